Source: an optimization exercise on an open RTL-to-GDS flow (aim: small area, a short achievable clock period and few clock cycles per item). Production flows keep margins and buffers that such runs may drop. Function was checked by simulation only, so behaviour that the tests miss may differ from the original. Runs are listed by start time; runs that overlapped did not see each other's results, and the first one shown may already differ from the original design. Some runs may be left out. An edit can pass the tests and still lose a function that they never use. Power and IR drop assume default switching activity.

$ cat flow/run.sh
#!/bin/bash
# synth_recipe.tcl (not shown) runs the flow's synth.tcl, then flattens the netlist and writes it again
# the make line also repeats each setting of config.mk as NAME=value (left out here)
make -C /OpenROAD-flow-scripts/flow DESIGN_CONFIG=/design/flow/config.mk WORK_HOME=/design/flow/orfs CLKGATE_MAP_FILE= SYNTH_SCRIPT=/design/flow/synth_recipe.tcl finish
$ cat flow/config.mk
export PLATFORM = sky130hd
export DESIGN_NAME = sorted_remap_table_unit
export DESIGN_NICKNAME = sorted_remap_table_unit
export VERILOG_FILES = /design/flow/design.v
export SDC_FILE = /design/flow/constraint.sdc
export NUM_CORES = 4
export LEC_CHECK = 0
export CAP_MARGIN = 40
export CORE_MARGIN = 2
export CORE_UTILIZATION = 30
export PLACE_DENSITY = 0.55
export SLEW_MARGIN = 40
$ cat flow/constraint.sdc
create_clock -name core_clock -period 8.0 [get_ports {clk_i}]
set_input_delay 1.6000 -clock core_clock [delete_from_list [all_inputs] [get_ports {clk_i}]]
set_output_delay 1.6000 -clock core_clock [all_outputs]
set_load 0.01 [all_outputs]
$ cat flow/design.v
`timescale 1ns / 1ps
package srt_pkg;
  localparam int unsigned CFG_W = 6;
  localparam logic [CFG_W-1:0] CAP_RESET = 6'd32;
  localparam logic [1:0] MODE_INSERT = 2'd0;
  localparam logic [1:0] MODE_LOOKUP = 2'd1;
  localparam logic [1:0] MODE_FLUSH  = 2'd2;
  localparam logic [1:0] KIND_LOOKUP = 2'd0;
  localparam logic [1:0] KIND_ENTRY  = 2'd1;
  localparam logic [1:0] KIND_INSERT = 2'd2;
  localparam logic [1:0] KIND_FLUSH  = 2'd3;
  typedef enum logic [1:0] {
    OP_HOLD,
    OP_INSERT,
    OP_COLLAPSE,
    OP_SHIFT_DOWN
  } cell_op_e;
  typedef struct packed {
    logic     cmp_en;
    cell_op_e op;
  } cell_ctrl_t;
  typedef struct packed {
    logic lt;
    logic hit_any;
    logic match_any;
  } chain_t;
endpackage
`timescale 1ns / 1ps
module srt_cell #(
  parameter int unsigned ADDRESS_BITS = 40
) (
  input  logic                    clk_i,
  input  logic                    rst_ni,
  input  srt_pkg::cell_ctrl_t     ctrl_i,
  input  logic [ADDRESS_BITS-1:0] key_i,
  input  logic [ADDRESS_BITS-1:0] req_old_i,
  input  logic [ADDRESS_BITS-1:0] req_new_i,
  input  logic                    lo_valid_i,
  input  logic [ADDRESS_BITS-1:0] lo_old_i,
  input  logic [ADDRESS_BITS-1:0] lo_new_i,
  input  srt_pkg::chain_t         lo_chain_i,
  input  logic [ADDRESS_BITS-1:0] lo_look_i,
  input  logic                    hi_valid_i,
  input  logic [ADDRESS_BITS-1:0] hi_old_i,
  input  logic [ADDRESS_BITS-1:0] hi_new_i,
  output logic                    valid_o,
  output logic [ADDRESS_BITS-1:0] old_o,
  output logic [ADDRESS_BITS-1:0] new_o,
  output srt_pkg::chain_t         chain_o,
  output logic [ADDRESS_BITS-1:0] look_o
);
  logic                    valid_q, valid_d;
  logic [ADDRESS_BITS-1:0] old_q, old_d;
  logic [ADDRESS_BITS-1:0] new_q, new_d;
  logic                    eq_old_q, eq_new_q, lt_q;
  logic                    own_lt, own_hit, own_match;
  assign own_lt    = valid_q & lt_q;
  assign own_hit   = valid_q & (eq_old_q | eq_new_q);
  assign own_match = valid_q & eq_old_q;
  assign chain_o.lt        = own_lt;
  assign chain_o.hit_any   = lo_chain_i.hit_any | own_hit;
  assign chain_o.match_any = lo_chain_i.match_any | own_match;
  assign look_o            = lo_look_i | (own_match ? new_q : '0);
  assign valid_o = valid_q;
  assign old_o   = old_q;
  assign new_o   = new_q;
  always_comb begin
    valid_d = valid_q;
    old_d   = old_q;
    new_d   = new_q;
    case (ctrl_i.op)
      srt_pkg::OP_INSERT: begin
        if (!own_lt) begin
          if (lo_chain_i.lt) begin
            valid_d = 1'b1;
            old_d   = req_old_i;
            new_d   = req_new_i;
          end else begin
            valid_d = lo_valid_i;
            old_d   = lo_old_i;
            new_d   = lo_new_i;
          end
        end
      end
      srt_pkg::OP_COLLAPSE: begin
        if (own_hit && !lo_chain_i.hit_any) begin
          new_d = req_new_i;
        end
      end
      srt_pkg::OP_SHIFT_DOWN: begin
        valid_d = hi_valid_i;
        old_d   = hi_old_i;
        new_d   = hi_new_i;
      end
      default: begin
      end
    endcase
  end
  always_ff @(posedge clk_i or negedge rst_ni) begin
    if (!rst_ni) begin
      valid_q <= 1'b0;
    end else begin
      valid_q <= valid_d;
    end
  end
  always_ff @(posedge clk_i) begin
    old_q <= old_d;
    new_q <= new_d;
    if (ctrl_i.cmp_en) begin
      eq_old_q <= (old_q == key_i);
      eq_new_q <= (new_q == key_i);
      lt_q     <= (old_q < key_i);
    end
  end
endmodule
`timescale 1ns / 1ps
module sorted_remap_table_unit #(
  parameter int unsigned TABLE_DEPTH  = 16,
  parameter int unsigned ADDRESS_BITS = 40
) (
  input  logic                    clk_i,
  input  logic                    rst_ni,
  input  logic                    start_i,
  output logic                    busy_o,
  input  logic [1:0]              mode_i,
  input  logic [ADDRESS_BITS-1:0] old_address_i,
  input  logic [ADDRESS_BITS-1:0] new_address_i,
  input  logic                    cfg_we_i,
  input  logic [srt_pkg::CFG_W-1:0] cfg_wdata_i,
  output logic                    result_valid_o,
  output logic [1:0]              kind_o,
  output logic [ADDRESS_BITS-1:0] entry_old_o,
  output logic [ADDRESS_BITS-1:0] entry_new_o,
  output logic                    found_o,
  output logic                    last_o
);
  localparam int unsigned CntW = $clog2(TABLE_DEPTH + 1);
  localparam int unsigned LimW = (CntW > srt_pkg::CFG_W) ? CntW : srt_pkg::CFG_W;
  localparam logic [1:0] S_IDLE  = 2'd0;
  localparam logic [1:0] S_ACT   = 2'd1;
  localparam logic [1:0] S_DRAIN = 2'd2;
  logic [1:0]              state_q, state_d;
  logic [1:0]              mode_q;
  logic [ADDRESS_BITS-1:0] req_old_q, req_new_q;
  logic [CntW-1:0]         count_q, count_d;
  logic [srt_pkg::CFG_W-1:0]        cap_q;
  logic [LimW-1:0]         cap_ext, eff_lim;
  logic                    res_valid_q, res_valid_d;
  logic [1:0]              kind_q, kind_d;
  logic [ADDRESS_BITS-1:0] eold_q, eold_d, enew_q, enew_d;
  logic                    found_q, found_d, last_q, last_d;
  srt_pkg::cell_ctrl_t              ctrl;
  logic                    accept;
  logic                    c_valid [TABLE_DEPTH];
  logic [ADDRESS_BITS-1:0] c_old   [TABLE_DEPTH];
  logic [ADDRESS_BITS-1:0] c_new   [TABLE_DEPTH];
  logic [ADDRESS_BITS-1:0] c_look  [TABLE_DEPTH];
  logic [TABLE_DEPTH-1:0]   c_lt, c_hit, c_match;
  assign accept = start_i && (state_q == S_IDLE);
  assign busy_o = (state_q != S_IDLE);
  assign cap_ext = LimW'(cap_q);
  always_comb begin
    eff_lim = cap_ext;
    if (cap_ext == '0) begin
      eff_lim = LimW'(1);
    end else if (cap_ext > LimW'(TABLE_DEPTH)) begin
      eff_lim = LimW'(TABLE_DEPTH);
    end
  end
  genvar gi;
  generate
    for (gi = 0; gi < TABLE_DEPTH; gi++) begin : g_cell
      logic                    lo_valid, hi_valid;
      logic [ADDRESS_BITS-1:0] lo_old, lo_new, lo_look, hi_old, hi_new;
      srt_pkg::chain_t                  lo_chain, chain_out;
      if (gi == 0) begin : g_first
        assign lo_valid = 1'b0;
        assign lo_old   = '0;
        assign lo_new   = '0;
        assign lo_look  = '0;
        assign lo_chain.lt        = 1'b1;
        assign lo_chain.hit_any   = 1'b0;
        assign lo_chain.match_any = 1'b0;
      end else begin : g_mid
        assign lo_valid = c_valid[gi-1];
        assign lo_old   = c_old[gi-1];
        assign lo_new   = c_new[gi-1];
        assign lo_look  = c_look[gi-1];
        assign lo_chain.lt        = c_lt[gi-1];
        assign lo_chain.hit_any   = c_hit[gi-1];
        assign lo_chain.match_any = c_match[gi-1];
      end
      if (gi == TABLE_DEPTH - 1) begin : g_top
        assign hi_valid = 1'b0;
        assign hi_old   = '0;
        assign hi_new   = '0;
      end else begin : g_below
        assign hi_valid = c_valid[gi+1];
        assign hi_old   = c_old[gi+1];
        assign hi_new   = c_new[gi+1];
      end
      srt_cell #(
        .ADDRESS_BITS(ADDRESS_BITS)
      ) u_cell (
        .clk_i      (clk_i),
        .rst_ni     (rst_ni),
        .ctrl_i     (ctrl),
        .key_i      (old_address_i),
        .req_old_i  (req_old_q),
        .req_new_i  (req_new_q),
        .lo_valid_i (lo_valid),
        .lo_old_i   (lo_old),
        .lo_new_i   (lo_new),
        .lo_chain_i (lo_chain),
        .lo_look_i  (lo_look),
        .hi_valid_i (hi_valid),
        .hi_old_i   (hi_old),
        .hi_new_i   (hi_new),
        .valid_o    (c_valid[gi]),
        .old_o      (c_old[gi]),
        .new_o      (c_new[gi]),
        .chain_o    (chain_out),
        .look_o     (c_look[gi])
      );
      assign c_lt[gi]    = chain_out.lt;
      assign c_hit[gi]   = chain_out.hit_any;
      assign c_match[gi] = chain_out.match_any;
    end
  endgenerate
  always_comb begin
    state_d     = state_q;
    count_d     = count_q;
    ctrl.cmp_en = accept;
    ctrl.op     = srt_pkg::OP_HOLD;
    res_valid_d = 1'b0;
    kind_d      = kind_q;
    eold_d      = eold_q;
    enew_d      = enew_q;
    found_d     = found_q;
    last_d      = last_q;
    case (state_q)
      S_IDLE: begin
        if (start_i) begin
          state_d = S_ACT;
        end
      end
      S_ACT: begin
        state_d = S_IDLE;
        case (mode_q)
          srt_pkg::MODE_INSERT: begin
            if (c_hit[TABLE_DEPTH-1]) begin
              ctrl.op     = srt_pkg::OP_COLLAPSE;
              res_valid_d = 1'b1;
              kind_d      = srt_pkg::KIND_INSERT;
              eold_d      = req_old_q;
              enew_d      = req_new_q;
              found_d     = 1'b1;
              last_d      = 1'b1;
            end else if (LimW'(count_q) >= eff_lim) begin
              state_d = S_DRAIN;
            end else begin
              ctrl.op     = srt_pkg::OP_INSERT;
              count_d     = count_q + CntW'(1);
              res_valid_d = 1'b1;
              kind_d      = srt_pkg::KIND_INSERT;
              eold_d      = req_old_q;
              enew_d      = req_new_q;
              found_d     = 1'b0;
              last_d      = 1'b1;
            end
          end
          srt_pkg::MODE_LOOKUP: begin
            res_valid_d = 1'b1;
            kind_d      = srt_pkg::KIND_LOOKUP;
            eold_d      = req_old_q;
            enew_d      = c_look[TABLE_DEPTH-1];
            found_d     = c_match[TABLE_DEPTH-1];
            last_d      = 1'b1;
          end
          srt_pkg::MODE_FLUSH: begin
            if (count_q == '0) begin
              res_valid_d = 1'b1;
              kind_d      = srt_pkg::KIND_FLUSH;
              eold_d      = req_old_q;
              enew_d      = '0;
              found_d     = 1'b0;
              last_d      = 1'b1;
            end else begin
              state_d = S_DRAIN;
            end
          end
          default: begin
          end
        endcase
      end
      S_DRAIN: begin
        ctrl.op     = srt_pkg::OP_SHIFT_DOWN;
        count_d     = count_q - CntW'(1);
        res_valid_d = 1'b1;
        kind_d      = srt_pkg::KIND_ENTRY;
        eold_d      = c_old[0];
        enew_d      = c_new[0];
        found_d     = 1'b0;
        last_d      = 1'b0;
        if (count_q == CntW'(1)) begin
          state_d = S_ACT;
        end
      end
      default: begin
        state_d = S_IDLE;
      end
    endcase
  end
  always_ff @(posedge clk_i or negedge rst_ni) begin
    if (!rst_ni) begin
      state_q     <= S_IDLE;
      count_q     <= '0;
      cap_q       <= srt_pkg::CAP_RESET;
      res_valid_q <= 1'b0;
    end else begin
      state_q     <= state_d;
      count_q     <= count_d;
      res_valid_q <= res_valid_d;
      if (cfg_we_i) begin
        cap_q <= cfg_wdata_i;
      end
    end
  end
  always_ff @(posedge clk_i) begin
    if (accept) begin
      mode_q    <= mode_i;
      req_old_q <= old_address_i;
      req_new_q <= new_address_i;
    end
    kind_q  <= kind_d;
    eold_q  <= eold_d;
    enew_q  <= enew_d;
    found_q <= found_d;
    last_q  <= last_d;
  end
  assign result_valid_o = res_valid_q;
  assign kind_o         = kind_q;
  assign entry_old_o    = eold_q;
  assign entry_new_o    = enew_q;
  assign found_o        = found_q;
  assign last_o         = last_q;
endmodule
==> flow_summary_export.csv, run 1 <==
group,metric,value,unit
run_status,outcome,"complete, no violations",
placement,dp_hpwl,376000,um
cts,clkSinkCount,1524,
global_routing,grt_max_degree,188,
global_routing,globalRouteTotalUtil,31.1,%
job,drv_cap,0,
logic_synthesis,synth_edf_count,1494,
finish,multi_input_area,53900,sq um
logic_synthesis,synth_comb_area_leader,"compound AO/OA/AOI/OAI gates",
logic_synthesis,syn_area,103000,sq um
sta,final-max-slew-violation-count,0,
floorplan,io_pins,178,
sta,slew_headroom,25.8,%
sta,layout_min_cycle_time,5.48,ns
setup_path,cp_data_required_time,8.73,ns
detailed_routing,routed_via_density,6.20,
finish,syn_to_final_growth,13.7,%
detailed_routing,vias,94385,
setup_path,endpoint_kind,"register",
placement,gp_congestion,1.12,
floorplan,placementRows,214,
global_routing,overflow,0,
detailed_routing,route.detailed.drc,0,
finish,final_cells,15233,
logic_synthesis,ys.flop_type,"edfxtp_1",
finish,nFillCells,34390,
logic_synthesis,synthTopCellsByArea,"edfxtp_1 (44%), ha_1 (8.0%), a211oi_2 (6.8%)",
logic_synthesis,yosys-top-cells-count,"nor2_1 (1773), nand2_1 (1557), edfxtp_1 (1494)",
cts,cts_resized,0,
cts,cts_tree,"done",
cts,cts_buffers,192,
detailed_routing,drt_iter0_drc,14462,
placement,place_inst,14831,
setup_path,start_kind,"register",
logic_synthesis,synthAdderAreaFrac,8.02,%
setup_path,crit_fanout,157,
sta,period_share,68.5,%
finish,final-seq-area,45600,sq um
global_routing,grt_pass1_wl,756000,um
floorplan,core-area,340000,sq um
cts,postCtsSetupRepairBufs,0,
sta,rsz0062_at_grt,"no",
finish,post-route-cell-area,117000,sq um
logic_synthesis,synth_compound_area_share,20.8,%
setup_path,critical_path_arrival,6.21,ns
logic_synthesis,post_synth_inst_count,10773,
sta,skew,0.109,ns
cts,worstSkewPairLatency,0.98,ns
logic_synthesis,yosysWarningCount,6,
sta,setup_viol,0,
min_path,hold_class,"register to register",
logic_synthesis,ys_ff_latch,1524,
floorplan,die_area,347000,sq um
detailed_routing,routed_wl,554000,um
logic_synthesis,synth_area_per_cell,9.53,sq um
logic_synthesis,post-synth-top-area-fraction,43.7,%
logic_synthesis,synthArstFlopShare,1.97,%
finish,drive_above_1_share,13.2,%
finish,utilization,34.3,%
floorplan,die_x,589,um
logic_synthesis,yosys.area.top_type,"edfxtp_1",
logic_synthesis,synthSimpleGateAreaFrac,16.2,%
placement,portBuffers,177,
global_routing,antenna_found_initial,66,
sta,finalSetupTns,0,ns
pwr,power_leakage,0.0424,uW
cts,clk_pin_slew,0.06,ns
logic_synthesis,netlist-cell-type-count,65,
min_path,whs_path_depth,1,
logic_synthesis,synth-xor-area-share,5.49,%
cts,cts_hold_buf,0,
sta,tightest_slew,1.11,ns
setup_path,worstRegToRegCells,9,
sta,finalHoldViolCount,0,
detailed_routing,ant_nets,0,
cts,cts_max_level,4,
setup_path,path_class,"register to register",
sta,holdWs,0.517,ns
logic_synthesis,seq_area_frac_synth,44.4,%
cts,cts-root-buf,"clkbuf_16",
pwr,power.density,364,nW/um^2
pwr,ir_drop,0.000354,V
cts,clockBufferDepth,4,
finish,nets,11255,
logic_synthesis,synth_mux_area_share,0.514,%
detailed_routing,wl_per_cell,36.4,um
placement,dpl-instance-area,110000,sq um
global_routing,grt_pass1_vias,87474,
floorplan,start_util,30.2,%
logic_synthesis,synth_most_common_cell,"nor2_1",
sta,fmax,0.183,GHz
floorplan,die_y,589,um
detailed_routing,firstDrtPassIters,9,
==> registers in the layout, indices dropped and copies added (netlist names) <==
name and flops:
g_cell.u_cell.new_q 640, g_cell.u_cell.old_q 640, enew_q 40, eold_q 40, req_new_q 40, req_old_q 40, g_cell.u_cell.eq_new_q 16, g_cell.u_cell.eq_old_q 16
g_cell.u_cell.lt_q 16, g_cell.u_cell.valid_q 16, cap_q 6, count_q 5, kind_q 2, mode_q 2, state_q 2, found_q 1
last_q 1, res_valid_q 1
==> per-stage QoR <==
stage	power (uW)	setup WS (ns)
2_1_floorplan	24300	1.67
3_3_place_gp	32300	1.37
3_5_place_dp	32600	1.71
4_1_cts	41400	2.69
5_1_grt	43300	2.55
6_report	42500	2.52
==> cells in the final DEF (no fill, tap or decap), types with 56 or more instances in the layout <==
master,count
nand4_1,212
nor2_1,1765
o21ai_0,110
buf_4,224
inv_1,129
a21o_1,116
buf_6,56
nor2b_1,57
nand2_1,1526
nor4_1,147
a22oi_1,61
clkbuf_16,194
clkdlybuf4s50_1,175
nand3_1,73
a21oi_1,805
a22o_1,136
a31oi_1,581
edfxtp_1,1494
xnor2_1,112
ha_1,655
xor2_1,457
a211oi_2,556
a221oi_1,142
==> cell type report <==
type                    count  area share, %
diodes                     38         0.0814
clock buffers             248           4.37
clock inverters           100          0.753
inverters                 133          0.428
multi-input cells        8155           46.2
flip-flops and latches   1524           39.1
well taps                4536           4.86
repair buffers            499           4.23
==> worst paths after layout <==
check / start / end / slack, ns
setup / recovery: g_cell[0].u_cell.eq_new_q / g_cell[14].u_cell.new_q[15] / 2.52
hold / removal: count_q[4] / count_q[4] / 0.52
setup reg to reg: g_cell[0].u_cell.eq_new_q / g_cell[14].u_cell.new_q[15] / 2.52
hold reg to reg: count_q[4] / count_q[4] / 0.52
max in group asynchronous: rst_ni / g_cell[12].u_cell.valid_q / 6.94
min in group asynchronous: rst_ni / cap_q[1] / 0.63
==> kinds of logic after synthesis <==
group | count (synthesis)
AND/OR/NAND/NOR | 4000
AO/OA/AOI/OAI | 2806
flip-flops | 1524
buffers and inverters | 1094
adder cells (fa/ha/maj) | 658
XOR/XNOR | 644
multiplexers | 47
==> per-layer routing <==
metal	global-route usage [%]	share of wire (%)	vias up
met5	0.0821	0.034	-
met3	10.3	12	2024
met4	25.4	9.9	32
li1	-	-	38997
met2	45.5	42	7148
met1	37.3	36	46184
==> critical path: stages (launching register included) <==
cell and delay (ns):
edfxtp_1 0.56, o21a_1 0.29, or4_1 0.70, nor2_4 0.48, a21o_4 0.38, buf_12 0.62
buf_4 0.76, buf_12 0.60, a21oi_1 0.19, a211oi_2 0.24
==> power by group <==
part           total, uW  switching, uW  internal [uW]
Combinational      18400          12600           5790
Clock               8820           3960           4860
Sequential         15300           2890          12400
Total              42500          19500          23000
Testbench counts, summed over its fixed seeds: cycles 11,838, items 4,800.
==> inputs of run 2 (changes only) <==
==> flow/design.v (replaced) <==
`timescale 1ns / 1ps
package srt_pkg;
  localparam int unsigned CFG_W = 6;
  localparam logic [CFG_W-1:0] CAP_RESET = 6'd32;
  localparam logic [1:0] MODE_INSERT = 2'd0;
  localparam logic [1:0] MODE_LOOKUP = 2'd1;
  localparam logic [1:0] MODE_FLUSH  = 2'd2;
  localparam logic [1:0] KIND_LOOKUP = 2'd0;
  localparam logic [1:0] KIND_ENTRY  = 2'd1;
  localparam logic [1:0] KIND_INSERT = 2'd2;
  localparam logic [1:0] KIND_FLUSH  = 2'd3;
  typedef enum logic [1:0] {
    OP_HOLD,
    OP_INSERT,
    OP_COLLAPSE,
    OP_SHIFT_DOWN
  } cell_op_e;
  typedef struct packed {
    logic     cmp_en;
    cell_op_e op;
  } cell_ctrl_t;
  typedef struct packed {
    logic lt;
    logic hit_any;
    logic match_any;
  } chain_t;
endpackage
`timescale 1ns / 1ps
module srt_cell #(
  parameter int unsigned ADDRESS_BITS = 40
) (
  input  logic                    clk_i,
  input  logic                    rst_ni,
  input  logic [1:0]              sel_i,
  input  logic                    upd_new_i,    
  input  logic [ADDRESS_BITS-1:0] key_i,
  input  logic [ADDRESS_BITS-1:0] req_new_i,
  input  logic                    lo_valid_i,
  input  logic [ADDRESS_BITS-1:0] lo_old_i,
  input  logic [ADDRESS_BITS-1:0] lo_new_i,
  input  logic                    hi_valid_i,
  input  logic [ADDRESS_BITS-1:0] hi_old_i,
  input  logic [ADDRESS_BITS-1:0] hi_new_i,
  output logic                    valid_o,
  output logic [ADDRESS_BITS-1:0] old_o,
  output logic [ADDRESS_BITS-1:0] new_o,
  output logic                    lt_o,         
  output logic                    match_o,      
  output logic                    hit_o         
);
  logic                    valid_q;
  logic [ADDRESS_BITS-1:0] old_q, new_q;
  assign lt_o    = valid_q & (old_q < key_i);
  assign match_o = valid_q & (old_q == key_i);
  assign hit_o   = match_o | (valid_q & (new_q == key_i));
  assign valid_o = valid_q;
  assign old_o   = old_q;
  assign new_o   = new_q;
  always_ff @(posedge clk_i or negedge rst_ni) begin
    if (!rst_ni) begin
      valid_q <= 1'b0;
    end else begin
      case (sel_i)
        2'd1:    valid_q <= 1'b1;
        2'd2:    valid_q <= lo_valid_i;
        2'd3:    valid_q <= hi_valid_i;
        default: valid_q <= valid_q;
      endcase
    end
  end
  always_ff @(posedge clk_i) begin
    case (sel_i)
      2'd1: begin
        old_q <= key_i;
        new_q <= req_new_i;
      end
      2'd2: begin
        old_q <= lo_old_i;
        new_q <= lo_new_i;
      end
      2'd3: begin
        old_q <= hi_old_i;
        new_q <= hi_new_i;
      end
      default: begin
        if (upd_new_i) begin
          new_q <= req_new_i;
        end
      end
    endcase
  end
endmodule
`timescale 1ns / 1ps
module sorted_remap_table_unit #(
  parameter int unsigned TABLE_DEPTH  = 16,
  parameter int unsigned ADDRESS_BITS = 40
) (
  input  logic                    clk_i,
  input  logic                    rst_ni,
  input  logic                    start_i,
  output logic                    busy_o,
  input  logic [1:0]              mode_i,
  input  logic [ADDRESS_BITS-1:0] old_address_i,
  input  logic [ADDRESS_BITS-1:0] new_address_i,
  input  logic                    cfg_we_i,
  input  logic [srt_pkg::CFG_W-1:0] cfg_wdata_i,
  output logic                    result_valid_o,
  output logic [1:0]              kind_o,
  output logic [ADDRESS_BITS-1:0] entry_old_o,
  output logic [ADDRESS_BITS-1:0] entry_new_o,
  output logic                    found_o,
  output logic                    last_o
);
  localparam int unsigned CntW = $clog2(TABLE_DEPTH + 1);
  localparam int unsigned LimW = (CntW > srt_pkg::CFG_W) ? CntW : srt_pkg::CFG_W;
  logic                    rq_v_q, sk_v_q;
  logic [1:0]              rq_mode_q, sk_mode_q;
  logic [ADDRESS_BITS-1:0] rq_old_q, rq_new_q, sk_old_q, sk_new_q;
  logic [CntW-1:0]           count_q;
  logic                      drain_q;
  logic [srt_pkg::CFG_W-1:0] cap_q;
  logic [LimW-1:0]           cap_ext, eff_lim;
  logic                    res_valid_q;
  logic [1:0]              kind_q;
  logic [ADDRESS_BITS-1:0] eold_q, enew_q;
  logic                    found_q, last_q;
  logic                    accept;
  logic                    c_valid [TABLE_DEPTH];
  logic [ADDRESS_BITS-1:0] c_old   [TABLE_DEPTH];
  logic [ADDRESS_BITS-1:0] c_new   [TABLE_DEPTH];
  logic [TABLE_DEPTH-1:0]  c_lt, c_match, c_hit;
  logic [TABLE_DEPTH-1:0]  hit_before;
  logic [ADDRESS_BITS-1:0] look;
  logic is_ins, is_look, is_flush;
  logic any_hit, any_match, full, drain, do_ins, do_upd, rq_done, rq_free;
  assign busy_o = sk_v_q;
  assign accept = start_i & ~sk_v_q;
  assign cap_ext = LimW'(cap_q);
  always_comb begin
    eff_lim = cap_ext;
    if (cap_ext == '0) begin
      eff_lim = LimW'(1);
    end else if (cap_ext > LimW'(TABLE_DEPTH)) begin
      eff_lim = LimW'(TABLE_DEPTH);
    end
  end
  assign is_ins   = rq_v_q & (rq_mode_q == srt_pkg::MODE_INSERT);
  assign is_look  = rq_v_q & (rq_mode_q == srt_pkg::MODE_LOOKUP);
  assign is_flush = rq_v_q & (rq_mode_q == srt_pkg::MODE_FLUSH);
  assign any_hit   = |c_hit;
  assign any_match = |c_match;
  assign full      = LimW'(count_q) >= eff_lim;
  assign drain  = drain_q | (is_ins & ~any_hit & full) | (is_flush & (count_q != '0));
  assign do_ins = is_ins & ~any_hit & ~drain;
  assign do_upd = is_ins & any_hit & ~drain;
  assign rq_done = rq_v_q & ~drain;
  assign rq_free = ~rq_v_q | rq_done;
  always_comb begin
    hit_before[0] = 1'b0;
    for (int i = 1; i < TABLE_DEPTH; i++) begin
      hit_before[i] = hit_before[i-1] | c_hit[i-1];
    end
  end
  always_comb begin
    look = '0;
    for (int i = 0; i < TABLE_DEPTH; i++) begin
      look = look | (c_match[i] ? c_new[i] : '0);
    end
  end
  genvar gi;
  generate
    for (gi = 0; gi < TABLE_DEPTH; gi++) begin : g_cell
      logic                    lo_valid, hi_valid, lo_lt;
      logic [ADDRESS_BITS-1:0] lo_old, lo_new, hi_old, hi_new;
      logic [1:0]              sel;
      if (gi == 0) begin : g_first
        assign lo_valid = 1'b0;
        assign lo_old   = '0;
        assign lo_new   = '0;
        assign lo_lt    = 1'b1;
      end else begin : g_mid
        assign lo_valid = c_valid[gi-1];
        assign lo_old   = c_old[gi-1];
        assign lo_new   = c_new[gi-1];
        assign lo_lt    = c_lt[gi-1];
      end
      if (gi == TABLE_DEPTH - 1) begin : g_top
        assign hi_valid = 1'b0;
        assign hi_old   = '0;
        assign hi_new   = '0;
      end else begin : g_below
        assign hi_valid = c_valid[gi+1];
        assign hi_old   = c_old[gi+1];
        assign hi_new   = c_new[gi+1];
      end
      always_comb begin
        sel = 2'd0;
        if (drain) begin
          sel = 2'd3;
        end else if (do_ins && !c_lt[gi]) begin
          sel = lo_lt ? 2'd1 : 2'd2;
        end
      end
      srt_cell #(
        .ADDRESS_BITS(ADDRESS_BITS)
      ) u_cell (
        .clk_i      (clk_i),
        .rst_ni     (rst_ni),
        .sel_i      (sel),
        .upd_new_i  (do_upd & c_hit[gi] & ~hit_before[gi]),
        .key_i      (rq_old_q),
        .req_new_i  (rq_new_q),
        .lo_valid_i (lo_valid),
        .lo_old_i   (lo_old),
        .lo_new_i   (lo_new),
        .hi_valid_i (hi_valid),
        .hi_old_i   (hi_old),
        .hi_new_i   (hi_new),
        .valid_o    (c_valid[gi]),
        .old_o      (c_old[gi]),
        .new_o      (c_new[gi]),
        .lt_o       (c_lt[gi]),
        .match_o    (c_match[gi]),
        .hit_o      (c_hit[gi])
      );
    end
  endgenerate
  always_ff @(posedge clk_i or negedge rst_ni) begin
    if (!rst_ni) begin
      rq_v_q      <= 1'b0;
      sk_v_q      <= 1'b0;
      count_q     <= '0;
      drain_q     <= 1'b0;
      cap_q       <= srt_pkg::CAP_RESET;
      res_valid_q <= 1'b0;
    end else begin
      if (rq_free) begin
        rq_v_q <= sk_v_q | accept;
        sk_v_q <= 1'b0;
      end else if (accept) begin
        sk_v_q <= 1'b1;
      end
      if (drain) begin
        count_q <= count_q - CntW'(1);
        drain_q <= (count_q != CntW'(1));
      end else if (do_ins) begin
        count_q <= count_q + CntW'(1);
      end
      res_valid_q <= drain | (rq_done & (rq_mode_q != 2'd3));
      if (cfg_we_i) begin
        cap_q <= cfg_wdata_i;
      end
    end
  end
  always_ff @(posedge clk_i) begin
    if (rq_free) begin
      if (sk_v_q) begin
        rq_mode_q <= sk_mode_q;
        rq_old_q  <= sk_old_q;
        rq_new_q  <= sk_new_q;
      end else begin
        rq_mode_q <= mode_i;
        rq_old_q  <= old_address_i;
        rq_new_q  <= new_address_i;
      end
    end
    if (accept) begin
      sk_mode_q <= mode_i;
      sk_old_q  <= old_address_i;
      sk_new_q  <= new_address_i;
    end
    if (drain) begin
      kind_q  <= srt_pkg::KIND_ENTRY;
      eold_q  <= c_old[0];
      enew_q  <= c_new[0];
      found_q <= 1'b0;
      last_q  <= 1'b0;
    end else begin
      eold_q <= rq_old_q;
      last_q <= 1'b1;
      case (rq_mode_q)
        srt_pkg::MODE_INSERT: begin
          kind_q  <= srt_pkg::KIND_INSERT;
          enew_q  <= rq_new_q;
          found_q <= any_hit;
        end
        srt_pkg::MODE_LOOKUP: begin
          kind_q  <= srt_pkg::KIND_LOOKUP;
          enew_q  <= look;
          found_q <= any_match;
        end
        default: begin
          kind_q  <= srt_pkg::KIND_FLUSH;
          enew_q  <= '0;
          found_q <= 1'b0;
        end
      endcase
    end
  end
  assign result_valid_o = res_valid_q;
  assign kind_o         = kind_q;
  assign entry_old_o    = eold_q;
  assign entry_new_o    = enew_q;
  assign found_o        = found_q;
  assign last_o         = last_q;
endmodule
==> run 2 against run 1 <==
  * Still clean on timing, DRC and antenna
  * Maximum frequency decreased by 20%
  * Sequential share of layout area increased by 1.6 points
  * Global-route usage increased by 3.0 points
  * Register-to-register slack got worse by 1.4 ns
  * Clock skew decreased by 0.027 ns
  * Cell count decreased by 12%
  * Total power increased by 13%
  * Largest cell class unchanged
==> flow_summary_export.csv, run 2 <==
group,metric,value,unit
placement,dp_hpwl,428000,um
global_routing,grt_pass1_wl,756000,um
sta,setup_viol,0,
run_status,outcome,"complete, no violations",
logic_synthesis,netlist-cell-type-count,83,
finish,reg_top3,"g_cell.u_cell.new_q (640), g_cell.u_cell.old_q (640)",
global_routing,overflow,0,
logic_synthesis,syn_area,96500,sq um
logic_synthesis,ys.flop_type,"edfxtp_1",
setup_path,cp_data_required_time,8.64,ns
pwr,power_leakage,0.0446,uW
setup_path,r2r-end,"g_cell[14].u_cell.old_q[0]",
placement,dp_slack,1.05,ns
floorplan,start_util,30.1,%
finish,drive_above_1_share,11.7,%
setup_path,worstRegToRegCells,16,
setup_path,start_kind,"register",
sta,fmax,0.145,GHz
sta,period_share,86.0,%
placement,portBuffers,177,
pwr,power.internal,25200,uW
setup_path,regToRegSetupSlack,1.12,ns
setup_path,endpoint_kind,"register",
pwr,p_sw_share,47.7,%
logic_synthesis,post_synth_inst_count,8833,
pwr,power.density,428,nW/um^2
floorplan,placementRows,208,
cts,cts_buffers,195,
cts,worstSkewPairLatency,0.94,ns
detailed_routing,wl_per_cell,42.7,um
job,drv_cap,0,
setup_path,crit_fanout,39,
min_path,hold_class,"register to register",
detailed_routing,ant_nets,0,
sta,final-max-slew-violation-count,0,
logic_synthesis,yosys-top-cells-count,"edfxtp_1 (1444), o21ai_0 (791), a22oi_1 (757)",
pwr,clock_power_share,18.6,%
logic_synthesis,synthArstFlopShare,1.99,%
cts,cts_tree,"done",
detailed_routing,route.detailed.drc,0,
floorplan,core-area,321000,sq um
sta,fin_ws,1.12,ns
cts,clockBufferDepth,4,
floorplan,die_y,571,um
pwr,p_switching,23000,uW
floorplan,io_pins,178,
detailed_routing,routed_via_density,6.50,
logic_synthesis,yosys.area.top_type,"edfxtp_1",
cts,cts_hold_buf,0,
sta,rsz0062_at_grt,"no",
logic_synthesis,yosysWarningCount,5,
finish,final_cells,13431,
logic_synthesis,ys_ff_latch,1559,
logic_synthesis,post-synth-top-area-fraction,44.9,%
cts,cts_resized,0,
placement,place_inst,12955,
global_routing,antenna_found_initial,57,
cts,postCtsSetupRepairBufs,0,
cts,cts_max_level,4,
setup_path,path_class,"register to register",
pwr,p_seq_share,37.9,%
setup_path,reg2reg_from,"rq_old_q[5]",
cts,clkSinkCount,1559,
sta,layout_min_cycle_time,6.88,ns
pwr,ir_drop,0.000354,V
logic_synthesis,synthTopCellsByArea,"edfxtp_1 (45%), ha_1 (8.8%), a22oi_1 (5.9%)",
pwr,combPwrFrac,43.5,%
detailed_routing,drt_iter0_drc,14739,
finish,final_cell_mix,"edfxtp_1 (1444), o21ai_0 (787), a22oi_1 (757)",
detailed_routing,firstDrtPassIters,9,
min_path,holdPathEnd,"cap_q[4]",
sta,slew_headroom,29.0,%
logic_synthesis,synth_most_common_cell,"edfxtp_1",
finish,final_common_cell,"edfxtp_1",
finish,nets,9622,
global_routing,grt_pass1_vias,79733,
detailed_routing,vias,87331,
floorplan,die_area,326000,sq um
setup_path,critical_path_arrival,7.53,ns
cts,clk_pin_slew,0.06,ns
sta,skew,0.0819,ns
min_path,hp-start,"cap_q[4]",
logic_synthesis,synth_edf_count,1444,
global_routing,grt_max_degree,151,
placement,gp_congestion,1.13,
sta,tightest_slew,1.06,ns
detailed_routing,routed_wl,573000,um
sta,finalSetupTns,0,ns
logic_synthesis,seq_area_frac_synth,47.5,%
logic_synthesis,synth_area_per_cell,10.9,sq um
sta,finalHoldViolCount,0,
min_path,whs_path_depth,1,
floorplan,die_x,571,um
global_routing,globalRouteTotalUtil,34.1,%
finish,syn_to_final_growth,16.7,%
cts,cts-root-buf,"clkbuf_16",
## run 2: power groups by stage
stage	Sequential, uW	Combinational [uW]	Clock (uW)
floorplan	15600	10400	0
global placement	18000	19400	0
detailed placement	18100	19900	0
CTS	18000	20000	8980
global route	18300	21600	9240
finish	18300	21000	8950
## run 2: critical path: stages (launching register included)
cell and delay [ns]:
edfxtp_1 0.51, inv_1 0.55, buf_4 0.43, ha_1 0.31, nand2_1 0.16, or4_1 0.22
nor4_4 0.07, a311oi_2 0.59, o2111ai_1 0.26, nor4_2 0.72, a31o_4 0.68, buf_4 0.50
a21o_1 0.16, ha_4 0.56, nor2_4 0.15, buf_12 0.28, a221o_1 0.33
## run 2: kinds of logic after synthesis
kind of cell	count (synthesis)	share of synthesized area [%]
adders and majority gates	678	8.79
buffers and inverters	804	3.55
xor gates and xnor gates	614	5.57
and+or+nand+nor	2074	11.0
AOI/OAI and AO/OA	3011	22.5
DFF	1559	47.5
muxes	93	1.08
## run 2: how the worst max path moves through the flow
stage	start	end	slack, ns	depth (start not counted)
2_1_floorplan	rq_old_q[32]	g_cell[5].u_cell.new_q[0]	1.42	14
3_5_place_dp	rq_old_q[5]	g_cell[14].u_cell.old_q[0]	1.05	16
5_1_grt	rq_old_q[12]	g_cell[14].u_cell.old_q[25]	1.06	16
3_3_place_gp	rq_old_q[21]	g_cell[15].u_cell.old_q[36]	1.05	15
6_report	rq_old_q[5]	g_cell[14].u_cell.old_q[0]	1.12	16
4_1_cts	rq_old_q[5]	g_cell[14].u_cell.old_q[0]	1.04	16
## run 2: area by class of cell
class                      instances  area [sq um]
fill                           31927        208000
clock inverter                   102           831
sequential                      1559         45800
clock buffer                     250          5290
antenna                          119           298
inverter                         103           404
multi-input combinational       6470         49200
tap                             4305          5390
timing repair buffer             523          5340
## run 2: through the flow
stage / hold slack (ns) / area, sq um / total power (uW) / util (%)
finish: 0.512 / 113000 / 48200 / 35.1
global route: 0.539 / 112000 / 49100 / 35.1
CTS: 0.517 / 112000 / 47000 / 34.9
detailed placement: 0.506 / 106000 / 38000 / 33.0
global placement: 0.496 / 104000 / 37400 / 32.6
floorplan: 0.473 / 96500 / 26100 / -
## run 2: routing by layer
metal / global-route usage, % / vias up / part of all wire (%)
met5: 1.04 / - / 0.067
met4: 28.7 / 26 / 10
met3: 11.3 / 1597 / 12
met2: 49.2 / 6816 / 42
met1: 40.9 / 43550 / 36
li1: - / 35342 / -
Testbench counts for the RTL of run 2, summed over its fixed seeds: cycles 6,864, items 4,800.
==> inputs of run 3 (changes only) <==
==> flow/design.v (replaced) <==
`timescale 1ns / 1ps
package srt_pkg;
  localparam int unsigned CFG_W = 6;
  localparam logic [CFG_W-1:0] CAP_RESET = 6'd32;
  localparam logic [1:0] MODE_INSERT = 2'd0;
  localparam logic [1:0] MODE_LOOKUP = 2'd1;
  localparam logic [1:0] MODE_FLUSH  = 2'd2;
  localparam logic [1:0] KIND_LOOKUP = 2'd0;
  localparam logic [1:0] KIND_ENTRY  = 2'd1;
  localparam logic [1:0] KIND_INSERT = 2'd2;
  localparam logic [1:0] KIND_FLUSH  = 2'd3;
  typedef enum logic [1:0] {
    OP_HOLD,
    OP_INSERT,
    OP_COLLAPSE,
    OP_SHIFT_DOWN
  } cell_op_e;
  typedef struct packed {
    logic     cmp_en;
    cell_op_e op;
  } cell_ctrl_t;
  typedef struct packed {
    logic lt;
    logic hit_any;
    logic match_any;
  } chain_t;
endpackage
`timescale 1ns / 1ps
module srt_cell #(
  parameter int unsigned ADDRESS_BITS = 40
) (
  input  logic                    clk_i,
  input  logic                    rst_ni,
  input  logic [1:0]              sel_i,
  input  logic                    upd_new_i,    
  input  logic [ADDRESS_BITS-1:0] req_old_i,
  input  logic [ADDRESS_BITS-1:0] req_new_i,
  input  logic [ADDRESS_BITS-1:0] key_i,        
  input  logic                    lo_valid_i,
  input  logic [ADDRESS_BITS-1:0] lo_old_i,
  input  logic [ADDRESS_BITS-1:0] lo_new_i,
  input  logic                    hi_valid_i,
  input  logic [ADDRESS_BITS-1:0] hi_old_i,
  input  logic [ADDRESS_BITS-1:0] hi_new_i,
  output logic                    valid_o,
  output logic [ADDRESS_BITS-1:0] old_o,
  output logic [ADDRESS_BITS-1:0] new_o,
  output logic                    lt_o,         
  output logic                    eq_old_o,     
  output logic                    eq_new_o      
);
  logic                    valid_q;
  logic [ADDRESS_BITS-1:0] old_q, new_q;
  assign lt_o     = valid_q & (old_q < key_i);
  assign eq_old_o = valid_q & (old_q == key_i);
  assign eq_new_o = valid_q & (new_q == key_i);
  assign valid_o = valid_q;
  assign old_o   = old_q;
  assign new_o   = new_q;
  always_ff @(posedge clk_i or negedge rst_ni) begin
    if (!rst_ni) begin
      valid_q <= 1'b0;
    end else begin
      case (sel_i)
        2'd1:    valid_q <= 1'b1;
        2'd2:    valid_q <= lo_valid_i;
        2'd3:    valid_q <= hi_valid_i;
        default: valid_q <= valid_q;
      endcase
    end
  end
  logic                    s_hold, s_req, s_lo, s_hi, n_hold, n_req;
  logic [ADDRESS_BITS-1:0] old_d, new_d;
  assign s_hold = (sel_i == 2'd0);
  assign s_req  = (sel_i == 2'd1);
  assign s_lo   = (sel_i == 2'd2);
  assign s_hi   = (sel_i == 2'd3);
  assign n_hold = s_hold & ~upd_new_i;
  assign n_req  = s_req | (s_hold & upd_new_i);
  assign old_d = ({ADDRESS_BITS{s_hold}} & old_q)
               | ({ADDRESS_BITS{s_req}}  & req_old_i)
               | ({ADDRESS_BITS{s_lo}}   & lo_old_i)
               | ({ADDRESS_BITS{s_hi}}   & hi_old_i);
  assign new_d = ({ADDRESS_BITS{n_hold}} & new_q)
               | ({ADDRESS_BITS{n_req}}  & req_new_i)
               | ({ADDRESS_BITS{s_lo}}   & lo_new_i)
               | ({ADDRESS_BITS{s_hi}}   & hi_new_i);
  always_ff @(posedge clk_i) begin
    old_q <= old_d;
    new_q <= new_d;
  end
endmodule
`timescale 1ns / 1ps
module sorted_remap_table_unit #(
  parameter int unsigned TABLE_DEPTH  = 16,
  parameter int unsigned ADDRESS_BITS = 40
) (
  input  logic                    clk_i,
  input  logic                    rst_ni,
  input  logic                    start_i,
  output logic                    busy_o,
  input  logic [1:0]              mode_i,
  input  logic [ADDRESS_BITS-1:0] old_address_i,
  input  logic [ADDRESS_BITS-1:0] new_address_i,
  input  logic                    cfg_we_i,
  input  logic [srt_pkg::CFG_W-1:0] cfg_wdata_i,
  output logic                    result_valid_o,
  output logic [1:0]              kind_o,
  output logic [ADDRESS_BITS-1:0] entry_old_o,
  output logic [ADDRESS_BITS-1:0] entry_new_o,
  output logic                    found_o,
  output logic                    last_o
);
  localparam int unsigned N    = TABLE_DEPTH;
  localparam int unsigned CntW = $clog2(TABLE_DEPTH + 1);
  localparam int unsigned LimW = (CntW > srt_pkg::CFG_W) ? CntW : srt_pkg::CFG_W;
  logic                    s1_v_q;
  logic [1:0]              s1_mode_q;
  logic [ADDRESS_BITS-1:0] s1_old_q, s1_new_q;
  logic                    s2_v_q;
  logic [1:0]              s2_mode_q;
  logic [ADDRESS_BITS-1:0] s2_old_q, s2_new_q;
  logic [N-1:0]            s2_lt_q, s2_eo_q, s2_hit_q;
  logic                    s2_any_q;
  logic [CntW-1:0]           count_q;
  logic                      drain_q;
  logic [srt_pkg::CFG_W-1:0] cap_q;
  logic [LimW-1:0]           cap_ext, eff_lim;
  logic                    res_valid_q;
  logic [1:0]              kind_q;
  logic [ADDRESS_BITS-1:0] eold_q, enew_q;
  logic                    found_q, last_q;
  logic                    c_valid [N];
  logic [ADDRESS_BITS-1:0] c_old   [N];
  logic [ADDRESS_BITS-1:0] c_new   [N];
  logic [N-1:0]            r_lt, r_eo, r_en;      
  logic                    n_lt, n_eo, n_en;      
  logic [N-1:0]            f_lt, f_eo, f_hit;     
  logic [N-1:0]            first_hit, ins_pos;
  logic [ADDRESS_BITS-1:0] look;
  logic accept, adv, s1_free;
  logic is_ins, is_look, is_flush, full, drain, do_ins, do_upd, s2_done;
  assign cap_ext = LimW'(cap_q);
  always_comb begin
    eff_lim = cap_ext;
    if (cap_ext == '0) begin
      eff_lim = LimW'(1);
    end else if (cap_ext > LimW'(TABLE_DEPTH)) begin
      eff_lim = LimW'(TABLE_DEPTH);
    end
  end
  assign is_ins   = s2_v_q & (s2_mode_q == srt_pkg::MODE_INSERT);
  assign is_look  = s2_v_q & (s2_mode_q == srt_pkg::MODE_LOOKUP);
  assign is_flush = s2_v_q & (s2_mode_q == srt_pkg::MODE_FLUSH);
  assign full     = LimW'(count_q) >= eff_lim;
  assign drain   = drain_q | (is_ins & ~s2_any_q & full) | (is_flush & (count_q != '0));
  assign do_ins  = is_ins & ~s2_any_q & ~drain;
  assign do_upd  = is_ins & s2_any_q & ~drain_q;
  assign s2_done = s2_v_q & ~drain;
  assign adv     = ~s2_v_q | s2_done;
  assign s1_free = ~s1_v_q | adv;
  assign busy_o  = ~s1_free;
  assign accept  = start_i & s1_free;
  always_comb begin
    logic seen;
    seen = 1'b0;
    for (int i = 0; i < N; i++) begin
      first_hit[i] = s2_hit_q[i] & ~seen;
      seen         = seen | s2_hit_q[i];
    end
    for (int i = 0; i < N; i++) begin
      ins_pos[i] = ~s2_lt_q[i] & ((i == 0) ? 1'b1 : s2_lt_q[(i == 0) ? 0 : i-1]);
    end
  end
  always_comb begin
    look = '0;
    for (int i = 0; i < N; i++) begin
      look = look | (s2_eo_q[i] ? c_new[i] : '0);
    end
  end
  assign n_lt = s2_old_q < s1_old_q;
  assign n_eo = s2_old_q == s1_old_q;
  assign n_en = s2_new_q == s1_old_q;
  always_comb begin
    for (int i = 0; i < N; i++) begin
      f_lt[i]  = r_lt[i];
      f_eo[i]  = r_eo[i];
      f_hit[i] = r_eo[i] | r_en[i];
      if (drain) begin
        if (i == N - 1) begin
          f_lt[i]  = 1'b0;
          f_eo[i]  = 1'b0;
          f_hit[i] = 1'b0;
        end else begin
          f_lt[i]  = r_lt[(i == N - 1) ? i : i+1];
          f_eo[i]  = r_eo[(i == N - 1) ? i : i+1];
          f_hit[i] = r_eo[(i == N - 1) ? i : i+1] | r_en[(i == N - 1) ? i : i+1];
        end
      end else if (do_ins && !s2_lt_q[i]) begin
        if (ins_pos[i]) begin
          f_lt[i]  = n_lt;
          f_eo[i]  = n_eo;
          f_hit[i] = n_eo | n_en;
        end else begin
          f_lt[i]  = r_lt[(i == 0) ? 0 : i-1];
          f_eo[i]  = r_eo[(i == 0) ? 0 : i-1];
          f_hit[i] = r_eo[(i == 0) ? 0 : i-1] | r_en[(i == 0) ? 0 : i-1];
        end
      end else if (do_upd && first_hit[i]) begin
        f_hit[i] = r_eo[i] | n_en;
      end
    end
  end
  genvar gi;
  generate
    for (gi = 0; gi < N; gi++) begin : g_cell
      logic                    lo_valid, hi_valid;
      logic [ADDRESS_BITS-1:0] lo_old, lo_new, hi_old, hi_new;
      logic [1:0]              sel;
      if (gi == 0) begin : g_first
        assign lo_valid = 1'b0;
        assign lo_old   = '0;
        assign lo_new   = '0;
      end else begin : g_mid
        assign lo_valid = c_valid[gi-1];
        assign lo_old   = c_old[gi-1];
        assign lo_new   = c_new[gi-1];
      end
      if (gi == N - 1) begin : g_top
        assign hi_valid = 1'b0;
        assign hi_old   = '0;
        assign hi_new   = '0;
      end else begin : g_below
        assign hi_valid = c_valid[gi+1];
        assign hi_old   = c_old[gi+1];
        assign hi_new   = c_new[gi+1];
      end
      always_comb begin
        sel = 2'd0;
        if (drain) begin
          sel = 2'd3;
        end else if (do_ins && !s2_lt_q[gi]) begin
          sel = ins_pos[gi] ? 2'd1 : 2'd2;
        end
      end
      srt_cell #(
        .ADDRESS_BITS(ADDRESS_BITS)
      ) u_cell (
        .clk_i      (clk_i),
        .rst_ni     (rst_ni),
        .sel_i      (sel),
        .upd_new_i  (do_upd & first_hit[gi]),
        .req_old_i  (s2_old_q),
        .req_new_i  (s2_new_q),
        .key_i      (s1_old_q),
        .lo_valid_i (lo_valid),
        .lo_old_i   (lo_old),
        .lo_new_i   (lo_new),
        .hi_valid_i (hi_valid),
        .hi_old_i   (hi_old),
        .hi_new_i   (hi_new),
        .valid_o    (c_valid[gi]),
        .old_o      (c_old[gi]),
        .new_o      (c_new[gi]),
        .lt_o       (r_lt[gi]),
        .eq_old_o   (r_eo[gi]),
        .eq_new_o   (r_en[gi])
      );
    end
  endgenerate
  always_ff @(posedge clk_i or negedge rst_ni) begin
    if (!rst_ni) begin
      s1_v_q      <= 1'b0;
      s2_v_q      <= 1'b0;
      count_q     <= '0;
      drain_q     <= 1'b0;
      cap_q       <= srt_pkg::CAP_RESET;
      res_valid_q <= 1'b0;
    end else begin
      if (s1_free) begin
        s1_v_q <= accept;
      end
      if (adv) begin
        s2_v_q <= s1_v_q;
      end
      if (drain) begin
        count_q <= count_q - CntW'(1);
        drain_q <= (count_q != CntW'(1));
      end else if (do_ins) begin
        count_q <= count_q + CntW'(1);
      end
      res_valid_q <= drain | (s2_done & (s2_mode_q != 2'd3));
      if (cfg_we_i) begin
        cap_q <= cfg_wdata_i;
      end
    end
  end
  always_ff @(posedge clk_i) begin
    if (accept) begin
      s1_mode_q <= mode_i;
      s1_old_q  <= old_address_i;
      s1_new_q  <= new_address_i;
    end
    if (adv) begin
      s2_mode_q <= s1_mode_q;
      s2_old_q  <= s1_old_q;
      s2_new_q  <= s1_new_q;
      s2_lt_q   <= f_lt;
      s2_eo_q   <= f_eo;
      s2_hit_q  <= f_hit;
      s2_any_q  <= |f_hit;
    end else if (drain) begin
      s2_lt_q   <= {1'b0, s2_lt_q[N-1:1]};
      s2_eo_q   <= {1'b0, s2_eo_q[N-1:1]};
      s2_hit_q  <= {1'b0, s2_hit_q[N-1:1]};
      s2_any_q  <= 1'b0;
    end
    if (drain) begin
      kind_q  <= srt_pkg::KIND_ENTRY;
      eold_q  <= c_old[0];
      enew_q  <= c_new[0];
      found_q <= 1'b0;
      last_q  <= 1'b0;
    end else begin
      eold_q <= s2_old_q;
      last_q <= 1'b1;
      case (s2_mode_q)
        srt_pkg::MODE_INSERT: begin
          kind_q  <= srt_pkg::KIND_INSERT;
          enew_q  <= s2_new_q;
          found_q <= s2_any_q;
        end
        srt_pkg::MODE_LOOKUP: begin
          kind_q  <= srt_pkg::KIND_LOOKUP;
          enew_q  <= look;
          found_q <= |s2_eo_q;
        end
        default: begin
          kind_q  <= srt_pkg::KIND_FLUSH;
          enew_q  <= '0;
          found_q <= 1'b0;
        end
      endcase
    end
  end
  assign result_valid_o = res_valid_q;
  assign kind_o         = kind_q;
  assign entry_old_o    = eold_q;
  assign entry_new_o    = enew_q;
  assign found_o        = found_q;
  assign last_o         = last_q;
endmodule
==> run 3 against run 2 <==
  * Worst hold slack got worse by 0.10 ns
  * Still clean on timing, DRC and antenna
  * Utilization fell by 0.11 points
  * Critical path type is now register to output port
  * Setup slack improved by 1.4 ns
  * Clock skew barely moved
  * Synthesized cell count rose by 16%
  * Via count rose by 11%
==> flow_summary_export.csv, run 3 <==
group,metric,value,unit
detailed_routing,route.detailed.drc,0,
logic_synthesis,ys.flop_type,"dfxtp_1",
global_routing,grt_pass1_wl,779000,um
finish,reg_top3,"g_cell.u_cell.new_q (640), g_cell.u_cell.old_q (640)",
finish,nets,10933,
pwr,combPwrFrac,46.5,%
sta,fmax,0.182,GHz
floorplan,die_y,562,um
logic_synthesis,synthSimpleGateAreaFrac,15.3,%
setup_path,worst_path_largest_cell_delay,0.51,ns
detailed_routing,drt_iter0_drc,17874,
detailed_routing,routed_via_density,6.67,
pwr,power.density,432,nW/um^2
cts,clockBufferDepth,4,
cts,cts_hold_buf,0,
logic_synthesis,yosys.area.top_type,"dfxtp_1",
sta,period_share,68.9,%
cts,cts_buffers,198,
logic_synthesis,synth_most_common_cell,"nand2_1",
min_path,hold_class,"register to register",
cts,cts_max_level,4,
detailed_routing,wl_per_cell,39.6,um
global_routing,globalRouteTotalUtil,35.0,%
floorplan,die_area,316000,sq um
setup_path,cp_data_required_time,6.40,ns
sta,tightest_slew,1.06,ns
logic_synthesis,post-synth-top-area-fraction,29.2,%
pwr,power.internal,23600,uW
global_routing,grt_pass1_vias,89100,
setup_path,critical_path_arrival,3.91,ns
logic_synthesis,yosysWarningCount,5,
logic_synthesis,post_synth_inst_count,10287,
cts,clk_pin_slew,0.06,ns
global_routing,overflow,0,
finish,post-route-cell-area,108000,sq um
cts,worstSkewPairLatency,0.95,ns
cts,postCtsSetupRepairBufs,0,
detailed_routing,firstDrtPassIters,14,
logic_synthesis,synthTopCellsByArea,"dfxtp_1 (29%), ha_1 (9.2%), edfxtp_1 (6.8%)",
finish,final_cell_mix,"nand2_1 (1647), dfxtp_1 (1364), ha_1 (688)",
sta,finalSetupTns,0,ns
sta,final-max-slew-violation-count,0,
finish,nFillCells,31493,
detailed_routing,wl_met2,234000,um
placement,gp_congestion,1.12,
logic_synthesis,synthArstFlopShare,1.93,%
placement,portBuffers,177,
detailed_routing,ant_nets,0,
logic_synthesis,synth_edf_count,213,
logic_synthesis,yosys-top-cells-count,"nand2_1 (1657), dfxtp_1 (1364), ha_1 (688)",
floorplan,io_pins,178,
cts,clkSinkCount,1608,
floorplan,die_x,562,um
setup_path,endpoint_kind,"output port",
pwr,power_leakage,0.0451,uW
sta,setup_viol,0,
logic_synthesis,synth_compound_area_share,24.5,%
pwr,p_switching,23200,uW
detailed_routing,routed_wl,574000,um
detailed_routing,wl_met3,69700,um
placement,dpl-instance-area,101000,sq um
logic_synthesis,syn_area,93500,sq um
detailed_routing,vias,96625,
setup_path,path_cells,"nor2_1 -> o21a_1 -> ha_1 -> nand2b_4 -> a2111oi_2 -> o21a_1 -> nor2_4 -> and3_1 -> clkdlybuf4s50_1",
setup_path,crit_fanout,7,
logic_synthesis,synth_area_per_cell,9.09,sq um
setup_path,critPathSlowestCell,"clkdlybuf4s50_1",
finish,multi_input_area,56400,sq um
global_routing,antenna_found_initial,69,
global_routing,grt_max_degree,173,
finish,syn_to_final_growth,15.8,%
floorplan,placementRows,204,
logic_synthesis,synthAdderAreaFrac,9.21,%
sta,slew_headroom,29.6,%
setup_path,start_kind,"register",
sta,rsz0062_at_grt,"no",
sta,skew,0.0817,ns
logic_synthesis,synth_comb_area_leader,"compound AO/OA/AOI/OAI gates",
cts,cts-root-buf,"clkbuf_16",
cts,cts_tree,"done",
detailed_routing,m1WireLength,209000,um
sta,finalHoldViolCount,0,
detailed_routing,highest_layer,"met5",
pwr,p_sw_share,49.6,%
run_status,outcome,"complete, no violations",
cts,cts_resized,0,
job,drv_cap,0,
floorplan,start_util,30.2,%
setup_path,cpMostUsedCell,"o21a_1",
finish,drive_above_1_share,8.82,%
pwr,p_seq_share,33.3,%
setup_path,path_class,"register to output port",
sta,layout_min_cycle_time,5.51,ns
finish,final-seq-area,34500,sq um
logic_synthesis,ys_ff_latch,1608,
logic_synthesis,netlist-cell-type-count,95,
pwr,ir_drop,0.000313,V
logic_synthesis,synth-xor-area-share,6.31,%
logic_synthesis,synth_mux_area_share,3.43,%
logic_synthesis,seq_area_frac_synth,36.9,%
floorplan,core-area,309000,sq um
placement,dp_hpwl,393000,um
pwr,clock_power_share,20.3,%
finish,final_common_cell,"nand2_1",
[run 3: changes by cell type in the layout (fill, tap and decap cells not counted), moves of 148 or more]
cell | previous run | this run
nand3_1 | 147 | 352
a221o_1 | 367 | 515
nor2_1 | 177 | 406
dfxtp_1 | 84 | 1364
mux2i_1 | 5 | 306
nor3_1 | 411 | 59
o21ai_0 | 787 | 206
edfxtp_1 | 1444 | 213
nand2_1 | 609 | 1647
a22oi_1 | 757 | 576
a222oi_1 | 42 | 440
[run 3: final timing paths]
| kind | endpoint | depth (start not counted) | start | slack (ns) |
|---|---|---|---|---|
| setup / recovery | busy_o | 9 | cap_q[4] | 2.49 |
| hold / removal | s2_new_q[12] | 0 | s1_new_q[12] | 0.41 |
| setup reg to reg | enew_q[6] | 9 | s2_mode_q[1] | 2.90 |
| hold reg to reg | s2_new_q[12] | 0 | s1_new_q[12] | 0.41 |
| max in group asynchronous | s2_v_q | 1 | rst_ni | 6.90 |
| min in group asynchronous | res_valid_q | 1 | rst_ni | 0.62 |
[run 3: power by group through the flow]
stage | clock network (uW) | logic [uW] | registers (uW)
2_1_floorplan | 0 | 11500 | 13200
3_3_place_gp | 0 | 19600 | 15500
3_5_place_dp | 0 | 20400 | 15500
4_1_cts | 9510 | 20500 | 15300
5_1_grt | 9810 | 22300 | 15700
6_report | 9480 | 21800 | 15600
[run 3: critical path: cells and delay by family, from the launching register on]
family	cells	cell delay (ns)
AOI/OAI and AO/OA	3	1.09
and+or+nand+nor	4	0.81
buffers and inverters	1	0.51
DFF	1	0.38
adders and majority gates	1	0.23
[run 3: kinds of logic (layout without fill, tap and decap cells)]
family	Yosys count	count (layout)
simple gates	3171	3171
compound gates	2800	2800
flops	1608	1608
buf+inv	1027	1010
fa+ha+maj	688	688
xor+xnor	673	673
mux	319	319
other cells	1	96
[run 3: routing by layer]
layer / global-route usage, % / vias up
met5: 0.361 / -
met4: 30.1 / 40
met3: 12.7 / 2379
met2: 50.0 / 7757
met1: 41.3 / 47247
li1: - / 39202
[run 3: stage by stage]
stage | hold WS [ns] | worst slack, ns | utilization (%) | instances | power (uW)
2_1_floorplan | 0.400 | 1.26 | - | 10335 | 24800
3_3_place_gp | 0.405 | 2.60 | 32.3 | 14016 | 35200
3_5_place_dp | 0.405 | 3.06 | 32.7 | 14062 | 35900
4_1_cts | 0.419 | 2.42 | 34.8 | 14427 | 45300
5_1_grt | 0.423 | 2.29 | 35.0 | 14445 | 47800
6_report | 0.412 | 2.49 | 35.0 | 14485 | 46800
[run 3: area by class of cell]
| class | count | share of cell area (%) |
|---|---|---|
| diodes | 47 | 0.109 |
| repair buffers | 554 | 4.81 |
| clock inverters | 84 | 0.748 |
| inverters | 91 | 0.327 |
| multi-input cells | 7700 | 52.1 |
| well taps | 4120 | 4.76 |
| clock buffers | 281 | 5.30 |
| flip-flops and latches | 1608 | 31.9 |
Testbench counts for the RTL of run 3, summed over its fixed seeds: cycles 6,872, items 4,800.
==> inputs of run 4 (changes only) <==
--- a/flow/design.v
+++ b/flow/design.v
@@ -122,10 +122,10 @@
   logic [ADDRESS_BITS-1:0] s2_old_q, s2_new_q;
   logic [N-1:0]            s2_lt_q, s2_eo_q, s2_hit_q;
   logic                    s2_any_q;
-  logic [CntW-1:0]           count_q;
-  logic                      drain_q;
-  logic [srt_pkg::CFG_W-1:0] cap_q;
-  logic [LimW-1:0]           cap_ext, eff_lim;
+  logic [CntW-1:0]           count_q, count_d;
+  logic                      drain_q, drain_d;    
+  logic                      busy_q, busy_d;
+  logic [CntW-1:0]           lim_q, lim_d;        
   logic                    res_valid_q;
   logic [1:0]              kind_q;
   logic [ADDRESS_BITS-1:0] eold_q, enew_q;
@@ -138,29 +138,51 @@
   logic [N-1:0]            f_lt, f_eo, f_hit;     
   logic [N-1:0]            first_hit, ins_pos;
   logic [ADDRESS_BITS-1:0] look;
-  logic accept, adv, s1_free;
-  logic is_ins, is_look, is_flush, full, drain, do_ins, do_upd, s2_done;
-  assign cap_ext = LimW'(cap_q);
-  always_comb begin
-    eff_lim = cap_ext;
-    if (cap_ext == '0) begin
-      eff_lim = LimW'(1);
-    end else if (cap_ext > LimW'(TABLE_DEPTH)) begin
-      eff_lim = LimW'(TABLE_DEPTH);
+  logic accept, adv, s1_free, s1_v_d;
+  logic is_ins, is_look, is_flush, drain, do_ins, do_upd, s2_done;
+  logic nx_ins, nx_flush;
+  always_comb begin
+    lim_d = lim_q;
+    if (cfg_we_i) begin
+      if (cfg_wdata_i == '0) begin
+        lim_d = CntW'(1);
+      end else if (LimW'(cfg_wdata_i) > LimW'(TABLE_DEPTH)) begin
+        lim_d = CntW'(TABLE_DEPTH);
+      end else begin
+        lim_d = CntW'(cfg_wdata_i);
+      end
     end
   end
   assign is_ins   = s2_v_q & (s2_mode_q == srt_pkg::MODE_INSERT);
   assign is_look  = s2_v_q & (s2_mode_q == srt_pkg::MODE_LOOKUP);
   assign is_flush = s2_v_q & (s2_mode_q == srt_pkg::MODE_FLUSH);
-  assign full     = LimW'(count_q) >= eff_lim;
-  assign drain   = drain_q | (is_ins & ~s2_any_q & full) | (is_flush & (count_q != '0));
+  assign drain   = drain_q;
   assign do_ins  = is_ins & ~s2_any_q & ~drain;
-  assign do_upd  = is_ins & s2_any_q & ~drain_q;
+  assign do_upd  = is_ins & s2_any_q & ~drain;
   assign s2_done = s2_v_q & ~drain;
   assign adv     = ~s2_v_q | s2_done;
   assign s1_free = ~s1_v_q | adv;
-  assign busy_o  = ~s1_free;
+  assign busy_o  = busy_q;
   assign accept  = start_i & s1_free;
+  assign s1_v_d  = s1_free ? accept : s1_v_q;
+  always_comb begin
+    count_d = count_q;
+    if (drain) begin
+      count_d = count_q - CntW'(1);
+    end else if (do_ins) begin
+      count_d = count_q + CntW'(1);
+    end
+  end
+  assign nx_ins   = s1_v_q & (s1_mode_q == srt_pkg::MODE_INSERT);
+  assign nx_flush = s1_v_q & (s1_mode_q == srt_pkg::MODE_FLUSH);
+  always_comb begin
+    if (!adv) begin
+      drain_d = (count_q != CntW'(1));
+    end else begin
+      drain_d = (nx_ins & ~(|f_hit) & (count_d >= lim_d)) | (nx_flush & (count_d != '0));
+    end
+  end
+  assign busy_d = s1_v_d & drain_d;
   always_comb begin
     logic seen;
     seen = 1'b0;
@@ -274,25 +296,19 @@
       s2_v_q      <= 1'b0;
       count_q     <= '0;
       drain_q     <= 1'b0;
-      cap_q       <= srt_pkg::CAP_RESET;
+      busy_q      <= 1'b0;
+      lim_q       <= CntW'(TABLE_DEPTH);
       res_valid_q <= 1'b0;
     end else begin
-      if (s1_free) begin
-        s1_v_q <= accept;
-      end
+      s1_v_q  <= s1_v_d;
       if (adv) begin
         s2_v_q <= s1_v_q;
       end
-      if (drain) begin
-        count_q <= count_q - CntW'(1);
-        drain_q <= (count_q != CntW'(1));
-      end else if (do_ins) begin
-        count_q <= count_q + CntW'(1);
-      end
+      count_q <= count_d;
+      drain_q <= drain_d;
+      busy_q  <= busy_d;
+      lim_q   <= lim_d;
       res_valid_q <= drain | (s2_done & (s2_mode_q != 2'd3));
-      if (cfg_we_i) begin
-        cap_q <= cfg_wdata_i;
-      end
     end
   end
   always_ff @(posedge clk_i) begin
--- a/flow/config.mk
+++ b/flow/config.mk
@@ -5,8 +5,10 @@
 export SDC_FILE = /design/flow/constraint.sdc
 export NUM_CORES = 4
 export LEC_CHECK = 0
+export ABC_CLOCK_PERIOD_IN_PS = 3500
 export CAP_MARGIN = 40
 export CORE_MARGIN = 2
 export CORE_UTILIZATION = 30
 export PLACE_DENSITY = 0.55
+export SETUP_SLACK_MARGIN = 4.5
 export SLEW_MARGIN = 40
==> run 4 against run 3 <==
  * Clock power grew 2.3%
  * Sequential share of layout area shrank 2.0 points
  * Global-route usage grew 1.4 points
  * Cell count grew 5.1%
  * Worst hold slack lost 0.029 ns
  * Non-clock buffer count grew 349
  * Maximum frequency grew 40%
  * Setup slack gained 1.6 ns
  * Clock-buffer cell count grew 5
  * Combinational power shrank 6%
  * Still clean on timing, DRC and antenna
  * Via count grew 3.8%
==> flow_summary_export.csv, run 4 <==
group,metric,value,unit
finish,nets,11677,
cts,cts-root-buf,"clkbuf_16",
detailed_routing,vias,100333,
cts,cts_buffers,201,
setup_path,critical_path_arrival,4.67,ns
floorplan,placementRows,204,
pwr,ir_drop,0.000253,V
setup_path,start_kind,"register",
setup_path,crit_fanout,10,
pwr,combPwrFrac,44.2,%
placement,dp_slack,2.91,ns
logic_synthesis,synth_area_per_cell,8.72,sq um
floorplan,core-area,309000,sq um
sta,skew,0.0699,ns
detailed_routing,drt_iter0_drc,19866,
floorplan,die_area,316000,sq um
logic_synthesis,synthTopCellsByArea,"dfxtp_1 (29%), nand2_1 (9.5%), ha_1 (9.2%)",
logic_synthesis,ys.flop_type,"dfxtp_1",
sta,fin_ws,4.07,ns
sta,slew_headroom,25.1,%
pwr,p_sw_share,48.7,%
detailed_routing,firstDrtPassIters,12,
placement,portBuffers,177,
detailed_routing,routed_wl,601000,um
logic_synthesis,yosys.area.top_type,"dfxtp_1",
sta,final-max-slew-violation-count,0,
finish,final_cell_mix,"nand2_1 (2347), dfxtp_1 (1362), a222oi_1 (680)",
logic_synthesis,synthArstFlopShare,1.93,%
finish,reg_top3,"g_cell.u_cell.new_q (640), g_cell.u_cell.old_q (640)",
job,drv_cap,0,
sta,finalSetupTns,0,ns
sta,layout_min_cycle_time,3.93,ns
logic_synthesis,synth_edf_count,213,
cts,worstSkewPairLatency,0.94,ns
global_routing,overflow,0,
detailed_routing,routed_via_density,6.59,
run_status,outcome,"complete, no violations",
floorplan,die_x,562,um
cts,clkSinkCount,1608,
logic_synthesis,post-synth-top-area-fraction,29.2,%
setup_path,cp_data_required_time,8.74,ns
detailed_routing,wl_per_cell,39.5,um
floorplan,io_pins,178,
pwr,power.density,402,nW/um^2
placement,gp_congestion,1.11,
sta,fmax,0.255,GHz
pwr,p_seq_share,35.0,%
logic_synthesis,netlist-cell-type-count,87,
logic_synthesis,seq_area_frac_synth,36.9,%
min_path,hold_class,"register to register",
floorplan,start_util,30.2,%
finish,final_cells,15228,
sta,rsz0062_at_grt,"yes",
logic_synthesis,synth_most_common_cell,"nand2_1",
sta,finalHoldViolCount,0,
pwr,power.internal,23800,uW
sta,period_share,49.1,%
sta,setup_viol,0,
sta,tightest_slew,1.12,ns
global_routing,globalRouteTotalUtil,36.4,%
finish,utilization,37.4,%
global_routing,antenna_found_initial,69,
finish,syn_to_final_growth,23.7,%
detailed_routing,route.detailed.drc,0,
setup_path,path_class,"register to register",
global_routing,grt_pass1_wl,808000,um
cts,cts_max_level,4,
cts,clockBufferDepth,4,
finish,drive_above_1_share,15.0,%
placement,place_inst,14428,
cts,cts_tree,"done",
pwr,power_leakage,0.0476,uW
detailed_routing,ant_nets,0,
finish,final_common_cell,"nand2_1",
placement,dp_hpwl,414000,um
cts,cts_hold_buf,0,
pwr,clock_power_share,20.9,%
global_routing,grt_max_degree,211,
logic_synthesis,yosys-top-cells-count,"nand2_1 (2369), dfxtp_1 (1364), clkbuf_1 (763)",
cts,clk_pin_slew,0.06,ns
logic_synthesis,syn_area,93500,sq um
logic_synthesis,yosysWarningCount,5,
logic_synthesis,ys_ff_latch,1608,
setup_path,endpoint_kind,"register",
global_routing,grt_pass1_vias,91590,
floorplan,die_y,562,um
logic_synthesis,post_synth_inst_count,10720,
pwr,p_switching,22700,uW
run 4: changes by cell type in the layout (fill, tap and decap cells not counted), moves of 189 or more:
cell,before,now
nand2_1,1647,2347
a222oi_1,440,680
mux2i_1,306,74
o21ai_0,206,431
buf_4,285,492
nand3_1,352,148
nor2_1,406,203
a22o_1,315,126
run 4: area by class of cell:
cell class	instances	area (sq um)
fillers	31483	194000
multi-input cells	8043	58800
flip-flops and latches	1608	34500
repair buffers	903	9680
clock buffers	286	5730
well taps	4120	5150
clock inverters	86	1040
inverters	140	676
diodes	42	105
run 4: logic make-up after synthesis:
logic type | share of synthesized area [%]
buffers and inverters | 4.67
other | 0.00401
AO/OA/AOI/OAI | 24.9
adder cells (fa/ha/maj) | 9.21
XOR/XNOR | 6.13
flip-flops | 36.9
multiplexers | 1.36
AND/OR/NAND/NOR | 16.9
run 4: path summary, 6_finish.rpt:
check / from / end / slack, ns / cells past startpoint
setup / recovery: s1_old_q[12] / s2_any_q / 4.07 / 12
hold / removal: s1_new_q[9] / s2_new_q[9] / 0.38 / 0
setup reg to reg: s1_old_q[12] / s2_any_q / 4.07 / 12
hold reg to reg: s1_new_q[9] / s2_new_q[9] / 0.38 / 0
max in group asynchronous: rst_ni / s2_v_q / 6.81 / 2
min in group asynchronous: rst_ni / res_valid_q / 0.74 / 2
run 4: power groups by stage:
stage / clock network (uW) / registers, uW / logic, uW
detailed placement: 0 / 16100 / 18000
CTS: 9730 / 15900 / 18900
finish: 9700 / 16300 / 20500
global placement: 0 / 16200 / 17600
floorplan: 0 / 13700 / 10400
global route: 10000 / 16300 / 21200
run 4: worst max-delay path, stage by stage (launching register included):
cell	delay (ns)
edfxtp_1	0.44
buf_4	0.16
buf_4	0.17
bufbuf_16	0.32
xnor2_1	0.53
nand4_1	0.16
nor4_1	0.66
and3_4	0.47
nor2_1	0.10
o22ai_1	0.17
mux2i_2	0.12
nor4bb_1	0.16
a41oi_1	0.27
run 4: per-layer routing:
layer  up-vias  track usage (%)  wire length (um)
met3      2406             12.6             76400
met5         -            0.226               448
li1      41144                -                 -
met1     48714             42.8            214000
met2      8027             52.9            245000
met4        42             31.1             64600
run 4: stage by stage:
stage	power (uW)	hold WS [ns]	area, sq um
2_1_floorplan	24100	0.400	94100
3_3_place_gp	33700	0.402	99700
3_5_place_dp	34100	0.405	101000
4_1_cts	44600	0.387	113000
5_1_grt	47500	0.397	116000
6_report	46500	0.383	116000
run 4: timing repair:
| item | 4_1_cts | 5_1_grt |
|---|---|---|
| resized for setup | 438 | 275 |
| pin swaps | 80 | 137 |
| setup endpoints to repair | 1171 | 565 |
| gates cloned | 12 | 4 |
| setup buffers | 282 | 73 |
Testbench counts for the RTL of run 4, summed over its fixed seeds: cycles 6,872, items 4,800.
==> inputs of run 5 (changes only) <==
--- a/flow/design.v
+++ b/flow/design.v
@@ -122,6 +122,7 @@
   logic [ADDRESS_BITS-1:0] s2_old_q, s2_new_q;
   logic [N-1:0]            s2_lt_q, s2_eo_q, s2_hit_q;
   logic                    s2_any_q;
+  logic                    s2_ins_q;              
   logic [CntW-1:0]           count_q, count_d;
   logic                      drain_q, drain_d;    
   logic                      busy_q, busy_d;
@@ -136,7 +137,8 @@
   logic [N-1:0]            r_lt, r_eo, r_en;      
   logic                    n_lt, n_eo, n_en;      
   logic [N-1:0]            f_lt, f_eo, f_hit;     
-  logic [N-1:0]            first_hit, ins_pos;
+  logic [N-1:0]            first_hit, ins_pos, kill;
+  logic                    any_d;
   logic [ADDRESS_BITS-1:0] look;
   logic accept, adv, s1_free, s1_v_d;
   logic is_ins, is_look, is_flush, drain, do_ins, do_upd, s2_done;
@@ -153,7 +155,7 @@
       end
     end
   end
-  assign is_ins   = s2_v_q & (s2_mode_q == srt_pkg::MODE_INSERT);
+  assign is_ins   = s2_ins_q;
   assign is_look  = s2_v_q & (s2_mode_q == srt_pkg::MODE_LOOKUP);
   assign is_flush = s2_v_q & (s2_mode_q == srt_pkg::MODE_FLUSH);
   assign drain   = drain_q;
@@ -179,7 +181,7 @@
     if (!adv) begin
       drain_d = (count_q != CntW'(1));
     end else begin
-      drain_d = (nx_ins & ~(|f_hit) & (count_d >= lim_d)) | (nx_flush & (count_d != '0));
+      drain_d = (nx_ins & ~any_d & (count_d >= lim_d)) | (nx_flush & (count_d != '0));
     end
   end
   assign busy_d = s1_v_d & drain_d;
@@ -203,6 +205,8 @@
   assign n_lt = s2_old_q < s1_old_q;
   assign n_eo = s2_old_q == s1_old_q;
   assign n_en = s2_new_q == s1_old_q;
+  assign kill  = {N{do_upd}} & first_hit;
+  assign any_d = (|(r_eo | (r_en & ~kill))) | (do_ins & (n_eo | n_en)) | (do_upd & n_en);
   always_comb begin
     for (int i = 0; i < N; i++) begin
       f_lt[i]  = r_lt[i];
@@ -294,6 +298,7 @@
     if (!rst_ni) begin
       s1_v_q      <= 1'b0;
       s2_v_q      <= 1'b0;
+      s2_ins_q    <= 1'b0;
       count_q     <= '0;
       drain_q     <= 1'b0;
       busy_q      <= 1'b0;
@@ -302,7 +307,8 @@
     end else begin
       s1_v_q  <= s1_v_d;
       if (adv) begin
-        s2_v_q <= s1_v_q;
+        s2_v_q   <= s1_v_q;
+        s2_ins_q <= nx_ins;
       end
       count_q <= count_d;
       drain_q <= drain_d;
@@ -324,7 +330,7 @@
       s2_lt_q   <= f_lt;
       s2_eo_q   <= f_eo;
       s2_hit_q  <= f_hit;
-      s2_any_q  <= |f_hit;
+      s2_any_q  <= any_d;
     end else if (drain) begin
       s2_lt_q   <= {1'b0, s2_lt_q[N-1:1]};
       s2_eo_q   <= {1'b0, s2_eo_q[N-1:1]};
==> run 5 against run 4 <==
  * Die area shrank 0.32%
  * Clock-buffer cell count grew 10
  * Total power grew 5.6%
==> flow_summary_export.csv, run 5 <==
group,metric,value,unit
run_status,outcome,"complete, no violations",
cts,worstSkewPairLatency,0.93,ns
finish,nets,11541,
logic_synthesis,ys_ff_latch,1609,
cts,cts-root-buf,"clkbuf_16",
finish,reg_top3,"g_cell.u_cell.new_q (640), g_cell.u_cell.old_q (640)",
global_routing,grt_max_degree,225,
pwr,power.density,443,nW/um^2
pwr,fin_total_pwr,49100,uW
sta,period_share,48.6,%
logic_synthesis,yosysWarningCount,5,
logic_synthesis,synthArstFlopShare,1.99,%
detailed_routing,routed_via_density,6.42,
sta,tightest_slew,1.09,ns
setup_path,r2r-end,"busy_q",
placement,gp_congestion,1.12,
global_routing,globalRouteTotalUtil,32.9,%
setup_path,crit_start,"s1_old_q[39]",
pwr,power_leakage,0.0447,uW
global_routing,overflow,0,
floorplan,io_pins,178,
logic_synthesis,synthTopCellsByArea,"dfxtp_1 (29%), nand2_1 (11%), ha_1 (9.2%)",
setup_path,cp_data_required_time,8.80,ns
detailed_routing,drt_iter0_drc,19248,
logic_synthesis,yosys.area.top_type,"dfxtp_1",
sta,finalHoldViolCount,0,
setup_path,endpoint_kind,"register",
sta,slew_headroom,26.5,%
sta,fmax,0.257,GHz
detailed_routing,routed_wl,543000,um
sta,finalSetupTns,0,ns
floorplan,die_x,561,um
setup_path,regToRegSetupSlack,4.11,ns
min_path,hold_class,"register to register",
floorplan,die_y,561,um
setup_path,crit_fanout,19,
sta,final-max-slew-violation-count,0,
cts,cts_tree,"done",
global_routing,grt_pass1_vias,87367,
setup_path,crit_end,"busy_q",
cts,cts_buffers,200,
logic_synthesis,synth_most_common_cell,"nand2_1",
logic_synthesis,synth_edf_count,213,
setup_path,start_kind,"register",
job,drv_cap,0,
global_routing,grt_pass1_wl,741000,um
placement,portBuffers,177,
detailed_routing,wl_per_cell,36.0,um
setup_path,path_class,"register to register",
floorplan,placementRows,204,
pwr,ir_drop,0.000216,V
detailed_routing,vias,96966,
logic_synthesis,yosys-top-cells-count,"nand2_1 (2639), dfxtp_1 (1364), clkbuf_1 (801)",
cts,clk_pin_slew,0.06,ns
floorplan,die_area,315000,sq um
finish,final_common_cell,"nand2_1",
detailed_routing,ant_nets,0,
sta,rsz0062_at_grt,"yes",
detailed_routing,route.detailed.drc,0,
logic_synthesis,netlist-cell-type-count,90,
finish,nFillCells,31730,
finish,drive_above_1_share,10.6,%
setup_path,reg2reg_from,"s1_old_q[39]",
placement,dp_hpwl,375000,um
setup_path,critical_path_arrival,4.69,ns
logic_synthesis,seq_area_frac_synth,37.0,%
logic_synthesis,post_synth_inst_count,10840,
sta,layout_min_cycle_time,3.89,ns
cts,cts_max_level,4,
logic_synthesis,synth_area_per_cell,8.60,sq um
detailed_routing,firstDrtPassIters,17,
sta,setup_viol,0,
floorplan,start_util,30.2,%
floorplan,core-area,309000,sq um
setup_path,worstRegToRegCells,9,
logic_synthesis,post-synth-top-area-fraction,29.3,%
logic_synthesis,ys.flop_type,"dfxtp_1",
finish,syn_to_final_growth,18.8,%
min_path,whs_path_depth,0,
logic_synthesis,syn_area,93200,sq um
finish,final_cell_mix,"nand2_1 (2634), dfxtp_1 (1364), a222oi_1 (719)",
cts,clkSinkCount,1609,
sta,skew,0.0811,ns
global_routing,antenna_found_initial,36,
cts,cts_hold_buf,0,
cts,clockBufferDepth,4,
[run 5: changes by cell type after synthesis, moves of 79 or more]
cell	previous run	this run
a22oi_1	579	283
nand2_1	2369	2639
o21ai_0	458	675
xnor2_1	498	633
a221o_1	339	456
xor2_1	156	43
a22o_1	126	47
[run 5: timing repair]
item	CTS	global route
endpoints found under the hold margin	0	0
gates resized for setup	207	132
pin swaps	28	40
setup endpoints to repair	960	315
setup buffers	56	65
gates cloned	5	2
[run 5: worst min path at each step]
stage / from / to
finish: s1_new_q[38] / s2_new_q[38]
CTS: s1_new_q[37] / s2_new_q[37]
detailed placement: s1_new_q[1] / s2_new_q[1]
floorplan: s1_new_q[0] / s2_new_q[0]
global placement: s1_new_q[22] / s2_new_q[22]
global route: s1_new_q[7] / s2_new_q[7]
[run 5: final cells by class]
type	count	area [sq um]	area share, %
Clock buffer	296	5920	5.35
Timing Repair Buffer	663	6970	6.30
Inverter	144	559	0.505
Sequential cell	1609	34500	31.2
Tap cell	4120	5150	4.66
Clock inverter	73	993	0.898
Antenna cell	45	113	0.102
Multi-Input combinational cell	8143	56500	51.0
[run 5: logic make-up (layout without fill, tap and decap cells)]
group,Yosys count,in the layout,synth area share (%)
and+or+nand+nor,3745,3747,17.3
AOI/OAI and AO/OA,2892,2892,24.3
DFF,1609,1609,37.0
buffers and inverters,1138,1176,4.70
adders and majority gates,688,688,9.24
xor gates and xnor gates,676,676,6.35
muxes,91,91,1.03
other,1,94,0.00402
[run 5: metal layers]
metal / wire length (um) / up-vias / track usage [%]
li1: - / 40704 / -
met1: 202000 / 47244 / 40.2
met2: 222000 / 7069 / 47.7
met3: 66900 / 1921 / 10.5
met4: 51700 / 28 / 25.2
met5: 342 / - / 0.346
[run 5: through the flow]
stage	area (sq um)	util [%]	instances	setup slack, ns	hold slack (ns)
after global placement	99400	32.2	14498	3.08	0.402
final	111000	35.8	15093	4.11	0.413
after global routing	111000	35.8	15070	4.34	0.421
after CTS	109000	35.2	14970	4.41	0.404
after floorplan	93400	-	10888	4.51	0.400
after detailed placement	101000	32.5	14540	3.03	0.405
[run 5: power breakdown]
part | total, uW | internal [uW] | switching (uW)
registers | 17100 | 11500 | 5590
clock network | 9870 | 5770 | 4090
logic | 22100 | 7670 | 14500
[run 5: worst max-delay path, stage by stage, from the launching register on]
cell      delay [ns]
edfxtp_1        0.42
buf_12          0.20
xnor2_1         0.79
nand4_1         0.46
nor4_1          0.87
and3_2          0.49
a211oi_4        0.14
nand3_2         0.17
o41ai_4         0.10
and2_1          0.14
Testbench counts for the RTL of run 5, summed over its fixed seeds: cycles 6,872, items 4,800.

[separate check: timing with driven ports]
No port has a modelled driver above. Below, the same layouts with a new extraction and two added sets of constraints. Step 1 (the two cells are an assumption about what drives the block):
set clk [get_ports {clk_i}]
set_driving_cell -lib_cell sky130_fd_sc_hd__clkbuf_16 $clk
set_driving_cell -lib_cell sky130_fd_sc_hd__buf_2 [delete_from_list [all_inputs] $clk]
Step 2 moves the port delays by t, midway between the first and last clock arrival at a register: inputs arrive t later, outputs are due t later. That takes back most of the time a late clock gives input paths. Three values: ideal ports, drivers, drivers and shift; two values: the first two.
| run | shift t [ns] | setup WS [ns] | slew at the worst register clock pin (ns) |
|---|---|---|---|
| run 1 | 1.032 | 2.522 / 2.522 / 1.618 | 0.07 / 0.07 |
| run 2 | 1.007 | 1.116 / 1.116 / 1.116 | 0.07 / 0.07 |
| run 3 | 1.026 | 2.491 / 2.379 / 2.900 | 0.08 / 0.08 |
| run 4 | 1.015 | 4.072 / 4.072 / 3.746 | 0.07 / 0.07 |
| run 5 | 0.998 | 4.113 / 4.113 / 3.931 | 0.07 / 0.07 |
After both steps setup and hold are still met in every run listed. The setup slack of run 1, which loses most, moves by 0.000 ns with the drivers and by -0.904 ns with both steps.
